This design comes from an exercise in tuning for small area on the open sky130 flow, not from production work.
Only simulation tests tie the RTL to the original design; equivalence was not proved.
Runs are listed by start time; runs that overlapped did not see each other's results, and the first one shown may already differ from the original design.
Some runs may be left out. An edit can pass the tests and still lose a function that they never use.
No activity file was given, so power comes from the tool's default toggle rates.

### design/flow/design.v
package net_pkg;
    localparam int MDIO_FRAME_BITS = 64;              
    localparam int INIT_WRITES     = 2;               
    typedef logic [7:0]                 tcp_byte_t;    
    typedef logic [4:0]                 phy_addr_t;    
    typedef logic [4:0]                 phy_reg_t;     
    typedef logic [15:0]                phy_data_t;    
    typedef logic [MDIO_FRAME_BITS-1:0] mdio_frame_t;  
    typedef struct packed {
        logic      valid;                             
        tcp_byte_t data;                              
    } tx_beat_t;
    typedef struct packed {
        logic pll_reset;                              
        logic pcs_reset;                              
        logic stack_reset;                            
    } net_resets_t;
    typedef struct packed {
        logic mdc;                                    
        logic mdio_out;                               
    } mdio_pins_t;
    localparam logic [31:0] MDIO_PREAMBLE = 32'hFFFF_FFFF;  
    localparam logic [1:0]  MDIO_START    = 2'b01;
    localparam logic [1:0]  MDIO_OP_WRITE = 2'b01;
    localparam logic [1:0]  MDIO_TA_WRITE = 2'b10;          
    function automatic logic [4:0] init_reg(input logic idx);
        init_reg = idx ? 5'd4 : 5'd0;
    endfunction
    function automatic logic [15:0] init_data(input logic idx);
        init_data = idx ? 16'h0021 : 16'h1140;               
    endfunction
    function automatic logic [MDIO_FRAME_BITS-1:0] mdio_write_frame(input logic [4:0]  addr,
                                                                      input logic [4:0]  regnum,
                                                                      input logic [15:0] data);
        mdio_write_frame = {MDIO_PREAMBLE, MDIO_START, MDIO_OP_WRITE, addr, regnum, MDIO_TA_WRITE, data};
    endfunction
endpackage
`timescale 1ns/1ps
module reset_sequencer (
    input  logic                 clk125m,
    input  logic                 reset_pulse,         
    input  logic                 pll_locked,          
    input  logic                 pcs_resetdone,       
    output net_pkg::net_resets_t resets               
);
    logic [1:0] resetdone_sync;                       
    logic       resetdone_dly;                        
    logic       resetdone_rise;                       
    logic       restart_enable;                       
    logic [4:0] enable_shift;                         
    logic       pcs_reset_q;                          
    logic       pll_reset_q;                          
    logic       stack_reset_q;                        
    always_ff @(posedge clk125m) begin
        resetdone_sync <= {resetdone_sync[0], pcs_resetdone};
        resetdone_dly  <= resetdone_sync[1];
    end
    always_ff @(posedge clk125m) begin
        if (reset_pulse) begin
            resetdone_rise <= 1'b0;
        end else begin
            resetdone_rise <= resetdone_sync[1] & ~resetdone_dly;  
        end
    end
    always_ff @(posedge clk125m) begin
        if (reset_pulse) begin
            restart_enable <= 1'b0;
        end else if (resetdone_rise) begin
            restart_enable <= 1'b1;
        end
    end
    always_ff @(posedge clk125m) begin
        if (reset_pulse) begin
            enable_shift <= '0;
            pcs_reset_q  <= 1'b0;
        end else begin
            enable_shift <= {enable_shift[3:0], restart_enable};
            pcs_reset_q  <= enable_shift[0] & ~enable_shift[4];  
        end
    end
    always_ff @(posedge clk125m) begin
        pll_reset_q <= reset_pulse;                   
    end
    always_ff @(posedge clk125m) begin
        stack_reset_q <= ~pll_locked;                 
    end
    assign resets.pll_reset   = pll_reset_q;
    assign resets.pcs_reset   = pcs_reset_q;
    assign resets.stack_reset = stack_reset_q;
endmodule
`timescale 1ns/1ps
module mdio_initializer #(
    parameter net_pkg::phy_addr_t PHY_ADDR = 5'd1,    
    parameter int unsigned        MDC_DIV  = 128      
) (
    input  logic                clk125m,
    input  logic                reset_pulse,
    input  logic                restart,              
    output net_pkg::mdio_pins_t mdio,                 
    output logic                init_done             
);
    localparam int DIV_W  = $clog2(MDC_DIV);
    localparam int BIT_W  = $clog2(net_pkg::MDIO_FRAME_BITS);
    localparam int IDX_W  = (net_pkg::INIT_WRITES > 1) ? $clog2(net_pkg::INIT_WRITES) : 1;
    localparam logic [DIV_W-1:0] DIV_LAST   = DIV_W'(MDC_DIV - 1);
    localparam logic [DIV_W-1:0] DIV_HALF   = DIV_W'(MDC_DIV / 2 - 1);
    localparam logic [BIT_W-1:0] LAST_BIT   = BIT_W'(net_pkg::MDIO_FRAME_BITS - 1);
    localparam logic [IDX_W-1:0] LAST_ENTRY = IDX_W'(net_pkg::INIT_WRITES - 1);
    typedef enum logic [1:0] {
        ST_IDLE,                                      
        ST_LOAD,                                      
        ST_SHIFT,                                     
        ST_DONE                                       
    } state_t;
    state_t            state;
    logic [DIV_W-1:0]  div_cnt;                       
    logic              rise_tick;                     
    logic              fall_tick;                     
    logic              mdc_q;
    logic              mdio_q;
    logic [BIT_W-1:0]  bit_cnt;                       
    logic [IDX_W-1:0]  entry_idx;                     
    net_pkg::mdio_frame_t       shift_reg;                     
    assign rise_tick = (div_cnt == DIV_HALF);
    assign fall_tick = (div_cnt == DIV_LAST);
    always_ff @(posedge clk125m) begin
        if (reset_pulse) begin
            div_cnt <= '0;
            mdc_q   <= 1'b0;
        end else begin
            if (fall_tick) begin
                div_cnt <= '0;
            end else begin
                div_cnt <= div_cnt + 1'b1;
            end
            if (rise_tick) begin
                mdc_q <= 1'b1;                        
            end else if (fall_tick) begin
                mdc_q <= 1'b0;
            end
        end
    end
    always_ff @(posedge clk125m) begin
        if (reset_pulse || restart) begin
            state     <= ST_IDLE;
            entry_idx <= '0;
            bit_cnt   <= '0;
            mdio_q    <= 1'b1;                        
            init_done <= 1'b0;
        end else begin
            case (state)
                ST_IDLE: begin
                    entry_idx <= '0;
                    state     <= ST_LOAD;
                end
                ST_LOAD: begin
                    bit_cnt <= '0;
                    state   <= ST_SHIFT;
                end
                ST_SHIFT: begin
                    if (fall_tick) begin
                        mdio_q  <= shift_reg[net_pkg::MDIO_FRAME_BITS-1];  
                        bit_cnt <= bit_cnt + 1'b1;
                        if (bit_cnt == LAST_BIT) begin
                            if (entry_idx == LAST_ENTRY) begin
                                state <= ST_DONE;
                            end else begin
                                entry_idx <= entry_idx + 1'b1;
                                state     <= ST_LOAD;         
                            end
                        end
                    end
                end
                ST_DONE: begin
                    if (fall_tick && !init_done) begin
                        mdio_q    <= 1'b1;
                        init_done <= 1'b1;
                    end
                end
                default: begin
                    state <= ST_IDLE;
                end
            endcase
        end
    end
    always_ff @(posedge clk125m) begin
        if (state == ST_LOAD) begin
            shift_reg <= net_pkg::mdio_write_frame(PHY_ADDR, net_pkg::init_reg(entry_idx), net_pkg::init_data(entry_idx));
        end else if (state == ST_SHIFT && fall_tick) begin
            shift_reg <= {shift_reg[net_pkg::MDIO_FRAME_BITS-2:0], 1'b1};
        end
    end
    assign mdio.mdc      = mdc_q;
    assign mdio.mdio_out = mdio_q;
endmodule
`timescale 1ns/1ps
module tx_prefifo #(
    parameter int unsigned FIFO_DEPTH  = 64,          
    parameter int unsigned ALMOST_FULL = 32           
) (
    input  logic              clk125m,
    input  logic              reset_pulse,
    input  net_pkg::tx_beat_t user_tx,                
    input  logic              stack_full,             
    output logic              user_full,              
    output net_pkg::tx_beat_t stack_tx                
);
    localparam int PTR_W = (FIFO_DEPTH > 1) ? $clog2(FIFO_DEPTH) : 1;
    localparam int CNT_W = $clog2(FIFO_DEPTH + 1);
    localparam logic [PTR_W-1:0] PTR_LAST = PTR_W'(FIFO_DEPTH - 1);
    localparam logic [CNT_W-1:0] CNT_FULL = CNT_W'(FIFO_DEPTH);
    localparam logic [CNT_W-1:0] CNT_AF   = CNT_W'(ALMOST_FULL);
    net_pkg::tcp_byte_t        mem [FIFO_DEPTH];               
    logic [PTR_W-1:0] wr_ptr;
    logic [PTR_W-1:0] rd_ptr;
    logic [CNT_W-1:0] count;                          
    logic             push;
    logic             pop;
    logic             out_valid;                      
    net_pkg::tcp_byte_t        out_data;
    assign push = user_tx.valid && (count != CNT_FULL);  
    assign pop  = (count != '0) && !stack_full;          
    always_ff @(posedge clk125m) begin
        if (push) begin
            mem[wr_ptr] <= user_tx.data;
        end
    end
    always_ff @(posedge clk125m) begin
        if (reset_pulse) begin
            wr_ptr <= '0;
            rd_ptr <= '0;
        end else begin
            if (push) begin
                wr_ptr <= (wr_ptr == PTR_LAST) ? '0 : wr_ptr + 1'b1;
            end
            if (pop) begin
                rd_ptr <= (rd_ptr == PTR_LAST) ? '0 : rd_ptr + 1'b1;
            end
        end
    end
    always_ff @(posedge clk125m) begin
        if (reset_pulse) begin
            count <= '0;
        end else begin
            case ({push, pop})
                2'b10:   count <= count + 1'b1;
                2'b01:   count <= count - 1'b1;
                default: count <= count;
            endcase
        end
    end
    assign user_full = (count >= CNT_AF);
    always_ff @(posedge clk125m) begin
        if (reset_pulse) begin
            out_valid <= 1'b0;
        end else begin
            out_valid <= pop;                         
        end
    end
    always_ff @(posedge clk125m) begin
        if (pop) begin
            out_data <= mem[rd_ptr];                  
        end
    end
    assign stack_tx.valid = out_valid;
    assign stack_tx.data  = out_data;
endmodule
`timescale 1ns/1ps
module network_frontend #(
    parameter net_pkg::phy_addr_t PHY_ADDR    = 5'd1,  
    parameter int unsigned        MDC_DIV     = 128,   
    parameter int unsigned        FIFO_DEPTH  = 64,    
    parameter int unsigned        ALMOST_FULL = 32     
) (
    input  logic                 clk125m,
    input  logic                 reset_pulse,          
    input  logic                 pll_locked,
    input  logic                 pcs_resetdone,        
    input  net_pkg::tx_beat_t    user_tx,              
    input  logic                 stack_full,           
    output net_pkg::net_resets_t resets,
    output net_pkg::mdio_pins_t  mdio,                 
    output logic                 init_done,            
    output logic                 user_full,
    output net_pkg::tx_beat_t    stack_tx              
);
    reset_sequencer u_reset_sequencer (
        .clk125m       (clk125m),
        .reset_pulse   (reset_pulse),
        .pll_locked    (pll_locked),
        .pcs_resetdone (pcs_resetdone),
        .resets        (resets)
    );
    mdio_initializer #(
        .PHY_ADDR (PHY_ADDR),
        .MDC_DIV  (MDC_DIV)
    ) u_mdio_initializer (
        .clk125m     (clk125m),
        .reset_pulse (reset_pulse),
        .restart     (resets.pcs_reset),               
        .mdio        (mdio),
        .init_done   (init_done)
    );
    tx_prefifo #(
        .FIFO_DEPTH  (FIFO_DEPTH),
        .ALMOST_FULL (ALMOST_FULL)
    ) u_tx_prefifo (
        .clk125m     (clk125m),
        .reset_pulse (reset_pulse),
        .user_tx     (user_tx),
        .stack_full  (stack_full),
        .user_full   (user_full),
        .stack_tx    (stack_tx)
    );
endmodule
`timescale 1ns/1ps
module network_frontend_top (
    input  logic       clk125m,
    input  logic       reset_pulse,         
    input  logic       pll_locked,
    input  logic       pcs_resetdone,       
    input  logic       user_tx_valid,       
    input  logic [7:0] user_tx_data,        
    input  logic       stack_full,          
    output logic       pll_reset,
    output logic       pcs_reset,
    output logic       stack_reset,
    output logic       mdc,                 
    output logic       mdio_out,            
    output logic       init_done,           
    output logic       user_full,
    output logic       stack_tx_valid,      
    output logic [7:0] stack_tx_data        
);
    net_pkg::tx_beat_t    user_tx;
    net_pkg::net_resets_t resets;
    net_pkg::mdio_pins_t  mdio;
    net_pkg::tx_beat_t    stack_tx;
    assign user_tx.valid = user_tx_valid;
    assign user_tx.data  = user_tx_data;
    network_frontend u_network_frontend (
        .clk125m       (clk125m),
        .reset_pulse   (reset_pulse),
        .pll_locked    (pll_locked),
        .pcs_resetdone (pcs_resetdone),
        .user_tx       (user_tx),
        .stack_full    (stack_full),
        .resets        (resets),
        .mdio          (mdio),
        .init_done     (init_done),
        .user_full     (user_full),
        .stack_tx      (stack_tx)
    );
    assign pll_reset      = resets.pll_reset;
    assign pcs_reset      = resets.pcs_reset;
    assign stack_reset    = resets.stack_reset;
    assign mdc            = mdio.mdc;
    assign mdio_out       = mdio.mdio_out;
    assign stack_tx_valid = stack_tx.valid;
    assign stack_tx_data  = stack_tx.data;
endmodule
### design/flow/run.sh
#!/bin/bash
# synth_recipe.tcl (not shown) runs the flow's synth.tcl, then flattens the netlist and writes it again
# the make line also repeats each setting of config.mk as NAME=value (left out here)
make -C /OpenROAD-flow-scripts/flow DESIGN_CONFIG=/design/flow/config.mk WORK_HOME=/design/flow/orfs CLKGATE_MAP_FILE= SYNTH_SCRIPT=/design/flow/synth_recipe.tcl finish
### design/flow/constraint.sdc
create_clock -name core_clock -period 8.0 [get_ports {clk125m}]
set_input_delay 1.6000 -clock core_clock [delete_from_list [all_inputs] [get_ports {clk125m}]]
set_output_delay 1.6000 -clock core_clock [all_outputs]
set_load 0.01 [all_outputs]
### design/flow/config.mk
export PLATFORM = sky130hd
export DESIGN_NAME = network_frontend_top
export DESIGN_NICKNAME = network_frontend_top
export VERILOG_FILES = /design/flow/design.v
export SDC_FILE = /design/flow/constraint.sdc
export NUM_CORES = 4
export LEC_CHECK = 0
export CAP_MARGIN = 20
export CORE_MARGIN = 2
export CORE_UTILIZATION = 40
export SLEW_MARGIN = 20
==> summary.txt, run 1 <==
number of global-route vias before repair 12860; post-detailed-route wirelength per cell 22.68 um; TritonCTS clock tree built; CP startpoint kind input port; global route total overflow 0; pwr dens 284.1 nW/um2; average cell area after synthesis 17.07 um2; antenna violations before repair 2; fraction of synthesized cell area taken by the top area cell type 0.6513; number of gates resized after CTS 0; Final ANT Viol Nets 0; Synth Flop Type sky130_fd_sc_hd__edfxtp_1; starting density of the core 0.4042; insertion delay to the later sink of the worst-skew pair 590 ps; Clk pin slew, worst setup/hold paths 60 ps; kind of path behind the tightest hold check reg -> reg; utilization after layout 0.4577; endpoint required time on the critical path 8210 ps; number of port buffers 29; Max FO, Critical Path 8; largest vdd supply drop 167.0 uV; number of distinct library cells after synthesis 60; Critical Path AT 4330 ps; number of hold violations in the final report 0; net count reported at finish 1515; filler instances 5318; leakage power total 9.036 nW; Clock Sink Count 636; drc violations 0; number of buffers between clock root and the deepest sink 3; IO Count 30; summed negative setup slack over all endpoints 0 ps; clock root cell sky130_fd_sc_hd__clkbuf_16; routed via count 12870; run status complete, no violations; footprint of the multi-input gates 6301 um2; # H-tree levels 3; post-synth top area cell sky130_fd_sc_hd__edfxtp_1; largest net degree at the start of global routing 74; DRT Pass-1 Iters 5; clock buffers created by TritonCTS 66; width of the die 253.7 um; Core Region 61710 um2; maximum achievable frequency 0.2430 GHz; Final Critical Period 4115 ps; count of endpoints failing setup in the final report 0; area occupied by registers 18160 um2; average vias per placed instance 5.422; relative slew slack 0.2726; drt first-iter violations 1219; Total GRT Usage 0.1707; antenna diode count 0; final cycle utilization of the critical path 0.5144; layout overhead on the synthesized area 13.25%; transition time at the pin with the least slew margin 1091 ps; number of max-capacitance violations reported 0; EDFF count, synth 541; placed wire-length estimate after detailed placement 31.33 mm; share of synthesized flip-flops with an asynchronous set or reset 0; wire length of the first global-routing pass 80.86 mm; die extent in y 253.7 um; full die area 64370 um2; cells taking the most area after synthesis sky130_fd_sc_hd__edfxtp_1, sky130_fd_sc_hd__mux4_2, sky130_fd_sc_hd__dfxtp_1; Critical Setup Path Class in -> reg; number of flip-flops in the largest register 512; GPL Wtd Cong 0.8626; setup skew after layout 13.86 ps; mapped cell area 24940 um2; sequential element share of the synthesized area 0.7276; number of synthesis warnings 3; post-synthesis instance total 1461; slack of the critical path 3885 ps; pre-CTS setup slack 2942 ps; total number of placement rows 91; Power, Total 8.024 mW; number of flip-flops and latches in the synthesized netlist 636; Post-CTS Setup Bufs 0; synthesized netlist net count 1492; total of hold buffers inserted after clock tree synthesis 0; most numerous cell in the Yosys netlist sky130_fd_sc_hd__edfxtp_1; fraction of layout cells with a size suffix above 1 0.1789; final number of max-transition violations 0; final routed wirelength across all metal layers 53.85 mm; type of destination of the critical path flop; ranking of synthesized cells by instance count sky130_fd_sc_hd__edfxtp_1, sky130_fd_sc_hd__nand2_1, sky130_fd_sc_hd__mux4_2; setup repair after global routing missed its margin false
logic make-up (layout without fill, tap and decap cells):
family	after synthesis	after routing	share of synthesized area
adder cells (fa/ha/maj)	17	17	0.008829
multiplexers	149	149	0.1169
buffers and inverters	102	178	0.02037
flip-flops	636	636	0.7276
AO/OA/AOI/OAI	150	150	0.04234
AND/OR/NAND/NOR	391	391	0.07841
XOR/XNOR	16	16	0.005618
stage by stage:
stage / hold WS (ps) / std cells / cell area, um2
final: 323.8 / 2374 / 28250
after CTS: 326.0 / 2373 / 28210
after global placement: 313.6 / 2252 / 25890
after detailed placement: 313.2 / 2252 / 25900
after floorplan: 309.6 / 1461 / 24940
after global routing: 344.6 / 2374 / 28250
power by group:
part | internal, mW | switching, mW | total [mW]
combinational | 0.496 | 0.528 | 1.02
clock | 1.96 | 1.25 | 3.20
sequential | 3.69 | 0.109 | 3.80
total | 6.14 | 1.89 | 8.02
worst max-delay path: stages:
cell                              delay (ps)
sky130_fd_sc_hd__clkdlybuf4s50_1         530
sky130_fd_sc_hd__inv_1                   100
sky130_fd_sc_hd__a311oi_4                360
sky130_fd_sc_hd__nand3_1                 830
sky130_fd_sc_hd__nor2_1                  910
path summary, 6_finish.rpt:
check / from / endpoint / slack [ps] / cells after the start
hold / removal: flop / flop / 320 / 0
setup reg to reg: u_network_frontend.u_tx_prefifo.rd_ptr[1] / u_network_frontend.u_tx_prefifo.out_data[5] / 4600 / 5
setup / recovery: user_tx_valid / u_network_frontend.u_tx_prefifo.mem[39][3] / 3880 / 5
hold reg to reg: flop / flop / 320 / 0
layout make-up:
| class | instances | share of cell area |
|---|---|---|
| clock buffers | 82 | 0.06613 |
| clock inverters | 39 | 0.01564 |
| inverters | 17 | 0.002259 |
| multi-input cells | 723 | 0.2231 |
| flip-flops and latches | 636 | 0.6428 |
| well taps | 837 | 0.03707 |
| repair buffers | 40 | 0.01302 |
routing by layer:
layer	share of wire	global-route usage	wire length (um)	vias to the layer above
li1	-	-	-	5750
met1	0.44	0.2364	23790	6599
met2	0.47	0.2698	25290	423
met3	0.062	0.03718	3330	98
met4	0.027	0.05529	1430	2
met5	0.00024	0	13	-
layout by cell type, fill, tap and decap left out, types with 9 or more instances in the layout:
master,n
sky130_fd_sc_hd__xor2_1,10
sky130_fd_sc_hd__mux2i_1,19
sky130_fd_sc_hd__nor2_1,104
sky130_fd_sc_hd__clkdlybuf4s50_1,21
sky130_fd_sc_hd__dfxtp_1,91
sky130_fd_sc_hd__bufinv_16,9
sky130_fd_sc_hd__a22oi_1,39
sky130_fd_sc_hd__clkinv_2,13
sky130_fd_sc_hd__mux2_2,18
sky130_fd_sc_hd__nand3_1,13
sky130_fd_sc_hd__a21oi_1,45
sky130_fd_sc_hd__nand2_1,125
sky130_fd_sc_hd__inv_1,17
sky130_fd_sc_hd__buf_4,16
sky130_fd_sc_hd__clkbuf_16,71
sky130_fd_sc_hd__ha_1,16
sky130_fd_sc_hd__nand3b_1,47
sky130_fd_sc_hd__nor3_1,13
sky130_fd_sc_hd__and2_1,22
sky130_fd_sc_hd__a22o_1,11
sky130_fd_sc_hd__mux4_2,112
sky130_fd_sc_hd__edfxtp_1,541
sky130_fd_sc_hd__nor2b_1,22
sky130_fd_sc_hd__o31ai_1,9
sky130_fd_sc_hd__and3_1,11
==> run 2: changes to the inputs <==
--- a/design/flow/design.v
+++ b/design/flow/design.v
@@ -46,11 +46,9 @@
     logic [1:0] resetdone_sync;                       
     logic       resetdone_dly;                        
     logic       resetdone_rise;                       
-    logic       restart_enable;                       
-    logic [4:0] enable_shift;                         
-    logic       pcs_reset_q;                          
-    logic       pll_reset_q;                          
-    logic       stack_reset_q;                        
+    logic [2:0] restart_cnt;                          
+    logic       pll_reset_q;
+    logic       stack_reset_q;
     always_ff @(posedge clk125m) begin
         resetdone_sync <= {resetdone_sync[0], pcs_resetdone};
         resetdone_dly  <= resetdone_sync[1];
@@ -59,33 +57,24 @@
         if (reset_pulse) begin
             resetdone_rise <= 1'b0;
         end else begin
-            resetdone_rise <= resetdone_sync[1] & ~resetdone_dly;  
+            resetdone_rise <= resetdone_sync[1] & ~resetdone_dly;
         end
     end
     always_ff @(posedge clk125m) begin
         if (reset_pulse) begin
-            restart_enable <= 1'b0;
-        end else if (resetdone_rise) begin
-            restart_enable <= 1'b1;
+            restart_cnt <= 3'd0;
+        end else if (restart_cnt == 3'd0) begin
+            restart_cnt <= {2'b00, resetdone_rise};
+        end else if (restart_cnt != 3'd7) begin
+            restart_cnt <= restart_cnt + 3'd1;
         end
     end
     always_ff @(posedge clk125m) begin
-        if (reset_pulse) begin
-            enable_shift <= '0;
-            pcs_reset_q  <= 1'b0;
-        end else begin
-            enable_shift <= {enable_shift[3:0], restart_enable};
-            pcs_reset_q  <= enable_shift[0] & ~enable_shift[4];  
-        end
-    end
-    always_ff @(posedge clk125m) begin
-        pll_reset_q <= reset_pulse;                   
-    end
-    always_ff @(posedge clk125m) begin
-        stack_reset_q <= ~pll_locked;                 
+        pll_reset_q   <= reset_pulse;
+        stack_reset_q <= ~pll_locked;
     end
     assign resets.pll_reset   = pll_reset_q;
-    assign resets.pcs_reset   = pcs_reset_q;
+    assign resets.pcs_reset   = (restart_cnt >= 3'd3) && (restart_cnt <= 3'd6);  
     assign resets.stack_reset = stack_reset_q;
 endmodule
 `timescale 1ns/1ps
@@ -99,99 +88,37 @@
     output net_pkg::mdio_pins_t mdio,                 
     output logic                init_done             
 );
-    localparam int DIV_W  = $clog2(MDC_DIV);
-    localparam int BIT_W  = $clog2(net_pkg::MDIO_FRAME_BITS);
-    localparam int IDX_W  = (net_pkg::INIT_WRITES > 1) ? $clog2(net_pkg::INIT_WRITES) : 1;
-    localparam logic [DIV_W-1:0] DIV_LAST   = DIV_W'(MDC_DIV - 1);
-    localparam logic [DIV_W-1:0] DIV_HALF   = DIV_W'(MDC_DIV / 2 - 1);
-    localparam logic [BIT_W-1:0] LAST_BIT   = BIT_W'(net_pkg::MDIO_FRAME_BITS - 1);
-    localparam logic [IDX_W-1:0] LAST_ENTRY = IDX_W'(net_pkg::INIT_WRITES - 1);
-    typedef enum logic [1:0] {
-        ST_IDLE,                                      
-        ST_LOAD,                                      
-        ST_SHIFT,                                     
-        ST_DONE                                       
-    } state_t;
-    state_t            state;
-    logic [DIV_W-1:0]  div_cnt;                       
-    logic              rise_tick;                     
-    logic              fall_tick;                     
-    logic              mdc_q;
-    logic              mdio_q;
-    logic [BIT_W-1:0]  bit_cnt;                       
-    logic [IDX_W-1:0]  entry_idx;                     
-    net_pkg::mdio_frame_t       shift_reg;                     
-    assign rise_tick = (div_cnt == DIV_HALF);
-    assign fall_tick = (div_cnt == DIV_LAST);
+    localparam logic [127:0] FRAMES = {
+        net_pkg::mdio_write_frame(PHY_ADDR, net_pkg::init_reg(1'b0), net_pkg::init_data(1'b0)),
+        net_pkg::mdio_write_frame(PHY_ADDR, net_pkg::init_reg(1'b1), net_pkg::init_data(1'b1))
+    };
+    logic [6:0] div_cnt;                              
+    logic       fall_tick;
+    logic [7:0] pos;
+    assign fall_tick = (div_cnt == 7'd127);
     always_ff @(posedge clk125m) begin
         if (reset_pulse) begin
             div_cnt <= '0;
-            mdc_q   <= 1'b0;
         end else begin
-            if (fall_tick) begin
-                div_cnt <= '0;
-            end else begin
-                div_cnt <= div_cnt + 1'b1;
-            end
-            if (rise_tick) begin
-                mdc_q <= 1'b1;                        
-            end else if (fall_tick) begin
-                mdc_q <= 1'b0;
-            end
+            div_cnt <= div_cnt + 7'd1;
         end
     end
     always_ff @(posedge clk125m) begin
         if (reset_pulse || restart) begin
-            state     <= ST_IDLE;
-            entry_idx <= '0;
-            bit_cnt   <= '0;
-            mdio_q    <= 1'b1;                        
-            init_done <= 1'b0;
-        end else begin
-            case (state)
-                ST_IDLE: begin
-                    entry_idx <= '0;
-                    state     <= ST_LOAD;
-                end
-                ST_LOAD: begin
-                    bit_cnt <= '0;
-                    state   <= ST_SHIFT;
-                end
-                ST_SHIFT: begin
-                    if (fall_tick) begin
-                        mdio_q  <= shift_reg[net_pkg::MDIO_FRAME_BITS-1];  
-                        bit_cnt <= bit_cnt + 1'b1;
-                        if (bit_cnt == LAST_BIT) begin
-                            if (entry_idx == LAST_ENTRY) begin
-                                state <= ST_DONE;
-                            end else begin
-                                entry_idx <= entry_idx + 1'b1;
-                                state     <= ST_LOAD;         
-                            end
-                        end
-                    end
-                end
-                ST_DONE: begin
-                    if (fall_tick && !init_done) begin
-                        mdio_q    <= 1'b1;
-                        init_done <= 1'b1;
-                    end
-                end
-                default: begin
-                    state <= ST_IDLE;
-                end
-            endcase
+            pos <= 8'd0;
+        end else if (pos < 8'd2 || (fall_tick && pos != 8'd131)) begin
+            pos <= pos + 8'd1;
         end
     end
-    always_ff @(posedge clk125m) begin
-        if (state == ST_LOAD) begin
-            shift_reg <= net_pkg::mdio_write_frame(PHY_ADDR, net_pkg::init_reg(entry_idx), net_pkg::init_data(entry_idx));
-        end else if (state == ST_SHIFT && fall_tick) begin
-            shift_reg <= {shift_reg[net_pkg::MDIO_FRAME_BITS-2:0], 1'b1};
+    always_comb begin
+        if (pos >= 8'd3 && pos <= 8'd130) begin
+            mdio.mdio_out = FRAMES[8'd130 - pos];
+        end else begin
+            mdio.mdio_out = 1'b1;                     
         end
     end
-    assign mdio.mdc      = mdc_q;
-    assign mdio.mdio_out = mdio_q;
+    assign mdio.mdc  = div_cnt[6];                    
+    assign init_done = (pos == 8'd131);
 endmodule
 `timescale 1ns/1ps
 module tx_prefifo #(
@@ -207,35 +134,18 @@
 );
     localparam int PTR_W = (FIFO_DEPTH > 1) ? $clog2(FIFO_DEPTH) : 1;
     localparam int CNT_W = $clog2(FIFO_DEPTH + 1);
-    localparam logic [PTR_W-1:0] PTR_LAST = PTR_W'(FIFO_DEPTH - 1);
     localparam logic [CNT_W-1:0] CNT_FULL = CNT_W'(FIFO_DEPTH);
     localparam logic [CNT_W-1:0] CNT_AF   = CNT_W'(ALMOST_FULL);
-    net_pkg::tcp_byte_t        mem [FIFO_DEPTH];               
-    logic [PTR_W-1:0] wr_ptr;
-    logic [PTR_W-1:0] rd_ptr;
-    logic [CNT_W-1:0] count;                          
-    logic             push;
-    logic             pop;
-    logic             out_valid;                      
-    net_pkg::tcp_byte_t        out_data;
-    assign push = user_tx.valid && (count != CNT_FULL);  
-    assign pop  = (count != '0) && !stack_full;          
+    logic [8*FIFO_DEPTH-1:0] sr;
+    logic [CNT_W-1:0]        count;
+    logic                    push;
+    logic                    pop;
+    logic                    out_valid;
+    assign push = user_tx.valid && (count != CNT_FULL);
+    assign pop  = (count != '0) && !stack_full;
     always_ff @(posedge clk125m) begin
         if (push) begin
-            mem[wr_ptr] <= user_tx.data;
-        end
-    end
-    always_ff @(posedge clk125m) begin
-        if (reset_pulse) begin
-            wr_ptr <= '0;
-            rd_ptr <= '0;
-        end else begin
-            if (push) begin
-                wr_ptr <= (wr_ptr == PTR_LAST) ? '0 : wr_ptr + 1'b1;
-            end
-            if (pop) begin
-                rd_ptr <= (rd_ptr == PTR_LAST) ? '0 : rd_ptr + 1'b1;
-            end
+            sr <= {sr[8*FIFO_DEPTH-9:0], user_tx.data};
         end
     end
     always_ff @(posedge clk125m) begin
@@ -254,16 +164,22 @@
         if (reset_pulse) begin
             out_valid <= 1'b0;
         end else begin
-            out_valid <= pop;                         
+            out_valid <= pop;
         end
     end
-    always_ff @(posedge clk125m) begin
-        if (pop) begin
-            out_data <= mem[rd_ptr];                  
+    assign stack_tx.valid = out_valid;
+    logic [FIFO_DEPTH-1:0] rd_sel;
+    always_comb begin
+        for (int i = 0; i < FIFO_DEPTH; i++) begin
+            rd_sel[i] = (count[PTR_W-1:0] == PTR_W'(i));
+        end
+    end
+    always_comb begin
+        stack_tx.data = '0;
+        for (int i = 0; i < FIFO_DEPTH; i++) begin
+            stack_tx.data = stack_tx.data | (sr[8*i +: 8] & {8{rd_sel[i]}});
         end
     end
-    assign stack_tx.valid = out_valid;
-    assign stack_tx.data  = out_data;
 endmodule
 `timescale 1ns/1ps
 module network_frontend #(
--- a/design/flow/config.mk
+++ b/design/flow/config.mk
@@ -8,4 +8,6 @@
 export CAP_MARGIN = 20
 export CORE_MARGIN = 2
 export CORE_UTILIZATION = 40
+export CTS_CLUSTER_DIAMETER = 80
+export CTS_CLUSTER_SIZE = 25
 export SLEW_MARGIN = 20
==> summary.txt, run 2 <==
mapped cell area 20470 um2; fraction of synthesized cell area taken by the top area cell type 0.7511; endpoint required time on the critical path 6400 ps; average vias per placed instance 6.537; total of hold buffers inserted after clock tree synthesis 0; number of buffers between clock root and the deepest sink 3; most frequent standard cell in the layout excluding fill and tap cells sky130_fd_sc_hd__edfxtp_1; post-synth top area cell sky130_fd_sc_hd__edfxtp_1; kind of path behind the tightest hold check reg -> reg; Final ANT Viol Nets 0; number of synthesis warnings 4; # H-tree levels 1; Reg with most FFs u_network_frontend.u_tx_prefifo.sr; antenna violations before repair 0; die extent in y 230.2 um; DRT Pass-1 Iters 9; final number of max-transition violations 0; maximum achievable frequency 0.1688 GHz; number of distinct library cells after synthesis 58; number of hold violations in the final report 0; Critical Setup Path Class reg -> out; width of the die 230.2 um; synthesized netlist net count 1202; post-synthesis instance total 1170; starting density of the core 0.4064; full die area 53000 um2; Clock Sink Count 544; CP startpoint kind flop; pwr dens 301.5 nW/um2; number of flip-flops and latches in the synthesized netlist 544; final routed wirelength across all metal layers 61.70 mm; run status complete, no violations; routed via count 12490; highest-count cells in the layout ignoring fill and taps sky130_fd_sc_hd__edfxtp_1, sky130_fd_sc_hd__a221oi_1, sky130_fd_sc_hd__a22o_1, sky130_fd_sc_hd__nor2_1, sky130_fd_sc_hd__nand4_1; IO Count 30; number of port buffers 29; layout overhead on the synthesized area 10.18%; number of gates resized after CTS 0; placed wire-length estimate after detailed placement 38.40 mm; EDFF count, synth 512; clock root cell sky130_fd_sc_hd__clkbuf_16; ranking of synthesized cells by instance count sky130_fd_sc_hd__edfxtp_1, sky130_fd_sc_hd__a221oi_1, sky130_fd_sc_hd__a22o_1; leakage power total 7.013 nW; clock buffers created by TritonCTS 27; net count reported at finish 1265; number of global-route vias before repair 11630; Total GRT Usage 0.2289; Final Critical Period 5925 ps; final std cell area, no fill 22560 um2; wire length of the first global-routing pass 86.37 mm; final cycle utilization of the critical path 0.7407; share of synthesized flip-flops with an asynchronous set or reset 0; post-place instance area 21770 um2; setup repair after global routing missed its margin false; fraction of layout cells with a size suffix above 1 0.09128; insertion delay to the later sink of the worst-skew pair 600 ps; Synth Flop Type sky130_fd_sc_hd__edfxtp_1; global route total overflow 0; relative slew slack 0.08409; number of max-capacitance violations reported 0; TritonCTS clock tree built; drt first-iter violations 2279; transition time at the pin with the least slew margin 1369 ps; post-detailed-route wirelength per cell 32.29 um; drc violations 0; cells taking the most area after synthesis sky130_fd_sc_hd__edfxtp_1, sky130_fd_sc_hd__a221oi_1, sky130_fd_sc_hd__a22o_1; average cell area after synthesis 17.50 um2; most numerous cell in the Yosys netlist sky130_fd_sc_hd__edfxtp_1; count of endpoints failing setup in the final report 0; total number of placement rows 82; number of flip-flops in the largest register 512; sequential element share of the synthesized area 0.7823; summed negative setup slack over all endpoints 0 ps; setup skew after layout 19.35 ps; GPL Wtd Cong 0.9218; Clk pin slew, worst setup/hold paths 90 ps; Critical Path AT 4330 ps; type of destination of the critical path output pin; largest vdd supply drop 206.3 uV; Core Region 50380 um2; Max FO, Critical Path 18; largest net degree at the start of global routing 200; Post-CTS Setup Bufs 0
## run 2: cell count changes after synthesis, sizes merged, moves of 31 or more
cell / delta
mux4: -112
nand4: +37
a21oi: -31
a22o: +100
nand2: -103
nand3b: -47
buf: -31
a221oi: +106
dfxtp: -63
## run 2: report_power, final
group	internal (mW)	switching, mW	total [mW]
combinational	0.405	0.795	1.20
clock	0.655	0.888	1.54
sequential	3.73	0.329	4.06
total	4.79	2.01	6.80
## run 2: worst max-delay path, cell delays in order, from the launching register on
cell and delay, ps:
sky130_fd_sc_hd__dfxtp_1 580, sky130_fd_sc_hd__nand2b_1 730, sky130_fd_sc_hd__nor2_1 470, sky130_fd_sc_hd__buf_4 300
sky130_fd_sc_hd__a22o_1 180, sky130_fd_sc_hd__a221oi_1 220, sky130_fd_sc_hd__nand4_1 120, sky130_fd_sc_hd__or4_1 600
sky130_fd_sc_hd__clkdlybuf4s50_1 520
## run 2: cells by family (layout without fill, tap and decap cells)
family                   after synthesis  in the layout  synth area share
AND/OR/NAND/NOR                      241            241           0.06442
multiplexers                           3              3          0.001467
XOR/XNOR                              17             17          0.007273
AO/OA/AOI/OAI                        298            298            0.1212
other                                  0              1                 0
adder cells (fa/ha/maj)               18             18           0.01137
buffers and inverters                 49            117           0.01192
flip-flops                           544            544            0.7823
## run 2: final timing paths
path         cells past startpoint                                                  to  slack [ps]                                     start
max                              8                                    stack_tx_data[7]        2070  u_network_frontend.u_tx_prefifo.count[5]
min                              0  u_network_frontend.u_reset_sequencer.resetdone_dly         360                                      flop
max reg2reg                     12            u_network_frontend.u_tx_prefifo.count[6]        3170  u_network_frontend.u_tx_prefifo.count[0]
min reg2reg                      0  u_network_frontend.u_reset_sequencer.resetdone_dly         360                                      flop
## run 2: metrics by stage
step                worst slack [ps]    util  hold WS, ps  instances  power [mW]
finish                          2075  0.4477        356.8       1911       6.801
global route                    1952  0.4477        371.3       1910       7.025
detailed placement              2553  0.4322        338.2       1876       5.279
floorplan                      -1740       -        309.6       1170       4.836
global placement                2639  0.4320        334.0       1876       5.262
CTS                             2134  0.4476        357.2       1910       6.788
## run 2: metal layers
layer	GRT usage	up-vias	wire length (um)
met3	0.05382	164	7784
met2	0.3457	942	27230
met4	0.09032	0	2937
li1	-	5024	-
met1	0.3211	6362	23750
met5	0	-	0
## run 2: layout make-up
cell class,count,area (um2)
multi-input cells,577,4280
inverters,20,78.83
clock buffers,27,675.6
well taps,672,840.8
flip-flops and latches,544,16020
repair buffers,63,561.8
diodes,1,2.502
fillers,4319,27820
clock inverters,7,100.1
==> run 3: changes to the inputs <==
--- a/design/flow/design.v
+++ b/design/flow/design.v
@@ -46,9 +46,17 @@
     logic [1:0] resetdone_sync;                       
     logic       resetdone_dly;                        
     logic       resetdone_rise;                       
-    logic [2:0] restart_cnt;                          
+    logic [2:0] restart_st;                           
     logic       pll_reset_q;
     logic       stack_reset_q;
+    localparam logic [2:0] S_IDLE  = 3'b000;
+    localparam logic [2:0] S_ARMED = 3'b001;
+    localparam logic [2:0] S_WAIT  = 3'b011;
+    localparam logic [2:0] S_P0    = 3'b111;
+    localparam logic [2:0] S_P1    = 3'b110;
+    localparam logic [2:0] S_P2    = 3'b100;
+    localparam logic [2:0] S_P3    = 3'b101;
+    localparam logic [2:0] S_SPENT = 3'b010;
     always_ff @(posedge clk125m) begin
         resetdone_sync <= {resetdone_sync[0], pcs_resetdone};
         resetdone_dly  <= resetdone_sync[1];
@@ -62,11 +70,18 @@
     end
     always_ff @(posedge clk125m) begin
         if (reset_pulse) begin
-            restart_cnt <= 3'd0;
-        end else if (restart_cnt == 3'd0) begin
-            restart_cnt <= {2'b00, resetdone_rise};
-        end else if (restart_cnt != 3'd7) begin
-            restart_cnt <= restart_cnt + 3'd1;
+            restart_st <= S_IDLE;
+        end else begin
+            case (restart_st)
+                S_IDLE:  restart_st <= resetdone_rise ? S_ARMED : S_IDLE;
+                S_ARMED: restart_st <= S_WAIT;
+                S_WAIT:  restart_st <= S_P0;
+                S_P0:    restart_st <= S_P1;
+                S_P1:    restart_st <= S_P2;
+                S_P2:    restart_st <= S_P3;
+                S_P3:    restart_st <= S_SPENT;
+                default: restart_st <= S_SPENT;
+            endcase
         end
     end
     always_ff @(posedge clk125m) begin
@@ -74,7 +89,7 @@
         stack_reset_q <= ~pll_locked;
     end
     assign resets.pll_reset   = pll_reset_q;
-    assign resets.pcs_reset   = (restart_cnt >= 3'd3) && (restart_cnt <= 3'd6);  
+    assign resets.pcs_reset   = restart_st[2];        
     assign resets.stack_reset = stack_reset_q;
 endmodule
 `timescale 1ns/1ps
@@ -88,14 +103,23 @@
     output net_pkg::mdio_pins_t mdio,                 
     output logic                init_done             
 );
-    localparam logic [127:0] FRAMES = {
+    localparam logic [127:0] FRAMES_MSB = {
         net_pkg::mdio_write_frame(PHY_ADDR, net_pkg::init_reg(1'b0), net_pkg::init_data(1'b0)),
         net_pkg::mdio_write_frame(PHY_ADDR, net_pkg::init_reg(1'b1), net_pkg::init_data(1'b1))
     };
+    function automatic logic [127:0] bit_reverse(input logic [127:0] v);
+        for (int i = 0; i < 128; i++) begin
+            bit_reverse[i] = v[127 - i];
+        end
+    endfunction
+    localparam logic [127:0] FRAMES = bit_reverse(FRAMES_MSB);
+    localparam logic [7:0] POS_IDLE = 8'd253;
+    localparam logic [7:0] POS_DONE = 8'd128;
     logic [6:0] div_cnt;                              
     logic       fall_tick;
     logic [7:0] pos;
-    assign fall_tick = (div_cnt == 7'd127);
+    logic       pos_step;
+    assign fall_tick = &div_cnt;
     always_ff @(posedge clk125m) begin
         if (reset_pulse) begin
             div_cnt <= '0;
@@ -103,22 +127,23 @@
             div_cnt <= div_cnt + 7'd1;
         end
     end
+    always_comb begin
+        if (pos[7] && pos[2]) begin
+            pos_step = fall_tick || !(pos[1] && pos[0]);    
+        end else begin
+            pos_step = fall_tick && !pos[7];                
+        end
+    end
     always_ff @(posedge clk125m) begin
         if (reset_pulse || restart) begin
-            pos <= 8'd0;
-        end else if (pos < 8'd2 || (fall_tick && pos != 8'd131)) begin
+            pos <= POS_IDLE;
+        end else if (pos_step) begin
             pos <= pos + 8'd1;
         end
     end
-    always_comb begin
-        if (pos >= 8'd3 && pos <= 8'd130) begin
-            mdio.mdio_out = FRAMES[8'd130 - pos];
-        end else begin
-            mdio.mdio_out = 1'b1;                     
-        end
-    end
-    assign mdio.mdc  = div_cnt[6];                    
-    assign init_done = (pos == 8'd131);
+    assign mdio.mdio_out = pos[7] | FRAMES[pos[6:0]];    
+    assign mdio.mdc      = div_cnt[6];                   
+    assign init_done     = pos[7] & ~pos[2];
 endmodule
 `timescale 1ns/1ps
 module tx_prefifo #(
==> design/flow/flow/run.sh (new file) <==
#!/bin/bash
# Own layout flow: the standard ORFS flow (standard.sh) with three changes:
#  - synthesis maps the logic with an area-oriented ABC script (flow/abc_area.script);
#    everything else in synthesis, flip-flop mapping included, is the standard script
#  - port buffers are the smallest buffer cell
#  - clock tree sinks are clustered more coarsely, without dummy loads
# Each tool's output goes to a log in this folder.
set -euo pipefail
W=$(pwd)
F=$W/flow

# standard synth.tcl with the abc script swapped
sed 's|^  log_cmd abc {\*}\$abc_args|  lset abc_args 1 '"$F"'/abc_area.script\n  log_cmd abc {*}$abc_args|' \
    "$FLOW_HOME/scripts/synth.tcl" > "$W/own_synth_body.tcl"
grep -q "abc_area.script" "$W/own_synth_body.tcl"
sed 's|source \$::env(SCRIPTS_DIR)/synth.tcl|source '"$W"'/own_synth_body.tcl|' \
    "$W/synth_recipe.tcl" > "$W/own_synth.tcl"
grep -q "own_synth_body.tcl" "$W/own_synth.tcl"

CTS="-sink_clustering_enable -repair_clock_nets -sink_clustering_size 18 -sink_clustering_max_diameter 50 -buf_list sky130_fd_sc_hd__clkbuf_8 -dont_use_dummy_load"

bash "$W/standard.sh" \
    SYNTH_SCRIPT="$W/own_synth.tcl" \
    BUFFER_PORTS_ARGS="-buffer_cell sky130_fd_sc_hd__buf_1" \
    CTS_ARGS="$CTS" \
    finish > "$W/orfs_make.log" 2>&1
test -s "$W/out/final.def"
==> design/flow/flow/abc_area.script (new file) <==
&get -n
&st
&syn2
&dch
&nf -R 1000 -p -F 8 -A 8 -C 32
&put
topo
dnsize -c
==> design/flow/standard.sh (new file) <==
#!/bin/bash
# synth_recipe.tcl (not shown) runs the flow's synth.tcl, then flattens the netlist and writes it again
# the make line also repeats each setting of config.mk as NAME=value (left out here)
make -C /OpenROAD-flow-scripts/flow DESIGN_CONFIG=/design/flow/config.mk WORK_HOME=/design/flow/orfs CLKGATE_MAP_FILE= SYNTH_SCRIPT=/design/flow/synth_recipe.tcl "${@:-finish}"
--- a/design/flow/config.mk
+++ b/design/flow/config.mk
@@ -7,7 +7,6 @@
 export LEC_CHECK = 0
 export CAP_MARGIN = 20
 export CORE_MARGIN = 2
-export CORE_UTILIZATION = 40
-export CTS_CLUSTER_DIAMETER = 80
-export CTS_CLUSTER_SIZE = 25
+export CORE_UTILIZATION = 70
+export PLACE_DENSITY = 0.85
 export SLEW_MARGIN = 20
removed: design/flow/run.sh
==> summary.txt, run 3 <==
number of flip-flops in the largest register 512; fraction of layout cells with a size suffix above 1 0.03846; relative slew slack 0.2630; hold slack 342.5 ps; Core Region 27550 um2; Clock Sink Count 544; Final ANT Viol Nets 0; setup repair after global routing missed its margin false; transition time at the pin with the least slew margin 1105 ps; pwr dens 301.6 nW/um2; run status complete, no violations; sum of met3 wire segment lengths after detailed routing 6.098 mm; setup skew after layout 58.61 ps; most numerous cell in the Yosys netlist sky130_fd_sc_hd__edfxtp_1; summed negative setup slack over all endpoints 0 ps; kind of path behind the tightest hold check reg -> reg; Power, Total 6.229 mW; number of global-route vias before repair 10480; drt first-iter violations 2537; type of destination of the critical path output pin; sequential element share of the synthesized area 0.8233; IO Count 30; leakage power total 6.401 nW; final routed wirelength across all metal layers 43.53 mm; antenna diode count 0; starting density of the core 0.7060; Critical Setup Path Class reg -> out; clock root cell sky130_fd_sc_hd__clkbuf_8; number of gates resized after CTS 0; final cycle utilization of the critical path 0.6399; Critical Path AT 3520 ps; number of hold violations in the final report 0; CP startpoint kind flop; post-detailed-route wirelength per cell 28.60 um; Post-CTS Setup Bufs 0; wire length of the first global-routing pass 64.11 mm; total of hold buffers inserted after clock tree synthesis 0; drc violations 0; utilization after layout 0.7497; Final Critical Period 5119 ps; number of max-capacitance violations reported 0; Clk pin slew, worst setup/hold paths 70 ps; placed wire-length estimate after detailed placement 29.81 mm; Synth Flop Type sky130_fd_sc_hd__edfxtp_1; number of flip-flops and latches in the synthesized netlist 544; routed via count 11160; global route total overflow 0; highest-count cells in the layout ignoring fill and taps sky130_fd_sc_hd__edfxtp_1, sky130_fd_sc_hd__a222oi_1, sky130_fd_sc_hd__nor2_1, sky130_fd_sc_hd__a22oi_1, sky130_fd_sc_hd__nand2_1; routed metal-1 wirelength 16.39 mm; ranking of synthesized cells by instance count sky130_fd_sc_hd__edfxtp_1, sky130_fd_sc_hd__a222oi_1, sky130_fd_sc_hd__nor2_1; cell count of the worst hold path 0; cells taking the most area after synthesis sky130_fd_sc_hd__edfxtp_1, sky130_fd_sc_hd__a222oi_1, sky130_fd_sc_hd__dfxtp_1; final number of max-transition violations 0; maximum achievable frequency 0.1953 GHz; total number of placement rows 61; mapped cell area 19450 um2; layout overhead on the synthesized area 6.188%; average cell area after synthesis 18.15 um2; full die area 29140 um2; post-synth top area cell sky130_fd_sc_hd__edfxtp_1; average vias per placed instance 7.332; number of synthesis warnings 3; insertion delay to the later sink of the worst-skew pair 580 ps; Reg with most FFs u_network_frontend.u_tx_prefifo.sr; number of buffers between clock root and the deepest sink 3; die extent in y 170.7 um; Total GRT Usage 0.3033; GPL Wtd Cong 1.159; count of endpoints failing setup in the final report 0; number of distinct library cells after synthesis 30; synthesized netlist net count 1098; largest vdd supply drop 206.3 uV; EDFF count, synth 512; most frequent standard cell in the layout excluding fill and tap cells sky130_fd_sc_hd__edfxtp_1; post-synthesis instance total 1072; Highest Signal Layer met5; TritonCTS clock tree built; number of port buffers 29; width of the die 170.7 um; worst-case reg-to-reg path depth 15; DRT Pass-1 Iters 13; net count reported at finish 1172; antenna violations before repair 1; share of synthesized flip-flops with an asynchronous set or reset 0; endpoint required time on the critical path 6400 ps; largest net degree at the start of global routing 217; met2 layer wire length in the routed design 20.11 mm; fraction of synthesized cell area taken by the top area cell type 0.7904; # H-tree levels 2; clock buffers created by TritonCTS 41; Max FO, Critical Path 17
[run 3: worst max-delay path, stage by stage, from the launching register on]
cell and delay [ps]:
sky130_fd_sc_hd__dfxtp_1 460, sky130_fd_sc_hd__or2_0 700, sky130_fd_sc_hd__nor2_1 450, sky130_fd_sc_hd__a222oi_1 410, sky130_fd_sc_hd__nand4_1 280, sky130_fd_sc_hd__nor4_1 390, sky130_fd_sc_hd__nand2_1 120, sky130_fd_sc_hd__buf_1 140
[run 3: per-layer routing]
layer,GRT usage,up-vias
li1,-,4665
met1,0.4479,5472
met2,0.4668,926
met3,0.08004,94
met4,0.06875,2
met5,0,-
[run 3: path summary, 6_finish.rpt]
kind	slack (ps)	start	end
setup / recovery	2880	u_network_frontend.u_tx_prefifo.count[5]	stack_tx_data[1]
hold / removal	340	flop	flop
setup reg to reg	3630	u_network_frontend.u_tx_prefifo.count[4]	u_network_frontend.u_tx_prefifo.count[6]
hold reg to reg	340	flop	flop
[run 3: cells by family (layout without fill, tap and decap cells)]
logic type	Yosys count	in the layout	synth area share
buffers and inverters	8	80	0.001544
and+or+nand+nor	272	272	0.06458
AOI/OAI and AO/OA	221	221	0.09571
xor gates and xnor gates	15	15	0.006754
adders and majority gates	12	12	0.008104
DFF	544	544	0.8233
[run 3: final cells by class]
type                            count  area, um2
Clock buffer                       41      564.3
Fill cell                        1549       6897
Inverter                            8      56.30
Multi-Input combinational cell    520       3407
Sequential cell                   544      16020
Tap cell                          378      473.0
Timing Repair Buffer               31      140.1
[run 3: where the power goes]
part	internal [mW]	leakage, nW	switching (mW)
Clock	0.462	0.295	0.794
Combinational	0.291	1.18	0.718
Sequential	3.67	4.92	0.293
[run 3: stage by stage]
stage               cells  cell area, um2  setup WS [ps]
CTS                  1522           20650           2926
finish               1522           20660           2881
global route         1522           20660           2582
detailed placement   1481           20090           3540
global placement     1481           20090           3682
floorplan            1072           19460           2803
==> run 4: changes to the inputs <==
--- a/design/flow/flow/run.sh
+++ b/design/flow/flow/run.sh
@@ -17,7 +17,7 @@
     "$W/synth_recipe.tcl" > "$W/own_synth.tcl"
 grep -q "own_synth_body.tcl" "$W/own_synth.tcl"
 
-CTS="-sink_clustering_enable -repair_clock_nets -sink_clustering_size 18 -sink_clustering_max_diameter 50 -buf_list sky130_fd_sc_hd__clkbuf_8 -dont_use_dummy_load"
+CTS="-sink_clustering_enable -repair_clock_nets -sink_clustering_size 10 -sink_clustering_max_diameter 40 -buf_list sky130_fd_sc_hd__clkbuf_4 -dont_use_dummy_load"
 
 bash "$W/standard.sh" \
     SYNTH_SCRIPT="$W/own_synth.tcl" \
--- a/design/flow/config.mk
+++ b/design/flow/config.mk
@@ -7,6 +7,6 @@
 export LEC_CHECK = 0
 export CAP_MARGIN = 20
 export CORE_MARGIN = 2
-export CORE_UTILIZATION = 70
-export PLACE_DENSITY = 0.85
+export CORE_UTILIZATION = 60
+export PLACE_DENSITY = 0.75
 export SLEW_MARGIN = 20
==> summary.txt, run 4 <==
most frequent standard cell in the layout excluding fill and tap cells sky130_fd_sc_hd__edfxtp_1; layout overhead on the synthesized area 6.097%; Clk pin slew, worst setup/hold paths 100 ps; ranking of synthesized cells by instance count sky130_fd_sc_hd__edfxtp_1, sky130_fd_sc_hd__a222oi_1, sky130_fd_sc_hd__nor2_1; number of gates resized after CTS 0; fraction of layout cells with a size suffix above 1 0.06143; clock network fraction of design power 0.198; die extent in y 184.1 um; largest vdd supply drop 316.8 uV; share of synthesized flip-flops with an asynchronous set or reset 0; pwr dens 301.7 nW/um2; synthesized netlist net count 1098; Sw Pwr 1.877 mW; post-detailed-route wirelength per cell 29.12 um; area occupied by registers 16020 um2; number of flip-flops and latches in the synthesized netlist 544; setup skew after layout 59.14 ps; global route total overflow 0; Post-CTS Setup Bufs 0; endpoint required time on the critical path 6400 ps; CP startpoint kind flop; sequential element share of the synthesized area 0.8233; type of destination of the critical path output pin; # H-tree levels 3; antenna violations before repair 1; routed via count 11380; net count reported at finish 1200; mapped cell area 19450 um2; final number of max-transition violations 0; full die area 33880 um2; run status complete, no violations; maximum achievable frequency 0.1785 GHz; number of distinct library cells after synthesis 30; total of hold buffers inserted after clock tree synthesis 0; placed wire-length estimate after detailed placement 30.71 mm; kind of path behind the tightest hold check reg -> reg; starting density of the core 0.6133; Core Region 31720 um2; DRT Pass-1 Iters 10; cells taking the most area after synthesis sky130_fd_sc_hd__edfxtp_1, sky130_fd_sc_hd__a222oi_1, sky130_fd_sc_hd__dfxtp_1; combinational group share of total power 0.167; final routed wirelength across all metal layers 45.87 mm; fraction of synthesized cell area taken by the top area cell type 0.7904; number of hold violations in the final report 0; Reg with most FFs u_network_frontend.u_tx_prefifo.sr; leakage power total 6.423 nW; Final Critical Period 5601 ps; slowest stage cell on the critical path sky130_fd_sc_hd__or2_0; average cell area after synthesis 18.15 um2; Critical Path AT 4000 ps; filler instances 2198; clock buffers created by TritonCTS 67; Synth Flop Type sky130_fd_sc_hd__edfxtp_1; number of buffers between clock root and the deepest sink 3; footprint of the multi-input gates 3407 um2; Seq pwr share 0.635; wire length of the first global-routing pass 67.35 mm; EDFF count, synth 512; sw frac 0.3015; highest-count cells in the layout ignoring fill and taps sky130_fd_sc_hd__edfxtp_1, sky130_fd_sc_hd__a222oi_1, sky130_fd_sc_hd__nor2_1, sky130_fd_sc_hd__a22oi_1, sky130_fd_sc_hd__nand2_1; GPL Wtd Cong 1.022; post-synth top area cell sky130_fd_sc_hd__edfxtp_1; Critical Setup Path Class reg -> out; number of global-route vias before repair 10670; transition time at the pin with the least slew margin 1132 ps; CP peak stage delay 730 ps; width of the die 184.1 um; number of max-capacitance violations reported 0; clock root cell sky130_fd_sc_hd__clkbuf_4; insertion delay to the later sink of the worst-skew pair 740 ps; number of flip-flops in the largest register 512; Final ANT Viol Nets 0; count of endpoints failing setup in the final report 0; summed negative setup slack over all endpoints 0 ps; relative slew slack 0.2427; largest net degree at the start of global routing 207; cells traversed along the worst timing path or2_0 > nor2_1 > a22o_1 > a221oi_1 > nand4_1 > nor4_1 > nand2_1 > buf_1; internal power 4.349 mW; Clock Sink Count 544; final std cell area, no fill 20640 um2; hold slack 271.8 ps; TritonCTS clock tree built; Max FO, Critical Path 17; total number of placement rows 65; post-place instance area 20130 um2; setup repair after global routing missed its margin false; number of synthesis warnings 3; average vias per placed instance 7.226; number of port buffers 29; drc violations 0; most numerous cell in the Yosys netlist sky130_fd_sc_hd__edfxtp_1; drt first-iter violations 2326; post-synthesis instance total 1072; IO Count 30; final cycle utilization of the critical path 0.7001; Total GRT Usage 0.2753
==> run 4: cell counts after synthesis <==
Identical to the previous run, type by type.
==> run 4: area by class of cell <==
cell class                      instances  area share
Tap cell                              402     0.02437
Timing Repair Buffer                   33    0.007336
Inverter                                8    0.002728
Multi-Input combinational cell        520      0.1651
Sequential cell                       544      0.7760
Antenna cell                            1   0.0001212
Clock buffer                           67     0.02437
==> run 4: power by group through the flow <==
stage | sequential (mW) | clock, mW | combinational [mW]
after global routing | 3.99 | 1.35 | 1.13
after floorplan | 3.92 | 0 | 0.670
after global placement | 3.98 | 0 | 1.00
final | 3.96 | 1.23 | 1.04
after CTS | 3.94 | 1.25 | 1.02
after detailed placement | 4.00 | 0 | 1.02
==> run 4: cell families after synthesis <==
| group | count (synthesis) | synth area share |
|---|---|---|
| flops | 544 | 0.8233 |
| simple gates | 272 | 0.06458 |
| compound gates | 221 | 0.09571 |
| xor+xnor | 15 | 0.006754 |
| fa+ha+maj | 12 | 0.008104 |
| buf+inv | 8 | 0.001544 |
==> run 4: path summary, 6_finish.rpt <==
path                                                          startpoint                                  endpoint  slack (ps)  cells past startpoint
worst max-delay path            u_network_frontend.u_tx_prefifo.count[5]                          stack_tx_data[7]        2400                      8
worst min-delay path                                                flop                                      flop         270                      0
worst max register to register  u_network_frontend.u_tx_prefifo.count[5]  u_network_frontend.u_tx_prefifo.count[6]        3320                     15
worst min register to register                                      flop                                      flop         270                      0
==> run 4: stage by stage <==
step / setup WS (ps) / utilization / instances / total power [mW]
final: 2399 / 0.6507 / 1575 / 6.226
after global placement: 3324 / 0.6348 / 1507 / 4.982
after CTS: 2472 / 0.6506 / 1574 / 6.208
after detailed placement: 3272 / 0.6348 / 1507 / 5.011
after global routing: 2216 / 0.6507 / 1575 / 6.465
after floorplan: 2803 / - / 1072 / 4.585
==> run 4: critical path, delay by kind of cell, from the launching register on <==
family / cells / cell delay [ps]
compound gates: 2 / 590
buf+inv: 1 / 180
flops: 1 / 460
simple gates: 5 / 2050
==> run 4: layer usage <==
layer | routed length [um] | track usage | share of wire | up-vias
met3 | 5755 | 0.07211 | 0.13 | 130
met5 | 0 | 0 | 0 | -
met4 | 1586 | 0.1011 | 0.035 | 0
met2 | 19900 | 0.3917 | 0.43 | 912
met1 | 18620 | 0.4155 | 0.41 | 5584
li1 | - | - | - | 4755
==> run 5: changes to the inputs <==
--- a/design/flow/design.v
+++ b/design/flow/design.v
@@ -193,16 +193,37 @@
         end
     end
     assign stack_tx.valid = out_valid;
-    logic [FIFO_DEPTH-1:0] rd_sel;
+    logic [7:0] sel_lo;
+    logic [7:0] sel_hi;
+    logic [7:0] grp [8];
     always_comb begin
-        for (int i = 0; i < FIFO_DEPTH; i++) begin
-            rd_sel[i] = (count[PTR_W-1:0] == PTR_W'(i));
+        for (int i = 0; i < 8; i++) begin
+            sel_lo[i] = (count[2:0] == 3'(i));
+            sel_hi[i] = (count[5:3] == 3'(i));
         end
     end
+    for (genvar g = 0; g < 8; g++) begin : g_rd
+        tx_prefifo_sel8 u_sel (
+            .d   (sr[64*g +: 64]),
+            .sel (sel_lo),
+            .q   (grp[g])
+        );
+    end
+    tx_prefifo_sel8 u_sel_hi (
+        .d   ({grp[7], grp[6], grp[5], grp[4], grp[3], grp[2], grp[1], grp[0]}),
+        .sel (sel_hi),
+        .q   (stack_tx.data)
+    );
+endmodule
+module tx_prefifo_sel8 (
+    input  logic [63:0] d,
+    input  logic [7:0]  sel,
+    output logic [7:0]  q
+);
     always_comb begin
-        stack_tx.data = '0;
-        for (int i = 0; i < FIFO_DEPTH; i++) begin
-            stack_tx.data = stack_tx.data | (sr[8*i +: 8] & {8{rd_sel[i]}});
+        q = '0;
+        for (int i = 0; i < 8; i++) begin
+            q = q | (d[8*i +: 8] & {8{sel[i]}});
         end
     end
 endmodule
--- a/design/flow/flow/run.sh
+++ b/design/flow/flow/run.sh
@@ -4,6 +4,7 @@
 #    everything else in synthesis, flip-flop mapping included, is the standard script
 #  - port buffers are the smallest buffer cell
 #  - clock tree sinks are clustered more coarsely, without dummy loads
+#  - placement repair keeps nets at 64 pins or fewer (flow/max_fanout.tcl)
 # Each tool's output goes to a log in this folder.
 set -euo pipefail
 W=$(pwd)
@@ -17,11 +18,12 @@
     "$W/synth_recipe.tcl" > "$W/own_synth.tcl"
 grep -q "own_synth_body.tcl" "$W/own_synth.tcl"
 
-CTS="-sink_clustering_enable -repair_clock_nets -sink_clustering_size 10 -sink_clustering_max_diameter 40 -buf_list sky130_fd_sc_hd__clkbuf_4 -dont_use_dummy_load"
+CTS="-sink_clustering_enable -repair_clock_nets -sink_clustering_size 18 -sink_clustering_max_diameter 50 -buf_list sky130_fd_sc_hd__clkbuf_8 -dont_use_dummy_load"
 
 bash "$W/standard.sh" \
     SYNTH_SCRIPT="$W/own_synth.tcl" \
     BUFFER_PORTS_ARGS="-buffer_cell sky130_fd_sc_hd__buf_1" \
     CTS_ARGS="$CTS" \
+    PRE_GLOBAL_PLACE_TCL="$F/max_fanout.tcl" \
     finish > "$W/orfs_make.log" 2>&1
 test -s "$W/out/final.def"
==> design/flow/flow/max_fanout.tcl (new file) <==
set_max_fanout 64 [current_design]
--- a/design/flow/config.mk
+++ b/design/flow/config.mk
@@ -7,6 +7,6 @@
 export LEC_CHECK = 0
 export CAP_MARGIN = 20
 export CORE_MARGIN = 2
-export CORE_UTILIZATION = 60
-export PLACE_DENSITY = 0.75
+export CORE_UTILIZATION = 70
+export PLACE_DENSITY = 0.85
 export SLEW_MARGIN = 20
==> summary.txt, run 5 <==
cells traversed along the worst timing path clkinv_1 > and3_2 > buf_4 > a222oi_1 > a31oi_1 > nor4_1 > nand2_1 > buf_1; share of synthesized flip-flops with an asynchronous set or reset 0; largest net degree at the start of global routing 65; slowest stage cell on the critical path sky130_fd_sc_hd__and3_2; final cycle utilization of the critical path 0.6541; setup repair after global routing missed its margin false; number of synthesis warnings 5; TritonCTS clock tree built; filler instances 1443; cell count after placement 1390; die extent in y 170.0 um; highest-count cells in the layout ignoring fill and taps sky130_fd_sc_hd__edfxtp_1, sky130_fd_sc_hd__a222oi_1, sky130_fd_sc_hd__a22oi_1, sky130_fd_sc_hd__clkbuf_8, sky130_fd_sc_hd__a31oi_1; DRT Pass-1 Iters 10; number of port buffers 29; number of buffers between clock root and the deepest sink 3; total of hold buffers inserted after clock tree synthesis 0; CP peak stage delay 540 ps; fraction of synthesized cell area taken by the top area cell type 0.7967; post-detailed-route wirelength per cell 26.72 um; CP startpoint kind flop; number of max-capacitance violations reported 0; run status complete, no violations; final routed wirelength across all metal layers 38.22 mm; endpoint required time on the critical path 6400 ps; full die area 28910 um2; Critical Setup Path Class reg -> out; Post-CTS Setup Bufs 0; wire length of the first global-routing pass 57.95 mm; Final ANT Viol Nets 0; leakage power total 6.245 nW; fraction of layout cells with a size suffix above 1 0.06152; total number of placement rows 60; Max FO, Critical Path 33; slack of the critical path 2767 ps; worst flop-to-flop path endpoint u_network_frontend.u_tx_prefifo.count[6]; origin of the critical flop-to-flop path u_network_frontend.u_tx_prefifo.count[3]; antenna violations before repair 0; worst-case register-to-register setup slack 4280 ps; number of distinct library cells after synthesis 36; layout overhead on the synthesized area 6.497%; net count reported at finish 1117; number of gates resized after CTS 0; GPL Wtd Cong 0.8041; type of destination of the critical path output pin; Clk pin slew, worst setup/hold paths 100 ps; transition time at the pin with the least slew margin 931.4 ps; relative slew slack 0.3790; # H-tree levels 2; most numerous cell in the Yosys netlist sky130_fd_sc_hd__edfxtp_1; Clock Sink Count 544; post-synthesis instance total 1001; Critical Path Source u_network_frontend.u_tx_prefifo.count[1]; largest vdd supply drop 259.4 uV; number of buffer and inverter stages on the critical path 3; IO Count 30; number of flip-flops and latches in the synthesized netlist 544; maximum achievable frequency 0.1911 GHz; count of endpoints failing setup in the final report 0; average cell area after synthesis 19.28 um2; setup skew after layout 71.68 ps; Reg with most FFs u_network_frontend.u_tx_prefifo.sr; post-synth top area cell sky130_fd_sc_hd__edfxtp_1; number of global-route vias before repair 10520; pre-CTS setup slack 3416 ps; global route total overflow 0; Worst path top cell family by delay simple AND/OR/NAND/NOR gates; Final Critical Period 5233 ps; average vias per placed instance 7.466; utilization after layout 0.7604; endpoint of the worst hold-timing path u_network_frontend.u_reset_sequencer.resetdone_dly; non-filler instance count after layout 1430; routed via count 10680; Total GRT Usage 0.2650; Synth Flop Type sky130_fd_sc_hd__edfxtp_1; placed wire-length estimate after detailed placement 21.06 mm; most frequent standard cell in the layout excluding fill and tap cells sky130_fd_sc_hd__edfxtp_1; summed negative setup slack over all endpoints 0 ps; clock root cell sky130_fd_sc_hd__clkbuf_8; ranking of synthesized cells by instance count sky130_fd_sc_hd__edfxtp_1, sky130_fd_sc_hd__a222oi_1, sky130_fd_sc_hd__a22oi_1; EDFF count, synth 512; Core Region 27030 um2; worst-case reg-to-reg path depth 14; clock buffers created by TritonCTS 40; sequential element share of the synthesized area 0.8299; number of hold violations in the final report 0; starting density of the core 0.7140; cells taking the most area after synthesis sky130_fd_sc_hd__edfxtp_1, sky130_fd_sc_hd__a222oi_1, sky130_fd_sc_hd__dfxtp_1; pwr dens 320.2 nW/um2; insertion delay to the later sink of the worst-skew pair 600 ps; antenna diode count 0; Critical Path AT 3630 ps; kind of path behind the tightest hold check reg -> reg; synthesized netlist net count 1027; number of flip-flops in the largest register 512; mapped cell area 19300 um2; hold slack 351.8 ps; drc violations 0; cell count of the worst hold path 0; width of the die 170.0 um; drt first-iter violations 1923; final number of max-transition violations 0
[run 5: changes by cell type in the layout (fill, tap and decap cells not counted), moves of 16 or more]
cell / change
sky130_fd_sc_hd__a31oi_1: +39
sky130_fd_sc_hd__nand4_1: -38
sky130_fd_sc_hd__nand2_1: -38
sky130_fd_sc_hd__buf_4: +16
sky130_fd_sc_hd__clkbuf_8: +40
sky130_fd_sc_hd__nor2_1: -69
sky130_fd_sc_hd__clkbuf_4: -67
[run 5: kinds of logic (layout without fill, tap and decap cells)]
kind of cell             after synthesis  count (layout)  share of synthesized area
AND/OR/NAND/NOR                      131             131                    0.03378
XOR/XNOR                              17              17                   0.007716
AO/OA/AOI/OAI                        289             289                     0.1188
buffers and inverters                  8              96                   0.001556
adder cells (fa/ha/maj)               12              12                   0.008170
flip-flops                           544             544                     0.8299
[run 5: how the worst max path moves through the flow]
stage                                                  to  cells after the start
floorplan           u_network_frontend.u_tx_prefifo.sr[0]                      4
global placement                         stack_tx_data[6]                      9
detailed placement                       stack_tx_data[3]                      8
CTS                                      stack_tx_data[3]                      8
global route                             stack_tx_data[3]                      8
finish                                   stack_tx_data[3]                      8
[run 5: final cells by class]
| type | instances | area [um2] | area share |
|---|---|---|---|
| inverters | 8 | 35.03 | 0.001705 |
| clock buffers | 40 | 550.5 | 0.02679 |
| repair buffers | 48 | 251.5 | 0.01224 |
| multi-input cells | 449 | 3272 | 0.1592 |
| flip-flops and latches | 544 | 16020 | 0.7793 |
| well taps | 341 | 426.7 | 0.02076 |
[run 5: per-stage QoR]
| stage | total power, mW | instance area [um2] |
|---|---|---|
| after global routing | 6.848 | 20550 |
| after detailed placement | 5.379 | 20000 |
| after floorplan | 4.863 | 19300 |
| after CTS | 6.580 | 20550 |
| after global placement | 5.301 | 20000 |
| final | 6.580 | 20550 |
[run 5: per-layer routing]
layer  part of all wire  vias to the layer above  wire, um  track usage
li1                   -                     4550         -            -
met4              0.027                        0      1032      0.09773
met5                  0                        -         0            0
met1               0.39                     5288     14870       0.3886
met3               0.12                       86      4749      0.06721
met2               0.46                      752     17570       0.3963
[run 5: power breakdown]
part	total, mW	internal, mW	leakage [nW]	switching, mW
clock network	1.23	0.451	0.288	0.781
logic	1.43	0.472	1.03	0.962
registers	3.91	3.66	4.92	0.255
total	6.58	4.58	6.24	2.00
==> run 6: changes to the inputs <==
--- a/design/flow/flow/run.sh
+++ b/design/flow/flow/run.sh
@@ -18,7 +18,7 @@
     "$W/synth_recipe.tcl" > "$W/own_synth.tcl"
 grep -q "own_synth_body.tcl" "$W/own_synth.tcl"
 
-CTS="-sink_clustering_enable -repair_clock_nets -sink_clustering_size 18 -sink_clustering_max_diameter 50 -buf_list sky130_fd_sc_hd__clkbuf_8 -dont_use_dummy_load"
+CTS="-sink_clustering_enable -repair_clock_nets -sink_clustering_size 10 -sink_clustering_max_diameter 40 -buf_list sky130_fd_sc_hd__clkbuf_4 -dont_use_dummy_load"
 
 bash "$W/standard.sh" \
     SYNTH_SCRIPT="$W/own_synth.tcl" \
--- a/design/flow/config.mk
+++ b/design/flow/config.mk
@@ -7,6 +7,6 @@
 export LEC_CHECK = 0
 export CAP_MARGIN = 20
 export CORE_MARGIN = 2
-export CORE_UTILIZATION = 70
-export PLACE_DENSITY = 0.85
+export CORE_UTILIZATION = 60
+export PLACE_DENSITY = 0.75
 export SLEW_MARGIN = 20
==> summary.txt, run 6 <==
worst-case reg-to-reg path depth 14; maximum achievable frequency 0.1925 GHz; width of the die 183.3 um; utilization after layout 0.6511; drt first-iter violations 1845; number of buffer and inverter stages on the critical path 3; Core Region 31640 um2; clock root cell sky130_fd_sc_hd__clkbuf_4; met1 global-route usage 0.3558; synthesized netlist net count 1027; post-place instance area 20100 um2; antenna violations before repair 1; EDFF count, synth 512; worst-case register-to-register setup slack 4290 ps; wire length of the first global-routing pass 59.09 mm; mapped cell area 19300 um2; type of destination of the critical path output pin; Max FO, Critical Path 43; Critical Path AT 3590 ps; setup skew after layout 70.88 ps; Reg with most FFs u_network_frontend.u_tx_prefifo.sr; starting density of the core 0.6100; net count reported at finish 1146; post-synthesis instance total 1001; DRT Pass-1 Iters 7; drc violations 0; met3 layer usage reported by global route 0.03912; number of distinct library cells after synthesis 36; most numerous cell in the Yosys netlist sky130_fd_sc_hd__edfxtp_1; ranking of synthesized cells by instance count sky130_fd_sc_hd__edfxtp_1, sky130_fd_sc_hd__a222oi_1, sky130_fd_sc_hd__a22oi_1; origin of the critical flop-to-flop path u_network_frontend.u_tx_prefifo.count[3]; total of hold buffers inserted after clock tree synthesis 0; number of max-capacitance violations reported 0; GPL Wtd Cong 0.7726; count of endpoints failing setup in the final report 0; average vias per placed instance 7.023; number of synthesis warnings 5; share of synthesized flip-flops with an asynchronous set or reset 0; routed via count 10680; setup repair after global routing missed its margin false; insertion delay to the later sink of the worst-skew pair 730 ps; Critical Path Source u_network_frontend.u_tx_prefifo.count[1]; worst flop-to-flop path endpoint u_network_frontend.u_tx_prefifo.count[6]; # H-tree levels 3; global routing's busiest layer met1; fraction of layout cells with a size suffix above 1 0.08587; highest-count cells in the layout ignoring fill and taps sky130_fd_sc_hd__edfxtp_1, sky130_fd_sc_hd__a222oi_1, sky130_fd_sc_hd__a22oi_1, sky130_fd_sc_hd__clkbuf_4, sky130_fd_sc_hd__a31oi_1; number of global-route vias before repair 10430; most frequent standard cell in the layout excluding fill and tap cells sky130_fd_sc_hd__edfxtp_1; layout overhead on the synthesized area 6.737%; average cell area after synthesis 19.28 um2; slowest stage cell on the critical path sky130_fd_sc_hd__and3_2; Total GRT Usage 0.2309; TritonCTS clock tree built; cell count of the worst hold path 0; total number of placement rows 65; Clk pin slew, worst setup/hold paths 110 ps; relative slew slack 0.3971; Critical Setup Path Class reg -> out; Worst path top cell family by delay simple AND/OR/NAND/NOR gates; largest net degree at the start of global routing 63; Final Critical Period 5194 ps; leakage power total 6.276 nW; summed negative setup slack over all endpoints 0 ps; area occupied by registers 16020 um2; run status complete, no violations; clock buffers created by TritonCTS 66; post-synth top area cell sky130_fd_sc_hd__edfxtp_1; GR met2 Demand/Resource 0.3432; post-detailed-route wirelength per cell 25.34 um; final number of max-transition violations 0; die extent in y 183.3 um; CP peak stage delay 460 ps; transition time at the pin with the least slew margin 901.6 ps; sequential element share of the synthesized area 0.8299; full die area 33610 um2; number of flip-flops in the largest register 512; pwr dens 317.5 nW/um2; cells taking the most area after synthesis sky130_fd_sc_hd__edfxtp_1, sky130_fd_sc_hd__a222oi_1, sky130_fd_sc_hd__dfxtp_1; final routed wirelength across all metal layers 38.54 mm; total stage count of the critical path 8; Post-CTS Setup Bufs 0; number of buffers between clock root and the deepest sink 3; number of hold violations in the final report 0; largest vdd supply drop 249.3 uV; Final ANT Viol Nets 0; filler instances 2110; number of flip-flops and latches in the synthesized netlist 544; number of gates resized after CTS 0; Clock Sink Count 544; footprint of the multi-input gates 3272 um2; IO Count 30; kind of path behind the tightest hold check reg -> reg; placed wire-length estimate after detailed placement 20.53 mm; number of port buffers 29; final cycle utilization of the critical path 0.6493; fraction of synthesized cell area taken by the top area cell type 0.7967; cells traversed along the worst timing path clkinv_1 > and3_2 > buf_4 > a222oi_1 > a41oi_1 > nor4_1 > nand2_1 > buf_1; CP startpoint kind flop; global route total overflow 0; endpoint required time on the critical path 6400 ps; Synth Flop Type sky130_fd_sc_hd__edfxtp_1; final std cell area, no fill 20600 um2
run 6: changes by cell type in the layout (fill, tap and decap cells not counted), sizes merged:
cell	previous run	this run
clkbuf	40	66
diode	0	1
buf	48	51
run 6: worst max path at each step:
stage	slack [ps]	endpoint
floorplan	490	u_network_frontend.u_tx_prefifo.sr[0]
global placement	3670	stack_tx_data[2]
detailed placement	3540	stack_tx_data[3]
CTS	2790	stack_tx_data[3]
global route	2640	stack_tx_data[3]
finish	2810	stack_tx_data[3]
run 6: final cells by class:
type	instances	area share
Tap cell	402	0.02442
Multi-Input combinational cell	449	0.1589
Clock buffer	66	0.02406
Antenna cell	1	0.0001215
Inverter	8	0.001701
Sequential cell	544	0.7775
Timing Repair Buffer	51	0.01330
run 6: worst reg2reg max path: stages (launching register included):
cell	delay (ps)
sky130_fd_sc_hd__dfxtp_1	400
sky130_fd_sc_hd__or3_1	720
sky130_fd_sc_hd__nand3b_1	290
sky130_fd_sc_hd__nand2_1	150
sky130_fd_sc_hd__ha_1	320
sky130_fd_sc_hd__clkinv_1	190
sky130_fd_sc_hd__fa_1	430
sky130_fd_sc_hd__nor2b_1	160
sky130_fd_sc_hd__o21ai_0	100
sky130_fd_sc_hd__nand2b_1	130
sky130_fd_sc_hd__a21o_1	130
sky130_fd_sc_hd__a21oi_1	70
sky130_fd_sc_hd__xnor2_1	130
sky130_fd_sc_hd__or3_1	300
sky130_fd_sc_hd__a21oi_1	120
run 6: logic make-up (layout without fill, tap and decap cells):
| logic type | count (synthesis) | in the layout | synth area share |
|---|---|---|---|
| flip-flops | 544 | 544 | 0.8299 |
| AND/OR/NAND/NOR | 131 | 131 | 0.03378 |
| AO/OA/AOI/OAI | 289 | 289 | 0.1188 |
| adder cells (fa/ha/maj) | 12 | 12 | 0.008170 |
| other | 0 | 1 | 0 |
| buffers and inverters | 8 | 125 | 0.001556 |
| XOR/XNOR | 17 | 17 | 0.007716 |
run 6: per-layer routing:
layer  vias to the layer above  share of wire
met1                      5335           0.43
li1                       4639              -
met2                       645           0.46
met3                        63          0.098
met4                         0          0.017
met5                         -              0
run 6: power breakdown:
part / switching [mW] / total [mW] / internal [mW]
sequential: 0.252 / 3.91 / 3.66
combinational: 0.952 / 1.43 / 0.476
clock: 0.819 / 1.20 / 0.383
total: 2.02 / 6.54 / 4.52
run 6: stage by stage:
stage | setup WS (ps) | std cells | hold slack [ps] | power, mW
after floorplan | 492.9 | 1001 | 309.6 | 4.863
final | 2806 | 1521 | 333.6 | 6.540
after CTS | 2788 | 1520 | 336.8 | 6.570
after detailed placement | 3541 | 1454 | 314.7 | 5.392
after global routing | 2643 | 1521 | 345.0 | 6.846
after global placement | 3672 | 1454 | 311.1 | 5.344

[re-timing with driven ports]
No port has a modelled driver above. Below, the same layouts with a new extraction and two added sets of constraints.
Step 1 assumes that a clkbuf_16 drives the clock port and a buf_2 every other input.
Step 2 moves the port delays by t, midway between the first and last clock arrival at a register: inputs arrive t later, outputs are due t later. That takes back most of the time a late clock gives input paths.
a / b / c = no drivers / after step 1 / after step 2; a / b = the first two.
run | shift t [ns] | setup WS [ns] | latest minus earliest clock arrival (ns)
run 1 | 0.643 | 3.885 / 3.918 / 3.276 | 0.015 / 0.015
run 2 | 0.641 | 2.075 / 2.019 / 2.661 | 0.022 / 0.023
run 3 | 0.603 | 2.881 / 2.835 / 3.437 | 0.063 / 0.063
run 4 | 0.738 | 2.399 / 2.356 / 3.094 | 0.100 / 0.100
run 5 | 0.603 | 2.767 / 2.720 / 3.324 | 0.081 / 0.081
run 6 | 0.721 | 2.806 / 2.760 / 3.481 | 0.106 / 0.106
After both steps every run listed still meets setup and hold. For run 1, which loses most, drivers alone change the setup slack by +0.033 ns; drivers and shift together by -0.609 ns.
